Context: an optimization exercise on an open-source flow, tuned for a short achievable clock period and few clock cycles. The choices shown serve that exercise and are no tape-out recipe.
The RTL was checked by simulation tests, not by an equivalence proof against the original design.
The runs stand in the order in which they began. Some may have run side by side, so a run need not build on the results above it, and the first need not be the original design.
Some runs may be left out. An edit can pass the tests and still lose a function that they never use.

--- design/flow/run.sh ---
#!/bin/bash
# synth_recipe.tcl (not shown) runs the flow's synth.tcl, then flattens the netlist and writes it again
# the make line also repeats each setting of config.mk as NAME=value (left out here)
make -C /OpenROAD-flow-scripts/flow DESIGN_CONFIG=/design/flow/config.mk WORK_HOME=/design/flow/orfs CLKGATE_MAP_FILE= SYNTH_SCRIPT=/design/flow/synth_recipe.tcl finish
--- design/flow/config.mk ---
export PLATFORM = sky130hd
export DESIGN_NAME = mcu_core_p
export DESIGN_NICKNAME = mcu_core_p
export VERILOG_FILES = /design/flow/design.v
export SDC_FILE = /design/flow/constraint.sdc
export NUM_CORES = 4
export LEC_CHECK = 0
export CAP_MARGIN = 20
export CORE_MARGIN = 2
export CORE_UTILIZATION = 40
export SLEW_MARGIN = 20
--- design/flow/constraint.sdc ---
create_clock -name core_clock -period 6.0 [get_ports {clk}]
set_input_delay 1.2000 -clock core_clock [delete_from_list [all_inputs] [get_ports {clk}]]
set_output_delay 1.2000 -clock core_clock [all_outputs]
set_load 0.01 [all_outputs]
--- design/flow/design.v ---
`default_nettype none
package mcu_pkg;
    localparam logic [3:0] OP_NOP  = 4'd0;
    localparam logic [3:0] OP_LDI  = 4'd1;
    localparam logic [3:0] OP_ADDI = 4'd2;
    localparam logic [3:0] OP_SUBI = 4'd3;
    localparam logic [3:0] OP_ANDI = 4'd4;
    localparam logic [3:0] OP_ORI  = 4'd5;
    localparam logic [3:0] OP_XORI = 4'd6;
    localparam logic [3:0] OP_LD   = 4'd7;
    localparam logic [3:0] OP_ST   = 4'd8;
    localparam logic [3:0] OP_ADD  = 4'd9;
    localparam logic [3:0] OP_SUB  = 4'd10;
    localparam logic [3:0] OP_JMP  = 4'd11;
    localparam logic [3:0] OP_JZ   = 4'd12;
    localparam logic [3:0] OP_JC   = 4'd13;
    localparam logic [3:0] OP_OUT  = 4'd14;
    localparam logic [3:0] OP_HALT = 4'd15;
    typedef enum logic [2:0] {
        ST_LOAD   = 3'd0,
        ST_FETCH  = 3'd1,
        ST_DECODE = 3'd2,
        ST_EXEC   = 3'd3,
        ST_HALT   = 3'd4
    } mcu_state_t;
    function automatic integer calc_iw(input integer data_w);
        calc_iw = data_w + 4;
    endfunction
endpackage
`default_nettype wire
`default_nettype none
import mcu_pkg::*;
module mcu_alu
#(
    parameter int DATA_W = 8
) (
    input  logic [3:0]        op_i,
    input  logic [DATA_W-1:0] acc_i,
    input  logic [DATA_W-1:0] operand_i,
    input  logic              c_i,
    output logic [DATA_W-1:0] result_o,
    output logic              z_o,
    output logic              c_o,
    output logic              acc_we_o
);
    logic [DATA_W:0] w_sum;
    logic [DATA_W:0] w_diff;
    assign w_sum  = {1'b0, acc_i} + {1'b0, operand_i};
    assign w_diff = {1'b0, acc_i} - {1'b0, operand_i};
    always_comb begin
        result_o = acc_i;
        c_o      = c_i;
        acc_we_o = 1'b0;
        case (op_i)
            OP_LDI, OP_LD: begin
                result_o = operand_i;
                acc_we_o = 1'b1;
            end
            OP_ADDI, OP_ADD: begin
                result_o = w_sum[DATA_W-1:0];
                c_o      = w_sum[DATA_W];
                acc_we_o = 1'b1;
            end
            OP_SUBI, OP_SUB: begin
                result_o = w_diff[DATA_W-1:0];
                c_o      = w_diff[DATA_W];
                acc_we_o = 1'b1;
            end
            OP_ANDI: begin
                result_o = acc_i & operand_i;
                c_o      = 1'b0;
                acc_we_o = 1'b1;
            end
            OP_ORI: begin
                result_o = acc_i | operand_i;
                c_o      = 1'b0;
                acc_we_o = 1'b1;
            end
            OP_XORI: begin
                result_o = acc_i ^ operand_i;
                c_o      = 1'b0;
                acc_we_o = 1'b1;
            end
            default: ;
        endcase
    end
    assign z_o = (result_o == '0);
endmodule
`default_nettype wire
`default_nettype none
import mcu_pkg::*;
module mcu_core_p
#(
    parameter int  DATA_W     = 8,
    parameter int  PMEM_DEPTH = 256,
    parameter int  DMEM_DEPTH = 16,
    localparam int PC_W       = $clog2(PMEM_DEPTH),
    localparam int DA_W       = $clog2(DMEM_DEPTH),
    localparam int IW         = DATA_W + 4   
) (
    input  logic              clk,
    input  logic              rst,
    input  logic              ld_valid,
    input  logic [IW-1:0]     ld_data,
    input  logic              ld_last,
    output logic              ld_ready,
    output logic [DATA_W-1:0] out_data,
    output logic              out_valid,
    output logic              halted,
    output logic [PC_W-1:0]   pc
);
    if (PC_W > DATA_W) begin : g_bad_params
        $error("mcu_core_p: PMEM_DEPTH needs more address bits than DATA_W");
    end
    localparam logic [PC_W-1:0] LAST_ADDR = PC_W'(PMEM_DEPTH - 1);
    logic [IW-1:0]     pmem [PMEM_DEPTH];
    logic [DATA_W-1:0] dmem [DMEM_DEPTH];
    mcu_pkg::mcu_state_t state_q, state_d;
    logic [PC_W-1:0]   ld_addr_q, ld_addr_d;
    logic [PC_W-1:0]   pc_q, pc_d;
    logic [DATA_W-1:0] acc_q, acc_d;
    logic              z_q, z_d;
    logic              c_q, c_d;
    logic [DATA_W-1:0] out_data_q, out_data_d;
    logic              out_valid_q, out_valid_d;
    logic              ld_ready_q;
    logic              halted_q;
    logic [IW-1:0]     ir_q;
    logic [DATA_W-1:0] dr_q;
    logic              pmem_we;
    logic              dmem_we;
    logic [3:0]        w_op;
    logic [DATA_W-1:0] w_imm;
    logic [DA_W-1:0]   w_daddr;
    logic [PC_W-1:0]   w_pc_inc;
    logic [DATA_W-1:0] w_operand;
    logic [DATA_W-1:0] w_alu_result;
    logic              w_alu_z;
    logic              w_alu_c;
    logic              w_alu_we;
    assign w_op     = ir_q[IW-1:DATA_W];
    assign w_imm    = ir_q[DATA_W-1:0];
    assign w_daddr  = w_imm[DA_W-1:0];
    assign w_pc_inc = (pc_q == LAST_ADDR) ? '0 : pc_q + PC_W'(1);
    assign w_operand = (w_op == OP_LD || w_op == OP_ADD || w_op == OP_SUB) ? dr_q : w_imm;
    mcu_alu #(
        .DATA_W (DATA_W)
    ) u_alu (
        .op_i      (w_op),
        .acc_i     (acc_q),
        .operand_i (w_operand),
        .c_i       (c_q),
        .result_o  (w_alu_result),
        .z_o       (w_alu_z),
        .c_o       (w_alu_c),
        .acc_we_o  (w_alu_we)
    );
    always_comb begin
        state_d     = state_q;
        ld_addr_d   = ld_addr_q;
        pc_d        = pc_q;
        acc_d       = acc_q;
        z_d         = z_q;
        c_d         = c_q;
        out_data_d  = out_data_q;
        out_valid_d = 1'b0;
        pmem_we     = 1'b0;
        dmem_we     = 1'b0;
        unique case (state_q)
            ST_LOAD: begin
                if (ld_valid && ld_ready_q) begin
                    pmem_we   = 1'b1;
                    ld_addr_d = ld_addr_q + PC_W'(1);
                    if (ld_last || ld_addr_q == LAST_ADDR) begin
                        state_d = ST_FETCH;
                        pc_d    = '0;
                        acc_d   = '0;
                        z_d     = 1'b0;
                        c_d     = 1'b0;
                    end
                end
            end
            ST_FETCH:  state_d = ST_DECODE;
            ST_DECODE: state_d = ST_EXEC;
            ST_EXEC: begin
                state_d = ST_FETCH;
                pc_d    = w_pc_inc;
                if (w_alu_we) begin
                    acc_d = w_alu_result;
                    z_d   = w_alu_z;
                    c_d   = w_alu_c;
                end
                case (w_op)
                    OP_JMP: pc_d = w_imm[PC_W-1:0];
                    OP_JZ:  if (z_q) pc_d = w_imm[PC_W-1:0];
                    OP_JC:  if (c_q) pc_d = w_imm[PC_W-1:0];
                    OP_ST:  dmem_we = 1'b1;
                    OP_OUT: begin
                        out_data_d  = acc_q;
                        out_valid_d = 1'b1;
                    end
                    OP_HALT: begin
                        state_d = ST_HALT;
                        pc_d    = pc_q;
                    end
                    default: ;
                endcase
            end
            ST_HALT: ;
            default: state_d = ST_LOAD;
        endcase
    end
    always_ff @(posedge clk) begin
        if (rst) begin
            state_q     <= ST_LOAD;
            ld_addr_q   <= '0;
            pc_q        <= '0;
            acc_q       <= '0;
            z_q         <= 1'b0;
            c_q         <= 1'b0;
            out_data_q  <= '0;
            out_valid_q <= 1'b0;
            ld_ready_q  <= 1'b1;
            halted_q    <= 1'b0;
        end else begin
            state_q     <= state_d;
            ld_addr_q   <= ld_addr_d;
            pc_q        <= pc_d;
            acc_q       <= acc_d;
            z_q         <= z_d;
            c_q         <= c_d;
            out_data_q  <= out_data_d;
            out_valid_q <= out_valid_d;
            ld_ready_q  <= (state_d == ST_LOAD);
            halted_q    <= (state_d == ST_HALT);
        end
    end
    always_ff @(posedge clk) begin
        if (pmem_we && !rst) pmem[ld_addr_q] <= ld_data;
        if (dmem_we && !rst) dmem[w_daddr] <= acc_q;
        if (state_q == ST_FETCH)  ir_q <= pmem[pc_q];
        if (state_q == ST_DECODE) dr_q <= dmem[w_daddr];
    end
    assign ld_ready  = ld_ready_q;
    assign out_data  = out_data_q;
    assign out_valid = out_valid_q;
    assign halted    = halted_q;
    assign pc        = pc_q;
endmodule
`default_nettype wire
==> results_dict.tcl, run 1 <==
set metrics [dict create \
    io_pins 35 \
    wl_per_cell_um 30.68 \
    fmax_ghz 0.2140 \
    die_h_um 566.6 \
    clk_path_buf_depth 4 \
    via_per_inst 5.814 \
    gp_congestion 0.8542 \
    synth_most_common_cell "edfxtp_1" \
    critPathArrivalTime_ns 5.49 \
    cp-startpoint "ir_q[10]" \
    synth-simple-area-share_pct 2.152 \
    cts_root_buffer "clkbuf_16" \
    antenna_found_initial 11 \
    grt_pass1_vias 61750 \
    critPathMaxStageDelay_ns 0.96 \
    grt_overflow_total 0 \
    synth_xor_area_share_pct 0.08993 \
    holdPathEnd "out_data_q[6]" \
    wl_um 324800 \
    synth_warnings 2 \
    min_path_type "register to register" \
    coreArea_mm2 0.3150 \
    rsz0062_at_grt "no" \
    crit_required_ns 6.82 \
    yosysTopAreaCellShare_pct 76.37 \
    async_flop_share_pct 0 \
    fin_cells 10590 \
    synth_compound_area_share_pct 3.274 \
    reg2reg_slack_ns 1.33 \
    synth-seq-cells 3260 \
    gr-max-usage-layer "met2" \
    synth_cell_types 78 \
    clk_latency_ns 0.89 \
    drv_cap 0 \
    final_layout_size_suffix_gt1_share_pct 28.07 \
    cp-end-kind "register" \
    path_cells "and2b_1 > a221oi_4 > buf_4 > mux2i_1 > inv_1 > ha_1 > inv_1 > fa_1 > nand2b_1 > a31oi_1 > o221ai_1 > a221oi_2 > o211ai_1 > or4_1 > o31ai_2" \
    worstHoldStart "out_data_q[6]" \
    finalHoldViolations 0 \
    cp_common_cell "inv_1" \
    clk_pin_slew_ns 0.06 \
    cp.buffers_inverters 3 \
    synth_comb_area_leader "multiplexers" \
    met3_usage_pct 3.660 \
    grt_util_all_layers_pct 19.87 \
    grt_pass1_wl_um 460400 \
    cp_slowest_cell "edfxtp_1" \
    crit_path_start_kind "register" \
    syn-instance-count 5762 \
    synth.cell_area_mm2 0.1266 \
    via_count 61540 \
    dp_hpwl_um 195400 \
    setup_tns_ns 0 \
    grtUsageMet2_pct 32.10 \
    die_w_um 566.6 \
    grt_util_met1_pct 27.57 \
    status "complete, no violations" \
    dr.pass1.iters 9 \
    start_util_pct 40.20 \
    synth_mux_area_share_pct 15.61 \
    synth_fa_ha_area_share_pct 0.3182 \
    dr.first_iter.drc_count 7591 \
    portBuffers 34 \
    cp_top_family "compound AO/OA/AOI/OAI gates" \
    synth_edf_count 3220 \
    synth.avg_cell_area_um2 21.97 \
    synthToLayoutAreaGrowth_pct 14.14 \
    hold_depth 2 \
    worst_pin_slew_ns 1.135 \
    die-area_mm2 0.3210 \
    period_needed_ns 4.672 \
    setup_viol 0 \
    ant_nets 0 \
    seq_area_frac_synth_pct 77.00 \
    crit_fanout 27 \
    cts_setup_buffers 0 \
    r2r-end "z_q" \
    final_nets 6200 \
    drc 0 \
    fp-row-count 206 \
    yosysTopAreaCell "edfxtp_1" \
    synthTopCellsByArea "edfxtp_1 76%, mux4_2 15%, nor2_1 1.0%" \
    cts-resized-gates 0 \
    r2r-start "ir_q[10]" \
    fin_skew_ns 0.05733 \
    cts_sinks 3260 \
    yosys-top-cells-count "3220 x edfxtp_1, 847 x mux4_2, 338 x nor2_1" \
    cts_inserted_buffers 337 \
    htreeDepth 5 \
    hold_buffers 0 \
    critPathKind "register to register" \
    n_fill_cell 25970 \
    reg2reg_depth 15 \
    place_inst 9971 \
    maxSlewHeadroom_pct 24.09 \
    slew_viol_final 0 \
    grt_max_degree 169 \
    timing.final.crit_share_pct 77.87 \
    cts_tree "built" \
    synth_flop_cell "edfxtp_1" \
]
## how the worst max path moves through the flow
| stage | endpoint | slack [ns] | depth (start not counted) |
|---|---|---|---|
| after floorplan | z_q | 2.32 | 15 |
| after global placement | dmem[4][0] | 1.28 | 6 |
| after detailed placement | dmem[8][3] | 1.29 | 6 |
| after CTS | z_q | 1.37 | 15 |
| after global routing | z_q | 1.02 | 15 |
| final | z_q | 1.33 | 15 |
## flip-flops by register name, summed over array words and instances (netlist names)
name         cells
out_data_q       8
halted_q         1
ir_q            12
c_q              1
out_valid_q      1
dr_q             8
pmem          3072
z_q              1
pc_q             8
ld_addr_q        8
state_q          3
acc_q            8
dmem           128
ld_ready_q       1
## cell usage in the layout (no fill, tap or decap), drive strengths merged, types with 20 or more instances in the layout
cell	count
nand2	77
ha	29
clkbuf	413
nor2	338
dfxtp	40
o221ai	20
a21oi	95
a221oi	82
mux2i	59
clkdlybuf4s50	21
nand3	38
bufinv	31
buf	381
a22oi	122
edfxtp	3220
o22ai	45
or2	21
o21ai	56
inv	37
a22o	53
mux4	847
nor2b	26
clkinv	133
nor3	45
## logic make-up after synthesis
kind of cell | Yosys count
flops | 3260
mux | 914
simple gates | 611
compound gates | 556
buf+inv | 377
fa+ha+maj | 31
xor+xnor | 13
## routing by layer
layer / routed length (um) / up-vias / part of all wire [%]
met1: 131700 / 33120 / 41
li1: - / 25240 / -
met2: 157300 / 2664 / 48
met4: 9864 / 8 / 3.0
met5: 49 / - / 0.015
met3: 25800 / 507 / 7.9
## layout make-up
cell class / count / area, um2 / share of cell area [%]
Inverter: 27 / 101.3 / 0.07013
Timing Repair Buffer: 402 / 3586 / 2.481
Clock buffer: 413 / 8886 / 6.149
Multi-Input combinational cell: 2125 / 27330 / 18.91
Sequential cell: 3260 / 97510 / 67.47
Antenna cell: 9 / 22.52 / 0.01558
Clock inverter: 189 / 1879 / 1.300
Tap cell: 4160 / 5205 / 3.602
## tightest hold or removal path, cell delays in order (launching register included)
cell and delay [ns]:
dfxtp_1 0.33, mux2i_1 0.07, nor2_1 0.07
## metrics by stage
| stage | hold WS, ns | cell area, um2 | setup WS [ns] | util (%) |
|---|---|---|---|---|
| after floorplan | 0.4750 | 126600 | 2.324 | - |
| after global placement | 0.4759 | 133600 | 1.283 | 42.41 |
| after detailed placement | 0.4948 | 133700 | 1.290 | 42.44 |
| after CTS | 0.5089 | 144400 | 1.370 | 45.86 |
| after global routing | 0.5440 | 144500 | 1.015 | 45.88 |
| final | 0.5096 | 144500 | 1.328 | 45.88 |
Testbench counts, summed over its fixed seeds: cycles 135,746.
Power of run 1 is not shown: the default activity estimate is doubtful for this run.
==> inputs of run 2 (changes only) <==
==> design/flow/design.v (replaced) <==
`default_nettype none
package mcu_pkg;
    localparam logic [3:0] OP_NOP  = 4'd0;
    localparam logic [3:0] OP_LDI  = 4'd1;
    localparam logic [3:0] OP_ADDI = 4'd2;
    localparam logic [3:0] OP_SUBI = 4'd3;
    localparam logic [3:0] OP_ANDI = 4'd4;
    localparam logic [3:0] OP_ORI  = 4'd5;
    localparam logic [3:0] OP_XORI = 4'd6;
    localparam logic [3:0] OP_LD   = 4'd7;
    localparam logic [3:0] OP_ST   = 4'd8;
    localparam logic [3:0] OP_ADD  = 4'd9;
    localparam logic [3:0] OP_SUB  = 4'd10;
    localparam logic [3:0] OP_JMP  = 4'd11;
    localparam logic [3:0] OP_JZ   = 4'd12;
    localparam logic [3:0] OP_JC   = 4'd13;
    localparam logic [3:0] OP_OUT  = 4'd14;
    localparam logic [3:0] OP_HALT = 4'd15;
    typedef enum logic [2:0] {
        ST_LOAD   = 3'd0,
        ST_FETCH  = 3'd1,
        ST_DECODE = 3'd2,
        ST_EXEC   = 3'd3,
        ST_HALT   = 3'd4
    } mcu_state_t;
    function automatic integer calc_iw(input integer data_w);
        calc_iw = data_w + 4;
    endfunction
endpackage
`default_nettype wire
`default_nettype none
import mcu_pkg::*;
module mcu_alu
#(
    parameter int DATA_W = 8
) (
    input  logic [3:0]        op_i,
    input  logic [DATA_W-1:0] acc_i,
    input  logic [DATA_W-1:0] operand_i,
    input  logic              c_i,
    output logic [DATA_W-1:0] result_o,
    output logic              z_o,
    output logic              c_o,
    output logic              acc_we_o
);
    logic [DATA_W:0] w_sum;
    logic [DATA_W:0] w_diff;
    assign w_sum  = {1'b0, acc_i} + {1'b0, operand_i};
    assign w_diff = {1'b0, acc_i} - {1'b0, operand_i};
    always_comb begin
        result_o = acc_i;
        c_o      = c_i;
        acc_we_o = 1'b0;
        case (op_i)
            OP_LDI, OP_LD: begin
                result_o = operand_i;
                acc_we_o = 1'b1;
            end
            OP_ADDI, OP_ADD: begin
                result_o = w_sum[DATA_W-1:0];
                c_o      = w_sum[DATA_W];
                acc_we_o = 1'b1;
            end
            OP_SUBI, OP_SUB: begin
                result_o = w_diff[DATA_W-1:0];
                c_o      = w_diff[DATA_W];
                acc_we_o = 1'b1;
            end
            OP_ANDI: begin
                result_o = acc_i & operand_i;
                c_o      = 1'b0;
                acc_we_o = 1'b1;
            end
            OP_ORI: begin
                result_o = acc_i | operand_i;
                c_o      = 1'b0;
                acc_we_o = 1'b1;
            end
            OP_XORI: begin
                result_o = acc_i ^ operand_i;
                c_o      = 1'b0;
                acc_we_o = 1'b1;
            end
            default: ;
        endcase
    end
    assign z_o = (result_o == '0);
endmodule
`default_nettype wire
`default_nettype none
import mcu_pkg::*;
module mcu_core_p
#(
    parameter int  DATA_W     = 8,
    parameter int  PMEM_DEPTH = 256,
    parameter int  DMEM_DEPTH = 16,
    localparam int PC_W       = $clog2(PMEM_DEPTH),
    localparam int DA_W       = $clog2(DMEM_DEPTH),
    localparam int IW         = DATA_W + 4   
) (
    input  logic              clk,
    input  logic              rst,
    input  logic              ld_valid,
    input  logic [IW-1:0]     ld_data,
    input  logic              ld_last,
    output logic              ld_ready,
    output logic [DATA_W-1:0] out_data,
    output logic              out_valid,
    output logic              halted,
    output logic [PC_W-1:0]   pc
);
    if (PC_W > DATA_W) begin : g_bad_params
        $error("mcu_core_p: PMEM_DEPTH needs more address bits than DATA_W");
    end
    localparam logic [PC_W-1:0] LAST_ADDR = PC_W'(PMEM_DEPTH - 1);
    localparam int FD   = 8;             
    localparam int FA_W = $clog2(FD);
    logic              ld_ready_q;
    logic [PC_W-1:0]   ld_addr_q;
    logic              lw_valid_q;
    logic              lw_end_q;
    logic [IW-1:0]     lw_data_q;
    logic [PC_W-1:0]   lw_addr_q;
    logic [3:0]        prev_op_q;
    logic [PC_W:0]     wcnt_q;
    logic              ldone_q;
    logic              w_accept;
    logic              w_ld_end;
    assign w_accept = ld_valid & ld_ready_q;
    assign w_ld_end = w_accept & (ld_last | (ld_addr_q == LAST_ADDR));
    always_ff @(posedge clk) begin
        if (rst) begin
            ld_ready_q <= 1'b1;
            ld_addr_q  <= '0;
            lw_valid_q <= 1'b0;
            lw_end_q   <= 1'b0;
            wcnt_q     <= '0;
            ldone_q    <= 1'b0;
        end else begin
            if (w_accept) ld_addr_q <= ld_addr_q + PC_W'(1);
            if (w_ld_end) ld_ready_q <= 1'b0;
            lw_valid_q <= w_accept;
            lw_end_q   <= w_ld_end;
            if (lw_valid_q) wcnt_q <= wcnt_q + (PC_W+1)'(1);
            if (lw_valid_q && lw_end_q) ldone_q <= 1'b1;
        end
        lw_data_q <= ld_data;
        lw_addr_q <= ld_addr_q;
        if (lw_valid_q) prev_op_q <= lw_data_q[IW-1:DATA_W];
    end
    logic [PMEM_DEPTH-1:0][IW-1:0]   pm_ins;
    logic [PMEM_DEPTH-1:0][PC_W-1:0] pm_nxt;
    logic [3:0]        w_lw_op;
    logic [PC_W-1:0]   w_lw_imm;
    logic [PC_W-1:0]   w_lw_next;
    logic              w_fold;
    assign w_lw_op   = lw_data_q[IW-1:DATA_W];
    assign w_lw_imm  = lw_data_q[PC_W-1:0];
    assign w_lw_next = (w_lw_op == OP_HALT) ? lw_addr_q :
                       (w_lw_op == OP_JMP)  ? w_lw_imm  : lw_addr_q + PC_W'(1);
    assign w_fold    = (w_lw_op == OP_JMP) && (lw_addr_q != '0) &&
                       (prev_op_q != OP_JMP) && (prev_op_q != OP_HALT);
    always_ff @(posedge clk) begin
        for (int i = 0; i < PMEM_DEPTH; i++) begin
            if (lw_valid_q && lw_addr_q == PC_W'(i)) begin
                pm_ins[i] <= lw_data_q;
                pm_nxt[i] <= w_lw_next;
            end else if (lw_valid_q && w_fold && lw_addr_q == PC_W'(i + 1)) begin
                pm_nxt[i] <= w_lw_imm;
            end
        end
    end
    logic [PC_W-1:0]   pc_q;
    logic [PC_W-1:0]   pc_out_q;
    logic              hpend_q;
    logic              e_v_q;
    logic [IW-1:0]     e_ir_q;
    logic [DATA_W-1:0] acc_q;
    logic              zv_q;
    logic              c_q;
    logic [DMEM_DEPTH-1:0][DATA_W-1:0] dmem;
    logic [IW-1:0]     w_ins;
    logic [PC_W-1:0]   w_nxt;
    logic [3:0]        e_op;
    logic [DATA_W-1:0] e_imm;
    logic [DA_W-1:0]   e_daddr;
    logic              w_z;
    logic              w_taken;
    logic              w_e_out;
    logic              w_stall_e;
    logic              w_ok;
    logic              w_adv;
    logic [DATA_W-1:0] w_operand;
    logic [DATA_W-1:0] w_alu_result;
    logic              w_alu_z;
    logic              w_alu_c;
    logic              w_alu_we;
    logic              fifo_full;
    assign w_ins   = pm_ins[pc_q];
    assign w_nxt   = pm_nxt[pc_q];
    assign e_op    = e_ir_q[IW-1:DATA_W];
    assign e_imm   = e_ir_q[DATA_W-1:0];
    assign e_daddr = e_imm[DA_W-1:0];
    assign w_z       = zv_q & (acc_q == '0);
    assign w_taken   = e_v_q & (((e_op == OP_JZ) & w_z) | ((e_op == OP_JC) & c_q));
    assign w_e_out   = e_v_q & (e_op == OP_OUT);
    assign w_stall_e = w_e_out & fifo_full & ld_ready_q;
    assign w_ok      = ldone_q | (({1'b0, pc_q} + (PC_W+1)'(1)) < wcnt_q);
    assign w_adv     = ~w_stall_e & ~hpend_q & w_ok & ~w_taken;
    assign w_operand = (e_op == OP_LD || e_op == OP_ADD || e_op == OP_SUB) ? dmem[e_daddr] : e_imm;
    mcu_alu #(
        .DATA_W (DATA_W)
    ) u_alu (
        .op_i      (e_op),
        .acc_i     (acc_q),
        .operand_i (w_operand),
        .c_i       (c_q),
        .result_o  (w_alu_result),
        .z_o       (w_alu_z),
        .c_o       (w_alu_c),
        .acc_we_o  (w_alu_we)
    );
    always_ff @(posedge clk) begin
        if (rst) begin
            pc_q    <= '0;
            hpend_q <= 1'b0;
            e_v_q   <= 1'b0;
            acc_q   <= '0;
            zv_q    <= 1'b0;
            c_q     <= 1'b0;
        end else begin
            if (w_taken)     pc_q <= e_imm[PC_W-1:0];
            else if (w_adv)  pc_q <= w_nxt;
            if (w_adv && w_ins[IW-1:DATA_W] == OP_HALT) hpend_q <= 1'b1;
            if (!w_stall_e)  e_v_q <= w_adv;
            if (e_v_q && w_alu_we) begin
                acc_q <= w_alu_result;
                zv_q  <= 1'b1;
                c_q   <= w_alu_c;
            end
        end
        if (!w_stall_e) e_ir_q <= w_ins;
        if (e_v_q && e_op == OP_ST) dmem[e_daddr] <= acc_q;
        pc_out_q <= pc_q;
    end
    logic [FD-1:0][DATA_W-1:0] fifo_q;
    logic [FA_W-1:0]   frp_q, fwp_q;
    logic [FA_W:0]     fcnt_q;
    logic [DATA_W-1:0] out_data_q;
    logic              out_valid_q;
    logic              halted_q;
    logic              w_can_emit;
    logic              w_fempty;
    logic              w_push;
    logic              w_pop;
    logic              w_fpush;
    assign w_can_emit = ~ld_ready_q;
    assign w_fempty   = (fcnt_q == '0);
    assign fifo_full  = (fcnt_q == (FA_W+1)'(FD));
    assign w_push     = w_e_out & ~w_stall_e;
    assign w_pop      = w_can_emit & ~w_fempty;
    assign w_fpush    = w_push & ~(w_can_emit & w_fempty);
    always_ff @(posedge clk) begin
        if (rst) begin
            out_valid_q <= 1'b0;
            frp_q       <= '0;
            fwp_q       <= '0;
            fcnt_q      <= '0;
            halted_q    <= 1'b0;
        end else begin
            out_valid_q <= w_pop | (w_can_emit & w_push);
            if (w_pop) frp_q <= frp_q + FA_W'(1);
            if (w_fpush) fwp_q <= fwp_q + FA_W'(1);
            fcnt_q <= fcnt_q + (FA_W+1)'(w_fpush) - (FA_W+1)'(w_pop);
            if (hpend_q && w_can_emit && w_fempty && !w_e_out) halted_q <= 1'b1;
        end
        if (w_pop)       out_data_q <= fifo_q[frp_q];
        else             out_data_q <= acc_q;
        if (w_fpush)     fifo_q[fwp_q] <= acc_q;
    end
    assign ld_ready  = ld_ready_q;
    assign out_data  = out_data_q;
    assign out_valid = out_valid_q;
    assign halted    = halted_q;
    assign pc        = pc_out_q;
endmodule
`default_nettype wire
==> run 2 against run 1 <==
  * Flip-flop and latch count rose by 2156
  * Critical path depth fell by 4
  * Sequential share of layout area shrank 6.1 points
  * Register-to-register slack worse by 0.98 ns
  * Largest cell class unchanged
  * First-iteration DRC count grew to 2.6 times the previous value
  * Worst hold slack lost 0.12 ns
  * Routed wire length up 120%
  * Synthesized cell count grew to 2.6 times the previous value
  * Global-route usage up 3.7 points
  * Design area is 82% higher
  * Highest routed layer unchanged
==> results_dict.tcl, run 2 <==
set metrics [dict create \
    status "complete, no violations" \
    synth.avg_cell_area_um2 15.81 \
    dr.pass1.iters 9 \
    wl_per_cell_um 30.84 \
    yosys-top-cells-count "5327 x edfxtp_1, 2502 x nand2_1, 2413 x o21ai_0" \
    grt_pass1_vias 133000 \
    top_regs "pm_ins x3072, pm_nxt x2048, dmem x128" \
    cts_setup_buffers 0 \
    path_cells "buf_16 > buf_12 > buf_4 > mux4_2 > a22o_1 > a221oi_1 > o22ai_1 > o211ai_1 > nand4_1 > a211oi_1 > a211oi_1" \
    seq_area_frac_synth_pct 69.19 \
    grt_pass1_wl_um 1011000 \
    grt_max_degree 189 \
    clk_path_buf_depth 4 \
    final_layout_size_suffix_gt1_share_pct 20.38 \
    worst_pin_slew_ns 1.356 \
    synth-seq-cells 5416 \
    drc 0 \
    cts_sinks 5416 \
    synthToLayoutAreaGrowth_pct 12.77 \
    wl_um 712900 \
    clk_pin_slew_ns 0.06 \
    critPathMaxStageDelay_ns 1.19 \
    yosysTopAreaCellShare_pct 68.43 \
    syn-instance-count 14780 \
    synth_cell_types 73 \
    min_path_type "register to register" \
    rsz0062_at_grt "no" \
    setup_viol 0 \
    fin_skew_ns 0.1021 \
    cp_common_cell "a211oi_1" \
    portBuffers 34 \
    largest_reg_flops 3072 \
    dr.first_iter.drc_count 19390 \
    hold_buffers 0 \
    top_register "pm_ins" \
    timing.final.crit_share_pct 94.13 \
    cp-endpoint "pc_q[3]" \
    period_needed_ns 5.648 \
    die_h_um 768.5 \
    critPathKind "register to register" \
    grt_overflow_total 0 \
    cts_inserted_buffers 574 \
    cts-resized-gates 0 \
    synth_warnings 2 \
    htreeDepth 6 \
    post_dp_cell_area_mm2 0.2454 \
    synthTopCellsByArea "edfxtp_1 68%, mux4_2 14%, o21ai_0 5.2%" \
    setup_tns_ns 0 \
    synth_most_common_cell "edfxtp_1" \
    cts_root_buffer "clkbuf_16" \
    crit_fanout 19 \
    antenna_found_initial 42 \
    yosysTopAreaCell "edfxtp_1" \
    start_util_pct 40.17 \
    cp-startpoint "pc_q[0]" \
    fin_area_mm2 0.2636 \
    die-area_mm2 0.5905 \
    reg2reg_depth 11 \
    n_fill_cell 49760 \
    final_common_cell "edfxtp_1" \
    drv_cap 0 \
    critPathArrivalTime_ns 6.50 \
    maxSlewHeadroom_pct 9.595 \
    coreArea_mm2 0.5819 \
    dp_hpwl_um 438700 \
    final_nets 14940 \
    cts_tree "built" \
    synth.cell_area_mm2 0.2338 \
    synth_edf_count 5327 \
    clk_latency_ns 1.10 \
    finalHoldViolations 0 \
    async_flop_share_pct 0 \
    slew_viol_final 0 \
    gp_congestion 0.8917 \
    via_count 137800 \
    grt_util_all_layers_pct 23.61 \
    final_cell_mix "5327 x edfxtp_1, 2485 x nand2_1, 2403 x o21ai_0" \
    r2r-end "pc_q[3]" \
    ant_nets 0 \
    die_w_um 768.5 \
    via_per_inst 5.962 \
    crit_path_start_kind "register" \
    fp-row-count 280 \
    cp-end-kind "register" \
    synth_flop_cell "edfxtp_1" \
    crit_required_ns 6.85 \
    cp_slowest_cell "a211oi_1" \
    r2r-start "pc_q[0]" \
    io_pins 35 \
    fmax_ghz 0.1771 \
    reg2reg_slack_ns 0.35 \
]
## run 2: how the worst min path moves through the flow
stage | end | depth (start not counted) | start | slack [ns]
after detailed placement | lw_addr_q[6] | 0 | ld_addr_q[6] | 0.37
final | lw_addr_q[7] | 0 | ld_addr_q[7] | 0.39
after global routing | lw_addr_q[7] | 0 | ld_addr_q[7] | 0.40
after global placement | lw_addr_q[6] | 0 | ld_addr_q[6] | 0.37
after CTS | lw_addr_q[7] | 0 | ld_addr_q[7] | 0.38
after floorplan | pc_out_q[2] | 0 | pc_q[2] | 0.33
## run 2: stage by stage
stage	hold WS, ns	utilization, %	std cells	worst slack [ns]
2_1_floorplan	0.3258	-	14780	0.3344
3_3_place_gp	0.3654	42.16	22040	0.4884
3_5_place_dp	0.3698	42.17	22040	0.7738
4_1_cts	0.3829	45.29	23080	0.7577
5_1_grt	0.3959	45.29	23090	0.5651
6_report	0.3897	45.30	23110	0.3525
## run 2: cell families (layout without fill, tap and decap cells)
kind of cell | Yosys count | after routing | synth area share, %
simple gates | 2822 | 2822 | 4.708
compound gates | 3079 | 3079 | 7.376
fa+ha+maj | 60 | 60 | 0.3308
xor+xnor | 29 | 29 | 0.1087
flops | 5416 | 5416 | 69.19
mux | 1767 | 1767 | 15.41
buf+inv | 1610 | 2153 | 2.880
other cells | 0 | 33 | 0
## run 2: cell type report
type | instances | area, um2 | area share (%)
multi-input cells | 7757 | 65570 | 24.87
clock buffers | 744 | 15260 | 5.790
flip-flops and latches | 5416 | 161800 | 61.38
inverters | 324 | 1236 | 0.4689
clock inverters | 293 | 2856 | 1.084
well taps | 7755 | 9703 | 3.681
repair buffers | 792 | 7101 | 2.693
diodes | 33 | 82.58 | 0.03132
## run 2: critical path: cells and delay by family (launching register included)
kind	cells	cell delay, ns
buffers and inverters	3	0.94
AOI/OAI and AO/OA	6	2.76
and+or+nand+nor	1	0.39
muxes	1	0.58
DFF	1	0.72
## run 2: routing by layer
| layer | track usage, % | wire length, um |
|---|---|---|
| met3 | 4.514 | 71130 |
| met2 | 36.72 | 329400 |
| met4 | 9.608 | 32750 |
| met5 | 0.3653 | 403 |
| met1 | 32.84 | 279300 |
Testbench counts for the RTL of run 2, summed over its fixed seeds: cycles 42,517.
Power of run 2 is not shown: the default activity estimate is doubtful for this run.
==> inputs of run 3 (changes only) <==
--- a/design/flow/design.v
+++ b/design/flow/design.v
@@ -89,6 +89,60 @@
 `default_nettype wire
 `default_nettype none
 import mcu_pkg::*;
+module mcu_rd256_16
+#(
+    parameter int W = 8
+) (
+    input  logic [255:0][W-1:0] d_i,
+    input  logic [3:0]          a_i,
+    output logic [15:0][W-1:0]  q_o
+);
+    logic [63:0][W-1:0] l1;
+    always_comb begin
+        for (int k = 0; k < 64; k++) begin
+            case (a_i[1:0])
+                2'd0:    l1[k] = d_i[4*k+0];
+                2'd1:    l1[k] = d_i[4*k+1];
+                2'd2:    l1[k] = d_i[4*k+2];
+                default: l1[k] = d_i[4*k+3];
+            endcase
+        end
+        for (int k = 0; k < 16; k++) begin
+            case (a_i[3:2])
+                2'd0:    q_o[k] = l1[4*k+0];
+                2'd1:    q_o[k] = l1[4*k+1];
+                2'd2:    q_o[k] = l1[4*k+2];
+                default: q_o[k] = l1[4*k+3];
+            endcase
+        end
+    end
+endmodule
+module mcu_rd16
+#(
+    parameter int W = 8
+) (
+    input  logic [15:0][W-1:0] d_i,
+    input  logic [3:0]         a_i,
+    output logic [W-1:0]       q_o
+);
+    logic [3:0][W-1:0] l3;
+    always_comb begin
+        for (int k = 0; k < 4; k++) begin
+            case (a_i[1:0])
+                2'd0:    l3[k] = d_i[4*k+0];
+                2'd1:    l3[k] = d_i[4*k+1];
+                2'd2:    l3[k] = d_i[4*k+2];
+                default: l3[k] = d_i[4*k+3];
+            endcase
+        end
+        case (a_i[3:2])
+            2'd0:    q_o = l3[0];
+            2'd1:    q_o = l3[1];
+            2'd2:    q_o = l3[2];
+            default: q_o = l3[3];
+        endcase
+    end
+endmodule
 module mcu_core_p
 #(
     parameter int  DATA_W     = 8,
@@ -109,8 +163,8 @@
     output logic              halted,
     output logic [PC_W-1:0]   pc
 );
-    if (PC_W > DATA_W) begin : g_bad_params
-        $error("mcu_core_p: PMEM_DEPTH needs more address bits than DATA_W");
+    if (PC_W != 8 || PMEM_DEPTH != 256) begin : g_bad_params
+        $error("mcu_core_p: only a 256-word program memory is supported");
     end
     localparam logic [PC_W-1:0] LAST_ADDR = PC_W'(PMEM_DEPTH - 1);
     localparam int FD   = 8;             
@@ -120,13 +174,23 @@
     logic              lw_valid_q;
     logic              lw_end_q;
     logic [IW-1:0]     lw_data_q;
+    logic [PC_W-1:0]   lw_next_q;   
+    logic              lw_jown_q;   
+    logic              lw_fold_q;   
+    logic              lw_jfold_q;  
+    logic [3:0]        w_ld_op;
+    logic [PC_W-1:0]   w_ld_next;
     logic [PC_W-1:0]   lw_addr_q;
     logic [3:0]        prev_op_q;
-    logic [PC_W:0]     wcnt_q;
+    logic [PC_W:0]     wcnt_q;      
+    logic [PC_W:0]     wlim_q;      
     logic              ldone_q;
     logic              w_accept;
     logic              w_ld_end;
     assign w_accept = ld_valid & ld_ready_q;
+    assign w_ld_op  = ld_data[IW-1:DATA_W];
+    assign w_ld_next = (w_ld_op == OP_HALT) ? ld_addr_q :
+                       (w_ld_op == OP_JMP)  ? ld_data[PC_W-1:0] : ld_addr_q + PC_W'(1);
     assign w_ld_end = w_accept & (ld_last | (ld_addr_q == LAST_ADDR));
     always_ff @(posedge clk) begin
         if (rst) begin
@@ -135,85 +199,146 @@
             lw_valid_q <= 1'b0;
             lw_end_q   <= 1'b0;
             wcnt_q     <= '0;
+            wlim_q     <= '0;
             ldone_q    <= 1'b0;
         end else begin
             if (w_accept) ld_addr_q <= ld_addr_q + PC_W'(1);
             if (w_ld_end) ld_ready_q <= 1'b0;
             lw_valid_q <= w_accept;
             lw_end_q   <= w_ld_end;
-            if (lw_valid_q) wcnt_q <= wcnt_q + (PC_W+1)'(1);
+            if (lw_valid_q) begin
+                wcnt_q <= wcnt_q + (PC_W+1)'(1);
+                wlim_q <= wcnt_q;
+            end
             if (lw_valid_q && lw_end_q) ldone_q <= 1'b1;
         end
-        lw_data_q <= ld_data;
-        lw_addr_q <= ld_addr_q;
-        if (lw_valid_q) prev_op_q <= lw_data_q[IW-1:DATA_W];
+        lw_data_q  <= ld_data;
+        lw_addr_q  <= ld_addr_q;
+        lw_next_q  <= w_ld_next;
+        lw_jown_q  <= (w_ld_next != ld_addr_q + PC_W'(1));
+        lw_jfold_q <= (ld_data[PC_W-1:0] != ld_addr_q);
+        lw_fold_q  <= (w_ld_op == OP_JMP) && (ld_addr_q != '0) &&
+                      (prev_op_q != OP_JMP) && (prev_op_q != OP_HALT);
+        if (w_accept) prev_op_q <= w_ld_op;
     end
     logic [PMEM_DEPTH-1:0][IW-1:0]   pm_ins;
     logic [PMEM_DEPTH-1:0][PC_W-1:0] pm_nxt;
-    logic [3:0]        w_lw_op;
+    logic [PMEM_DEPTH-1:0]           pm_jmp;    
     logic [PC_W-1:0]   w_lw_imm;
-    logic [PC_W-1:0]   w_lw_next;
-    logic              w_fold;
-    assign w_lw_op   = lw_data_q[IW-1:DATA_W];
     assign w_lw_imm  = lw_data_q[PC_W-1:0];
-    assign w_lw_next = (w_lw_op == OP_HALT) ? lw_addr_q :
-                       (w_lw_op == OP_JMP)  ? w_lw_imm  : lw_addr_q + PC_W'(1);
-    assign w_fold    = (w_lw_op == OP_JMP) && (lw_addr_q != '0) &&
-                       (prev_op_q != OP_JMP) && (prev_op_q != OP_HALT);
     always_ff @(posedge clk) begin
         for (int i = 0; i < PMEM_DEPTH; i++) begin
             if (lw_valid_q && lw_addr_q == PC_W'(i)) begin
                 pm_ins[i] <= lw_data_q;
-                pm_nxt[i] <= w_lw_next;
-            end else if (lw_valid_q && w_fold && lw_addr_q == PC_W'(i + 1)) begin
+                pm_nxt[i] <= lw_next_q;
+                pm_jmp[i] <= lw_jown_q;
+            end else if (lw_valid_q && lw_fold_q && lw_addr_q == PC_W'(i + 1)) begin
                 pm_nxt[i] <= w_lw_imm;
+                pm_jmp[i] <= lw_jfold_q;
             end
         end
     end
-    logic [PC_W-1:0]   pc_q;
-    logic [PC_W-1:0]   pc_out_q;
+    localparam int RW  = IW + PC_W + 1;
+    localparam int NB  = 4;             
+    logic [PC_W-1:0]   pc_q;            
+    logic              vp_q;            
+    logic [PC_W-1:0]   pc_p_q;
+    logic [15:0][RW-1:0] cand_q;
+    logic              vr_q;            
+    logic [IW-1:0]     ir_r_q;
+    logic [PC_W-1:0]   pc_r_q;
+    logic              ve_q;            
+    logic [IW-1:0]     ir_e_q;
+    logic [PC_W-1:0]   pc_e_q;
+    logic [DATA_W-1:0] opnd_q;
     logic              hpend_q;
-    logic              e_v_q;
-    logic [IW-1:0]     e_ir_q;
+    logic [PC_W-1:0]   pc_out_q;
     logic [DATA_W-1:0] acc_q;
     logic              zv_q;
     logic              c_q;
     logic [DMEM_DEPTH-1:0][DATA_W-1:0] dmem;
-    logic [IW-1:0]     w_ins;
-    logic [PC_W-1:0]   w_nxt;
+    logic [NB-1:0]             btb_v_q;
+    logic [NB-1:0][PC_W-1:0]   btb_tag_q;
+    logic [NB-1:0][PC_W-1:0]   btb_tgt_q;
+    logic [$clog2(NB)-1:0]     btb_rr_q;
+    logic                      trn_q;
+    logic [PC_W-1:0]           trn_tag_q;
+    logic [PC_W-1:0]           trn_tgt_q;
+    logic [PMEM_DEPTH-1:0][RW-1:0] pm_word;
+    logic [15:0][RW-1:0] w_cand;
+    logic [RW-1:0]     w_word;
+    logic [PC_W-1:0]   w_p_nxt;
+    logic [PC_W-1:0]   w_pred;
+    logic              w_hit;
+    logic [PC_W-1:0]   w_hit_tgt;
+    logic              w_mis;
+    logic              w_p_jmp;
+    logic              hit_p_q;
+    logic [3:0]        r_op;
+    logic [DA_W-1:0]   r_daddr;
     logic [3:0]        e_op;
     logic [DATA_W-1:0] e_imm;
     logic [DA_W-1:0]   e_daddr;
     logic              w_z;
     logic              w_taken;
     logic              w_e_out;
-    logic              w_stall_e;
+    logic              w_e_halt;
+    logic              w_stall;
     logic              w_ok;
     logic              w_adv;
-    logic [DATA_W-1:0] w_operand;
+    logic [PC_W-1:0]   w_pc_d;
+    logic [PC_W-1:0]   pcn_q;           
+    logic [DATA_W-1:0] w_mem;
     logic [DATA_W-1:0] w_alu_result;
     logic              w_alu_z;
     logic              w_alu_c;
     logic              w_alu_we;
     logic              fifo_full;
-    assign w_ins   = pm_ins[pc_q];
-    assign w_nxt   = pm_nxt[pc_q];
-    assign e_op    = e_ir_q[IW-1:DATA_W];
-    assign e_imm   = e_ir_q[DATA_W-1:0];
+    always_comb begin
+        for (int i = 0; i < PMEM_DEPTH; i++) pm_word[i] = {pm_jmp[i], pm_nxt[i], pm_ins[i]};
+    end
+    mcu_rd256_16 #(.W(RW)) u_rd_a (.d_i(pm_word), .a_i(pc_q[3:0]),   .q_o(w_cand));
+    mcu_rd16     #(.W(RW)) u_rd_b (.d_i(cand_q),  .a_i(pc_p_q[7:4]), .q_o(w_word));
+    assign w_p_nxt  = w_word[IW+PC_W-1:IW];
+    assign w_p_jmp  = w_word[RW-1];
+    always_comb begin
+        w_hit     = 1'b0;
+        w_hit_tgt = '0;
+        for (int i = 0; i < NB; i++) begin
+            if (btb_v_q[i] && btb_tag_q[i] == ~pcn_q) begin
+                w_hit     = 1'b1;
+                w_hit_tgt = w_hit_tgt | btb_tgt_q[i];
+            end
+        end
+    end
+    assign w_pred = w_hit ? w_hit_tgt : ~pcn_q + PC_W'(1);
+    assign r_op    = ir_r_q[IW-1:DATA_W];
+    assign r_daddr = ir_r_q[DA_W-1:0];
+    assign e_op    = ir_e_q[IW-1:DATA_W];
+    assign e_imm   = ir_e_q[DATA_W-1:0];
     assign e_daddr = e_imm[DA_W-1:0];
-    assign w_z       = zv_q & (acc_q == '0);
-    assign w_taken   = e_v_q & (((e_op == OP_JZ) & w_z) | ((e_op == OP_JC) & c_q));
-    assign w_e_out   = e_v_q & (e_op == OP_OUT);
-    assign w_stall_e = w_e_out & fifo_full & ld_ready_q;
-    assign w_ok      = ldone_q | (({1'b0, pc_q} + (PC_W+1)'(1)) < wcnt_q);
-    assign w_adv     = ~w_stall_e & ~hpend_q & w_ok & ~w_taken;
-    assign w_operand = (e_op == OP_LD || e_op == OP_ADD || e_op == OP_SUB) ? dmem[e_daddr] : e_imm;
+    assign w_z      = zv_q & (acc_q == '0);
+    assign w_taken  = ve_q & (((e_op == OP_JZ) & w_z) | ((e_op == OP_JC) & c_q));
+    assign w_e_out  = ve_q & (e_op == OP_OUT);
+    assign w_e_halt = ve_q & (e_op == OP_HALT);
+    assign w_stall  = w_e_out & fifo_full & ld_ready_q;
+    assign w_mis    = vp_q & ~w_stall & ~w_taken & ~w_e_halt & ~hpend_q & ~hit_p_q & w_p_jmp;
+    assign w_ok     = ldone_q | ({1'b0, ~pcn_q} < wlim_q);
+    assign w_adv    = ~hpend_q & ~w_e_halt & w_ok & ~w_taken & ~w_mis & ~w_stall;
+    always_comb begin
+        if (w_taken)                w_pc_d = e_imm[PC_W-1:0];
+        else if (w_stall && vp_q)   w_pc_d = pc_p_q;
+        else if (w_mis)             w_pc_d = w_p_nxt;
+        else if (w_adv)             w_pc_d = w_pred;
+        else                        w_pc_d = pc_q;
+    end
+    assign w_mem = (ve_q && e_op == OP_ST && e_daddr == r_daddr) ? acc_q : dmem[r_daddr];
     mcu_alu #(
         .DATA_W (DATA_W)
     ) u_alu (
         .op_i      (e_op),
         .acc_i     (acc_q),
-        .operand_i (w_operand),
+        .operand_i (opnd_q),
         .c_i       (c_q),
         .result_o  (w_alu_result),
         .z_o       (w_alu_z),
@@ -222,26 +347,56 @@
     );
     always_ff @(posedge clk) begin
         if (rst) begin
-            pc_q    <= '0;
-            hpend_q <= 1'b0;
-            e_v_q   <= 1'b0;
-            acc_q   <= '0;
-            zv_q    <= 1'b0;
-            c_q     <= 1'b0;
+            pc_q     <= '0;
+            pcn_q    <= '1;
+            vp_q     <= 1'b0;
+            vr_q     <= 1'b0;
+            ve_q     <= 1'b0;
+            hpend_q  <= 1'b0;
+            acc_q    <= '0;
+            zv_q     <= 1'b0;
+            c_q      <= 1'b0;
+            btb_v_q  <= '0;
+            btb_rr_q <= '0;
+            trn_q    <= 1'b0;
         end else begin
-            if (w_taken)     pc_q <= e_imm[PC_W-1:0];
-            else if (w_adv)  pc_q <= w_nxt;
-            if (w_adv && w_ins[IW-1:DATA_W] == OP_HALT) hpend_q <= 1'b1;
-            if (!w_stall_e)  e_v_q <= w_adv;
-            if (e_v_q && w_alu_we) begin
+            trn_q <= w_mis;
+            pc_q  <= w_pc_d;
+            pcn_q <= ~w_pc_d;
+            vp_q  <= w_adv;
+            if (trn_q) begin
+                btb_v_q[btb_rr_q] <= 1'b1;
+                btb_rr_q <= btb_rr_q + 1'b1;
+            end
+        end
+        if (!rst && !w_stall) begin
+            vr_q <= vp_q & ~w_taken & ~w_e_halt;
+            ve_q <= vr_q & ~w_taken & ~w_e_halt;
+            if (w_e_halt) hpend_q <= 1'b1;
+            if (ve_q && w_alu_we) begin
                 acc_q <= w_alu_result;
                 zv_q  <= 1'b1;
                 c_q   <= w_alu_c;
             end
         end
-        if (!w_stall_e) e_ir_q <= w_ins;
-        if (e_v_q && e_op == OP_ST) dmem[e_daddr] <= acc_q;
-        pc_out_q <= pc_q;
+        if (trn_q) begin
+            btb_tag_q[btb_rr_q] <= trn_tag_q;
+            btb_tgt_q[btb_rr_q] <= trn_tgt_q;
+        end
+        trn_tag_q <= pc_p_q;
+        trn_tgt_q <= w_p_nxt;
+        pc_p_q    <= pc_q;
+        hit_p_q   <= w_hit;
+        cand_q    <= w_cand;
+        if (!w_stall) begin
+            ir_r_q <= w_word[IW-1:0];
+            pc_r_q <= pc_p_q;
+            ir_e_q <= ir_r_q;
+            pc_e_q <= pc_r_q;
+            opnd_q <= (r_op == OP_LD || r_op == OP_ADD || r_op == OP_SUB) ? w_mem : ir_r_q[DATA_W-1:0];
+        end
+        if (ve_q && e_op == OP_ST && !w_stall) dmem[e_daddr] <= acc_q;
+        pc_out_q <= (w_e_halt ? pc_e_q : '0) | (hpend_q ? pc_out_q : '0);
     end
     logic [FD-1:0][DATA_W-1:0] fifo_q;
     logic [FA_W-1:0]   frp_q, fwp_q;
@@ -257,7 +412,7 @@
     assign w_can_emit = ~ld_ready_q;
     assign w_fempty   = (fcnt_q == '0);
     assign fifo_full  = (fcnt_q == (FA_W+1)'(FD));
-    assign w_push     = w_e_out & ~w_stall_e;
+    assign w_push     = w_e_out & ~w_stall;
     assign w_pop      = w_can_emit & ~w_fempty;
     assign w_fpush    = w_push & ~(w_can_emit & w_fempty);
     always_ff @(posedge clk) begin
@@ -272,7 +427,7 @@
             if (w_pop) frp_q <= frp_q + FA_W'(1);
             if (w_fpush) fwp_q <= fwp_q + FA_W'(1);
             fcnt_q <= fcnt_q + (FA_W+1)'(w_fpush) - (FA_W+1)'(w_pop);
-            if (hpend_q && w_can_emit && w_fempty && !w_e_out) halted_q <= 1'b1;
+            if ((hpend_q || w_e_halt) && w_can_emit && w_fempty) halted_q <= 1'b1;
         end
         if (w_pop)       out_data_q <= fifo_q[frp_q];
         else             out_data_q <= acc_q;
--- a/design/flow/config.mk
+++ b/design/flow/config.mk
@@ -7,5 +7,6 @@
 export LEC_CHECK = 0
 export CAP_MARGIN = 20
 export CORE_MARGIN = 2
-export CORE_UTILIZATION = 40
+export CORE_UTILIZATION = 60
+export SETUP_SLACK_MARGIN = 3.5
 export SLEW_MARGIN = 20
==> run 3 against run 2 <==
  * Synthesized area is 13% higher
  * Non-clock buffer count rose by 635
  * Worst hold slack got worse by 0.045 ns
  * Design area is 19% higher
  * Clock skew decreased by 0.057 ns
  * Fmax increased by 85%
  * Register-to-register slack improved by 2.6 ns
  * The layout now fails its checks (max-slew violations)
  * Clock-buffer cell count grew 146
  * Cell count fell by 6.4%
  * Critical path depth fell by 2
==> results_dict.tcl, run 3 <==
set metrics [dict create \
    cts_tree "built" \
    violatedChecks "max-slew violations" \
    synthToLayoutAreaGrowth_pct 19.47 \
    hold_buffers 0 \
    dr.pass1.iters 9 \
    top_regs "pm_ins x3072, pm_nxt x2048, cand_q x336" \
    synth-seq-cells 6170 \
    drv_cap 0 \
    synth_edf_count 5694 \
    min_path_type "register to register" \
    dr_wl_met2_um 401900 \
    largest_reg_flops 3072 \
    start_util_pct 60.23 \
    status "failed layout checks" \
    wl_per_cell_um 40.86 \
    top_register "pm_ins" \
    rsz0062_at_grt "yes" \
    period_needed_ns 3.047 \
    met1Wirelength_um 318900 \
    crit_path_start_kind "register" \
    cp.depth 9 \
    critPathMaxStageDelay_ns 0.69 \
    clk_latency_ns 1.14 \
    top_layer_used "met5" \
    setup_tns_ns 0 \
    grt_overflow_total 0 \
    cts_inserted_buffers 639 \
    crit_fanout 6 \
    cts_root_buffer "clkbuf_16" \
    wl_um 883900 \
    via_count 153700 \
    htreeDepth 6 \
    grt_pass1_vias 148100 \
    final_cell_mix "5694 x edfxtp_1, 2261 x mux2_2, 1542 x mux4_2" \
    synthTopCellsByArea "edfxtp_1 65%, mux4_2 13%, mux2_2 9.9%" \
    synth_warnings 4 \
    reg2reg_depth 9 \
    fp-row-count 243 \
    critPathArrivalTime_ns 3.98 \
    cp_slowest_cell "mux4_2" \
    finalHoldViolations 0 \
    cp.buffers_inverters 5 \
    setup_viol 0 \
    cp-end-kind "register" \
    io_pins 35 \
    synth.avg_cell_area_um2 18.55 \
    grt_util_all_layers_pct 38.62 \
    drc 0 \
    synth_flop_cell "edfxtp_1" \
    dr.first_iter.drc_count 22730 \
    timing.final.crit_share_pct 50.78 \
    synth.cell_area_mm2 0.2637 \
    die_w_um 666.9 \
    critPathKind "register to register" \
    portBuffers 34 \
    r2r-start "pc_p_q[4]" \
    fin_skew_ns 0.04540 \
    slew_viol_final 76 \
    wl_met3_um 101600 \
    final_layout_size_suffix_gt1_share_pct 45.32 \
    via_per_inst 7.107 \
    async_flop_share_pct 0 \
    dp_hpwl_um 465500 \
    yosysTopAreaCell "edfxtp_1" \
    regArea_mm2 0.1807 \
    worst_pin_slew_ns 1.570 \
    antenna_found_initial 91 \
    reg2reg_slack_ns 2.95 \
    yosys-top-cells-count "5694 x edfxtp_1, 2310 x mux2_2, 1541 x mux4_2" \
    synth_cell_types 78 \
    n_fill_cell 26340 \
    path_cells "buf_12 > buf_6 > buf_16 > buf_6 > mux4_2 > mux4_2 > a222oi_1 > buf_4 > a311oi_2" \
    seq_area_frac_synth_pct 68.46 \
    crit_required_ns 6.94 \
    clk_path_buf_depth 4 \
    final_nets 15270 \
    synth_most_common_cell "edfxtp_1" \
    cp_top_family "multiplexers" \
    coreArea_mm2 0.4378 \
    gp_congestion 0.9054 \
    cp-startpoint "pc_p_q[4]" \
    fmax_ghz 0.3282 \
    cts_sinks 6170 \
    die-area_mm2 0.4448 \
    multi_input_area_mm2 0.08428 \
    maxSlewHeadroom_pct -4.664 \
    final_common_cell "edfxtp_1" \
    grt_max_degree 177 \
    yosysTopAreaCellShare_pct 64.85 \
    ant_nets 0 \
    die_h_um 666.9 \
    grt_pass1_wl_um 1191000 \
    syn-instance-count 14210 \
    clk_pin_slew_ns 0.07 \
]
## run 3: worst min path at each step
stage	startpoint	to	cells after the start
3_5_place_dp	register	pc_p_q[5]	0
5_1_grt	register	pc_p_q[5]	0
2_1_floorplan	ld_addr_q[6]	lw_addr_q[6]	0
6_report	register	pc_p_q[5]	0
4_1_cts	register	pc_p_q[5]	0
3_3_place_gp	register	pc_p_q[5]	0
## run 3: cell families after synthesis
family                   after synthesis  synth area share, %
buffers and inverters               1345                1.934
adder cells (fa/ha/maj)               56               0.2743
AO/OA/AOI/OAI                       1029                2.619
flip-flops                          6170                68.46
other                                  1             0.001422
XOR/XNOR                              74               0.2458
multiplexers                        4206                24.39
AND/OR/NAND/NOR                     1333                2.081
## run 3: layout make-up
class	instances	share of cell area [%]
Antenna cell	133	0.1057
Clock buffer	890	5.663
Clock inverter	298	0.8655
Inverter	147	0.2073
Multi-Input combinational cell	6810	26.75
Sequential cell	6170	57.36
Tap cell	5757	2.287
Timing Repair Buffer	1427	6.757
## run 3: metal layers
layer  GRT usage, %  vias up
li1               -    59840
met1          52.59    81220
met2          58.27    10480
met3          8.971     2148
met4          21.44       46
met5              0        -
## run 3: what timing repair did
item / in CTS / in global routing
setup buffers: 535 / 266
setup endpoints to repair: 8391 / 4722
pin swaps: 250 / 120
gates cloned: 216 / 54
resized for setup: 1400 / 480
## run 3: stage by stage
| stage | util, % | std cells | area, um2 | hold slack, ns | setup slack, ns |
|---|---|---|---|---|---|
| finish | 71.95 | 21630 | 315000 | 0.3445 | 2.953 |
| global route | 71.93 | 21590 | 314900 | 0.3442 | 3.003 |
| CTS | 70.44 | 21180 | 308400 | 0.3430 | 3.020 |
| detailed placement | 62.22 | 19240 | 272400 | 0.3344 | 1.467 |
| global placement | 62.17 | 19230 | 272200 | 0.3373 | 1.400 |
| floorplan | - | 14220 | 264600 | 0.3258 | 1.766 |
## run 3: worst reg2reg max path: cells and delay by family (launching register included)
kind            cells  cell delay, ns
flops               1            0.38
compound gates      2            0.46
mux                 2            1.33
buf+inv             5            0.70
Testbench counts for the RTL of run 3, summed over its fixed seeds: cycles 43,536.
Power of run 3 is not shown: the default activity estimate is doubtful for this run.
==> inputs of run 4 (changes only) <==
--- a/design/flow/config.mk
+++ b/design/flow/config.mk
@@ -7,6 +7,6 @@
 export LEC_CHECK = 0
 export CAP_MARGIN = 20
 export CORE_MARGIN = 2
-export CORE_UTILIZATION = 60
+export CORE_UTILIZATION = 50
 export SETUP_SLACK_MARGIN = 3.5
 export SLEW_MARGIN = 20
==> run 4 against run 3 <==
  * The layout still fails its checks (max-slew violations)
  * Synthesized cell count unchanged
  * Design area up 0.34%
  * Fmax shrank 2.1%
  * Global-route usage fell by 6.2 points
  * Non-clock buffer count fell by 12
  * Register-to-register slack got worse by 0.07 ns
  * Cell count is 5.2% higher
  * First-iteration DRC count decreased by 4.7%
==> results_dict.tcl, run 4 <==
set metrics [dict create \
    status "failed layout checks" \
    violatedChecks "max-slew violations" \
    gp_congestion 0.8652 \
    yosysTopAreaCell "edfxtp_1" \
    hold_buffers 0 \
    maxSlewHeadroom_pct -4.793 \
    die-area_mm2 0.5332 \
    cp-end-kind "register" \
    cts_inserted_buffers 650 \
    wl_per_cell_um 39.32 \
    cts_sinks 6170 \
    critPathArrivalTime_ns 4.04 \
    fmax_ghz 0.3212 \
    synth-seq-cells 6170 \
    coreArea_mm2 0.5252 \
    reg2reg_slack_ns 2.89 \
    start_util_pct 50.21 \
    synth_warnings 4 \
    top_regs "pm_ins x3072, pm_nxt x2048, cand_q x336" \
    cts_root_buffer "clkbuf_16" \
    grt_pass1_vias 147800 \
    grt_util_all_layers_pct 32.45 \
    yosys-top-cells-count "5694 x edfxtp_1, 2310 x mux2_2, 1541 x mux4_2" \
    fin_skew_ns 0.09304 \
    period_needed_ns 3.113 \
    ant_nets 0 \
    final_cell_mix "5694 x edfxtp_1, 2304 x mux2_2, 1542 x mux4_2" \
    drv_cap 0 \
    largest_reg_flops 3072 \
    setup_tns_ns 0 \
    via_per_inst 6.714 \
    via_count 152800 \
    seq_area_frac_synth_pct 68.46 \
    finalHoldViolations 0 \
    syn-instance-count 14210 \
    critPathKind "register to register" \
    grt_max_degree 171 \
    drc 0 \
    worst_pin_slew_ns 1.572 \
    portBuffers 34 \
    rsz0062_at_grt "yes" \
    synth.avg_cell_area_um2 18.55 \
    synth_cell_types 78 \
    dp_hpwl_um 470800 \
    die_w_um 730.2 \
    synth_most_common_cell "edfxtp_1" \
    clk_latency_ns 1.14 \
    dr.first_iter.drc_count 21670 \
    grt_pass1_wl_um 1207000 \
    timing.final.crit_share_pct 51.89 \
    async_flop_share_pct 0 \
    slew_viol_final 48 \
    antenna_found_initial 72 \
    top_register "pm_ins" \
    final_layout_size_suffix_gt1_share_pct 45.26 \
    synth.cell_area_mm2 0.2637 \
    crit_fanout 6 \
    cts_tree "built" \
    synth_flop_cell "edfxtp_1" \
    synthTopCellsByArea "edfxtp_1 65%, mux4_2 13%, mux2_2 9.9%" \
    wl_um 894800 \
    crit_required_ns 6.93 \
    die_h_um 730.2 \
    crit_path_start_kind "register" \
    final_nets 15270 \
    yosysTopAreaCellShare_pct 64.85 \
    grt_overflow_total 0 \
    synth_edf_count 5694 \
    htreeDepth 6 \
    fp-row-count 266 \
    setup_viol 0 \
    io_pins 35 \
    clk_path_buf_depth 4 \
    final_common_cell "edfxtp_1" \
    clk_pin_slew_ns 0.06 \
    utilization_pct 60.19 \
    min_path_type "register to register" \
    synthToLayoutAreaGrowth_pct 19.88 \
    dr.pass1.iters 7 \
]
[run 4: routing by layer]
layer | GRT usage (%) | routed length [um]
met1 | 45.17 | 338800
met2 | 49.45 | 410000
met3 | 7.138 | 97000
met4 | 14.67 | 48760
met5 | 0 | 208
[run 4: critical path, cell delays in order, from the launching register on]
cell	delay [ns]
dfxtp_4	0.36
buf_12	0.15
buf_16	0.22
buf_6	0.15
mux4_2	0.72
mux4_2	0.69
a222oi_1	0.32
buf_4	0.19
a311oi_2	0.10
[run 4: path summary, 6_finish.rpt]
kind | startpoint | cells after the start | end
worst min register to register | register | 0 | pc_p_q[6]
worst min-delay path | register | 0 | pc_p_q[6]
worst max-delay path | pc_p_q[4] | 8 | register
worst max register to register | pc_p_q[4] | 8 | register
[run 4: kinds of logic (layout without fill, tap and decap cells)]
kind of cell    count (synthesis)  in the layout  share of synthesized area, %
flops                        6170           6170                         68.46
mux                          4206           4206                         24.39
buf+inv                      1345           2772                         1.934
simple gates                 1333           1437                         2.081
compound gates               1029           1029                         2.619
xor+xnor                       74             74                        0.2458
fa+ha+maj                      56             56                        0.2743
other cells                     1             42                      0.001422
[run 4: repair_timing]
action                      CTS  global route
setup buffers               534           257
gates cloned                220            50
resized for setup          1395           278
pin swaps                   221           137
setup endpoints to repair  8496          3277
[run 4: final cells by class]
cell class              instances  area [um2]
fillers                     37410      209100
flip-flops and latches       6170      180700
multi-input cells            6810       83830
repair buffers               1415       20750
clock buffers                 911       18010
well taps                    6968        8718
clock inverters               299        3379
inverters                     147       635.6
diodes                         34       85.08
[run 4: per-stage QoR]
step / setup slack (ns) / area [um2] / hold WS (ns) / cells
after floorplan: 1.766 / 264600 / 0.3258 / 14220
after global placement: 1.461 / 273800 / 0.3378 / 20440
after detailed placement: 1.651 / 274000 / 0.3365 / 20450
after CTS: 2.985 / 310700 / 0.3291 / 22410
after global routing: 2.899 / 316000 / 0.3510 / 22720
final: 2.887 / 316100 / 0.3486 / 22750
Power of run 4 is not shown: the default activity estimate is doubtful for this run.
==> inputs of run 5 (changes only) <==
--- a/design/flow/design.v
+++ b/design/flow/design.v
@@ -281,6 +281,9 @@
     logic [DA_W-1:0]   e_daddr;
     logic              w_z;
     logic              w_taken;
+    logic              w_ez;
+    logic              w_zn;
+    logic              w_cn;
     logic              w_e_out;
     logic              w_e_halt;
     logic              w_stall;
@@ -318,7 +321,23 @@
     assign e_imm   = ir_e_q[DATA_W-1:0];
     assign e_daddr = e_imm[DA_W-1:0];
     assign w_z      = zv_q & (acc_q == '0);
-    assign w_taken  = ve_q & (((e_op == OP_JZ) & w_z) | ((e_op == OP_JC) & c_q));
+    always_comb begin
+        case (e_op)
+            OP_LDI, OP_LD:   w_ez = (opnd_q == '0);
+            OP_ADDI, OP_ADD: w_ez = ((acc_q[0] ^ opnd_q[0]) == 1'b0) &&
+                                    ((acc_q[DATA_W-1:1] ^ opnd_q[DATA_W-1:1]) ==
+                                     (acc_q[DATA_W-2:0] | opnd_q[DATA_W-2:0]));
+            OP_SUBI, OP_SUB,
+            OP_XORI:         w_ez = (acc_q == opnd_q);
+            OP_ANDI:         w_ez = ((acc_q & opnd_q) == '0);
+            OP_ORI:          w_ez = ((acc_q | opnd_q) == '0);
+            default:         w_ez = w_z;
+        endcase
+    end
+    assign w_zn     = ve_q ? w_ez : w_z;
+    assign w_cn     = (ve_q && w_alu_we) ? w_alu_c : c_q;
+    assign w_taken  = vr_q & ~w_stall & ~w_e_halt &
+                      (((r_op == OP_JZ) & w_zn) | ((r_op == OP_JC) & w_cn));
     assign w_e_out  = ve_q & (e_op == OP_OUT);
     assign w_e_halt = ve_q & (e_op == OP_HALT);
     assign w_stall  = w_e_out & fifo_full & ld_ready_q;
@@ -326,7 +345,7 @@
     assign w_ok     = ldone_q | ({1'b0, ~pcn_q} < wlim_q);
     assign w_adv    = ~hpend_q & ~w_e_halt & w_ok & ~w_taken & ~w_mis & ~w_stall;
     always_comb begin
-        if (w_taken)                w_pc_d = e_imm[PC_W-1:0];
+        if (w_taken)                w_pc_d = ir_r_q[PC_W-1:0];
         else if (w_stall && vp_q)   w_pc_d = pc_p_q;
         else if (w_mis)             w_pc_d = w_p_nxt;
         else if (w_adv)             w_pc_d = w_pred;
@@ -371,7 +390,7 @@
         end
         if (!rst && !w_stall) begin
             vr_q <= vp_q & ~w_taken & ~w_e_halt;
-            ve_q <= vr_q & ~w_taken & ~w_e_halt;
+            ve_q <= vr_q & ~w_e_halt;
             if (w_e_halt) hpend_q <= 1'b1;
             if (ve_q && w_alu_we) begin
                 acc_q <= w_alu_result;
==> design/flow/config.mk (replaced) <==
export PLATFORM = sky130hd
export DESIGN_NAME = mcu_core_p
export DESIGN_NICKNAME = mcu_core_p
export VERILOG_FILES = /design/flow/design.v
export SDC_FILE = /design/flow/constraint.sdc
export NUM_CORES = 4
export LEC_CHECK = 0
export CAP_MARGIN = 30
export CORE_MARGIN = 2
export CORE_UTILIZATION = 45
export SETUP_SLACK_MARGIN = 3.5
export SLEW_MARGIN = 40
==> run 5 against run 4 <==
  * The run now finishes clean
  * Fmax about the same
  * Critical path depth up 1
  * Largest cell class unchanged
  * Design area up 2.2%
==> results_dict.tcl, run 5 <==
set metrics [dict create \
    status "complete, no violations" \
    dr.first_iter.drc_count 23060 \
    die_w_um 772.0 \
    htreeDepth 6 \
    gp_congestion 0.8808 \
    die_h_um 772.0 \
    drv_cap 0 \
    clk_path_buf_depth 4 \
    fmax_ghz 0.3214 \
    synth-seq-cells 6166 \
    top_regs "pm_ins x3072, pm_nxt x2048, cand_q x336" \
    period_needed_ns 3.111 \
    grt_pass1_wl_um 1226000 \
    wl_per_cell_um 38.15 \
    grt_overflow_total 0 \
    seq_area_frac_synth_pct 67.95 \
    dr_wl_met2_um 412600 \
    start_util_pct 45.10 \
    min_path_type "register to register" \
    crit_required_ns 7.03 \
    coreArea_mm2 0.5885 \
    met1Wirelength_um 356600 \
    cp-end-kind "register" \
    clk_latency_ns 1.16 \
    via_per_inst 6.482 \
    portBuffers 34 \
    final_cell_mix "5689 x edfxtp_1, 2292 x mux2_2, 1568 x mux4_2" \
    synth_cell_types 87 \
    antenna_found_initial 100 \
    rsz0062_at_grt "yes" \
    crit_fanout 5 \
    via_count 155100 \
    async_flop_share_pct 0 \
    ant_nets 0 \
    top_layer_used "met5" \
    wl_um 913200 \
    grt_util_all_layers_pct 29.37 \
    final_nets 15570 \
    slew_viol_final 0 \
    fin_area_mm2 0.3229 \
    synth_flop_cell "edfxtp_1" \
    wl_met3_um 101100 \
    setup_viol 0 \
    dp_hpwl_um 485900 \
    setup_tns_ns 0 \
    crit_path_start_kind "register" \
    timing.final.crit_share_pct 51.85 \
    maxSlewHeadroom_pct 32.04 \
    syn-instance-count 14410 \
    synthTopCellsByArea "edfxtp_1 64%, mux4_2 13%, mux2_2 9.8%" \
    yosysTopAreaCell "edfxtp_1" \
    yosysTopAreaCellShare_pct 64.36 \
    cts_sinks 6166 \
    grt_pass1_vias 146300 \
    synth_edf_count 5689 \
    synth_most_common_cell "edfxtp_1" \
    worst_pin_slew_ns 1.019 \
    finalHoldViolations 0 \
    synth.cell_area_mm2 0.2654 \
    synth_warnings 4 \
    critPathKind "register to register" \
    post_dp_cell_area_mm2 0.2783 \
    synthToLayoutAreaGrowth_pct 21.66 \
    grt_max_degree 152 \
    cts_root_buffer "clkbuf_16" \
    cts_inserted_buffers 651 \
    critPathArrivalTime_ns 4.14 \
    fin_skew_ns 0.1061 \
    fp-row-count 282 \
    dr.pass1.iters 6 \
    final_common_cell "edfxtp_1" \
    final_layout_size_suffix_gt1_share_pct 46.77 \
    die-area_mm2 0.5960 \
    io_pins 35 \
    largest_reg_flops 3072 \
    cts_tree "built" \
    drc 0 \
    top_register "pm_ins" \
    yosys-top-cells-count "5689 x edfxtp_1, 2305 x mux2_2, 1568 x mux4_2" \
    synth.avg_cell_area_um2 18.42 \
    clk_pin_slew_ns 0.06 \
]
[run 5: cell types whose count changed after synthesis, sizes merged, moves of 22 or more]
cell	delta
mux4	+26
o21ai	+113
buf	+93
nor2	-376
o22ai	+141
xnor2	+36
o211ai	-24
inv	+149
nand2	+43
nand4	+26
a21oi	+63
xor2	-29
a211oi	-22
[run 5: layout make-up]
| cell class | instances | area, um2 |
|---|---|---|
| antenna | 81 | 202.7 |
| sequential | 6166 | 180600 |
| clock inverter | 312 | 3506 |
| clock buffer | 890 | 18050 |
| tap | 7810 | 9772 |
| inverter | 293 | 1790 |
| multi-input combinational | 6726 | 84320 |
| timing repair buffer | 1652 | 24690 |
| fill | 44910 | 265600 |
| timing repair inverter | 6 | 38.79 |
[run 5: final timing paths]
kind	startpoint	end	slack (ns)	cells after the start
setup / recovery	pc_p_q[4]	register	2.89	9
setup reg to reg	pc_p_q[4]	register	2.89	9
hold reg to reg	register	pc_p_q[6]	0.35	0
hold / removal	register	pc_p_q[6]	0.35	0
[run 5: cells by family after synthesis]
kind of cell / share of synthesized area (%)
fa+ha+maj: 0.2772
xor+xnor: 0.2673
mux: 24.34
flops: 67.95
simple gates: 1.837
buf+inv: 2.284
other cells: 0.001413
compound gates: 3.040
[run 5: repair_timing]
action | 4_1_cts | 5_1_grt
resized for setup | 1314 | 519
gates cloned | 233 | 71
setup buffers | 593 | 203
pin swaps | 177 | 143
setup endpoints to repair | 8363 | 2527
hold endpoints to repair | 0 | 0
hold buffers | 0 | 0
[run 5: layer usage]
metal  track usage [%]  vias to the layer above
met5                 0                        -
met4             11.79                       28
met3             6.232                     1623
met2             44.31                     9702
met1             41.87                    83060
li1                  -                    60730
[run 5: worst max-delay path, cell delays in order, from the launching register on]
cell	delay, ns
dfxtp_4	0.35
buf_12	0.17
buf_12	0.15
mux4_2	0.64
a22oi_2	0.68
nand2_4	0.21
a32o_2	0.34
nor2_2	0.11
a211oi_2	0.09
a22o_1	0.22
[run 5: per-stage QoR]
step	worst slack (ns)	hold WS (ns)	std cells	utilization [%]
5_1_grt	2.908	0.3554	23880	54.85
3_3_place_gp	0.7992	0.3354	21470	46.92
4_1_cts	3.030	0.3497	23570	53.81
2_1_floorplan	0.8837	0.3258	14420	-
3_5_place_dp	1.810	0.3448	21540	47.28
6_report	2.889	0.3502	23940	54.87
Testbench counts for the RTL of run 5, summed over its fixed seeds: cycles 43,169.
Power of run 5 is not shown: the default activity estimate is doubtful for this run.
==> inputs of run 6 (changes only) <==
--- a/design/flow/design.v
+++ b/design/flow/design.v
@@ -281,9 +281,6 @@
     logic [DA_W-1:0]   e_daddr;
     logic              w_z;
     logic              w_taken;
-    logic              w_ez;
-    logic              w_zn;
-    logic              w_cn;
     logic              w_e_out;
     logic              w_e_halt;
     logic              w_stall;
@@ -321,23 +318,7 @@
     assign e_imm   = ir_e_q[DATA_W-1:0];
     assign e_daddr = e_imm[DA_W-1:0];
     assign w_z      = zv_q & (acc_q == '0);
-    always_comb begin
-        case (e_op)
-            OP_LDI, OP_LD:   w_ez = (opnd_q == '0);
-            OP_ADDI, OP_ADD: w_ez = ((acc_q[0] ^ opnd_q[0]) == 1'b0) &&
-                                    ((acc_q[DATA_W-1:1] ^ opnd_q[DATA_W-1:1]) ==
-                                     (acc_q[DATA_W-2:0] | opnd_q[DATA_W-2:0]));
-            OP_SUBI, OP_SUB,
-            OP_XORI:         w_ez = (acc_q == opnd_q);
-            OP_ANDI:         w_ez = ((acc_q & opnd_q) == '0);
-            OP_ORI:          w_ez = ((acc_q | opnd_q) == '0);
-            default:         w_ez = w_z;
-        endcase
-    end
-    assign w_zn     = ve_q ? w_ez : w_z;
-    assign w_cn     = (ve_q && w_alu_we) ? w_alu_c : c_q;
-    assign w_taken  = vr_q & ~w_stall & ~w_e_halt &
-                      (((r_op == OP_JZ) & w_zn) | ((r_op == OP_JC) & w_cn));
+    assign w_taken  = ve_q & (((e_op == OP_JZ) & w_z) | ((e_op == OP_JC) & c_q));
     assign w_e_out  = ve_q & (e_op == OP_OUT);
     assign w_e_halt = ve_q & (e_op == OP_HALT);
     assign w_stall  = w_e_out & fifo_full & ld_ready_q;
@@ -345,7 +326,7 @@
     assign w_ok     = ldone_q | ({1'b0, ~pcn_q} < wlim_q);
     assign w_adv    = ~hpend_q & ~w_e_halt & w_ok & ~w_taken & ~w_mis & ~w_stall;
     always_comb begin
-        if (w_taken)                w_pc_d = ir_r_q[PC_W-1:0];
+        if (w_taken)                w_pc_d = e_imm[PC_W-1:0];
         else if (w_stall && vp_q)   w_pc_d = pc_p_q;
         else if (w_mis)             w_pc_d = w_p_nxt;
         else if (w_adv)             w_pc_d = w_pred;
@@ -390,7 +371,7 @@
         end
         if (!rst && !w_stall) begin
             vr_q <= vp_q & ~w_taken & ~w_e_halt;
-            ve_q <= vr_q & ~w_e_halt;
+            ve_q <= vr_q & ~w_taken & ~w_e_halt;
             if (w_e_halt) hpend_q <= 1'b1;
             if (ve_q && w_alu_we) begin
                 acc_q <= w_alu_result;
--- a/design/flow/config.mk
+++ b/design/flow/config.mk
@@ -7,6 +7,6 @@
 export LEC_CHECK = 0
 export CAP_MARGIN = 30
 export CORE_MARGIN = 2
-export CORE_UTILIZATION = 45
+export CORE_UTILIZATION = 50
 export SETUP_SLACK_MARGIN = 3.5
 export SLEW_MARGIN = 40
==> run 6 against run 5 <==
  * Sequential share of layout area is 0.68 points higher
  * Still clean on timing, DRC and antenna
  * Clock skew fell by 0.041 ns
  * Critical path depth grew 2
  * Register-to-register slack worse by 0.07 ns
  * Synthesized area shrank 0.67%
  * Flip-flop and latch count is 4 higher
==> results_dict.tcl, run 6 <==
set metrics [dict create \
    synthToLayoutAreaGrowth_pct 21.08 \
    syn-instance-count 14210 \
    dp_hpwl_um 478600 \
    r2r-start "pc_p_q[4]" \
    fin_area_mm2 0.3193 \
    async_flop_share_pct 0 \
    grt_pass1_wl_um 1213000 \
    dr_wl_met2_um 414100 \
    synthTopCellsByArea "edfxtp_1 65%, mux4_2 13%, mux2_2 9.9%" \
    finalHoldViolations 0 \
    synth.avg_cell_area_um2 18.55 \
    wl_um 901400 \
    crit_path_start_kind "register" \
    yosys-top-cells-count "5694 x edfxtp_1, 2310 x mux2_2, 1541 x mux4_2" \
    cts_sinks 6170 \
    synth_most_common_cell "edfxtp_1" \
    synth_warnings 4 \
    synth.cell_area_mm2 0.2637 \
    grt_util_all_layers_pct 32.65 \
    synth_cell_types 78 \
    post_dp_cell_area_mm2 0.2756 \
    portBuffers 34 \
    slew_viol_final 0 \
    period_needed_ns 3.181 \
    coreArea_mm2 0.5252 \
    top_layer_used "met5" \
    utilization_pct 60.79 \
    clk_latency_ns 1.13 \
    start_util_pct 50.21 \
    via_count 153200 \
    grt_max_degree 171 \
    met1Wirelength_um 342000 \
    drv_cap 0 \
    fp-row-count 266 \
    dr.first_iter.drc_count 21430 \
    drc 0 \
    setup_viol 0 \
    final_nets 15380 \
    wl_met3_um 98200 \
    die_w_um 730.2 \
    reg2reg_slack_ns 2.82 \
    top_register "pm_ins" \
    clk_path_buf_depth 4 \
    synth-seq-cells 6170 \
    final_layout_size_suffix_gt1_share_pct 46.51 \
    gp_congestion 0.8652 \
    crit_fanout 5 \
    seq_area_frac_synth_pct 68.46 \
    synth_flop_cell "edfxtp_1" \
    critPathArrivalTime_ns 4.18 \
    wl_per_cell_um 39.42 \
    min_path_type "register to register" \
    cts_inserted_buffers 647 \
    top_regs "pm_ins x3072, pm_nxt x2048, cand_q x336" \
    yosysTopAreaCell "edfxtp_1" \
    die-area_mm2 0.5332 \
    cts_root_buffer "clkbuf_16" \
    fmax_ghz 0.3143 \
    r2r-end "pcn_q[1]" \
    holdPathEnd "pc_p_q[7]" \
    hold_depth 0 \
    maxSlewHeadroom_pct 36.53 \
    via_per_inst 6.702 \
    largest_reg_flops 3072 \
    antenna_found_initial 67 \
    htreeDepth 6 \
    fin_skew_ns 0.06518 \
    grt_pass1_vias 148000 \
    io_pins 35 \
    status "complete, no violations" \
    synth_edf_count 5694 \
    final_cell_mix "5694 x edfxtp_1, 2298 x mux2_2, 1542 x mux4_2" \
    final_common_cell "edfxtp_1" \
    reg2reg_depth 11 \
    cp-end-kind "register" \
    crit_required_ns 7.00 \
    rsz0062_at_grt "yes" \
    ant_nets 0 \
    timing.final.crit_share_pct 53.02 \
    setup_tns_ns 0 \
    cts_tree "built" \
    n_fill_cell 37090 \
    yosysTopAreaCellShare_pct 64.85 \
    clk_pin_slew_ns 0.06 \
    worst_pin_slew_ns 0.9521 \
    grt_overflow_total 0 \
    dr.pass1.iters 6 \
    hold_buffers 0 \
    die_h_um 730.2 \
    critPathKind "register to register" \
]
run 6: changes by cell type after synthesis, moves of 42 or more:
cell,delta
o22ai_1,-141
inv_1,-104
o21ai_0,-113
nand2_1,-42
a21oi_1,-61
nor2_1,+465
buf_2,-68
nor2_2,-89
inv_2,-45
run 6: area by class of cell:
type | instances | area (um2) | share of cell area, %
Tap cell | 6968 | 8718 | 2.731
Timing Repair Buffer | 1543 | 23590 | 7.389
Inverter | 147 | 626.9 | 0.1963
Multi-Input combinational cell | 6800 | 84230 | 26.38
Sequential cell | 6170 | 180700 | 56.60
Clock buffer | 891 | 18100 | 5.670
Clock inverter | 307 | 3207 | 1.004
Antenna cell | 39 | 97.59 | 0.03057
run 6: logic make-up after synthesis:
kind of cell | after synthesis | share of synthesized area (%)
flip-flops | 6170 | 68.46
multiplexers | 4206 | 24.39
buffers and inverters | 1345 | 1.934
AND/OR/NAND/NOR | 1333 | 2.081
AO/OA/AOI/OAI | 1029 | 2.619
XOR/XNOR | 74 | 0.2458
adder cells (fa/ha/maj) | 56 | 0.2743
other | 1 | 0.001422
run 6: critical path, cell delays in order (launching register included):
cell and delay (ns):
dfxtp_4 0.46, buf_12 0.14, buf_16 0.17, mux4_2 0.61, nor2_4 0.26, nor4b_1 0.08
and4_4 0.27, buf_12 0.13, nor3b_4 0.28, buf_6 0.16, o21ai_1 0.09, a311o_1 0.38
run 6: worst max-delay path by stage:
stage                 startpoint      endpoint  slack, ns  cells past startpoint
finish                 pc_p_q[4]      pcn_q[1]       2.82                     11
global route           pc_p_q[4]      pcn_q[1]       2.78                     11
CTS                    pc_p_q[4]      pcn_q[1]       2.88                      8
detailed placement    lw_valid_q  pm_nxt[1245]       1.77                      7
global placement      lw_valid_q   pm_jmp[110]       1.46                      6
floorplan           lw_data_q[9]  pm_ins[1005]       1.77                      0
run 6: repair_timing:
action	4_1_cts	5_1_grt
gates resized for setup	1245	456
setup endpoints to repair	8488	3394
hold endpoints to repair	0	0
cloned	241	65
pin swaps	234	139
setup buffers	570	251
run 6: routing by layer:
layer	GRT usage, %	vias to the layer above
li1	-	60030
met1	45.52	82130
met2	49.96	9337
met3	7.248	1716
met4	14.02	30
met5	0	-
run 6: stage by stage:
step           std cells  hold WS, ns  setup slack, ns
2_1_floorplan      14220       0.3258            1.766
3_3_place_gp       20440       0.3378            1.461
3_5_place_dp       20490       0.3353            1.766
4_1_cts            22500       0.3547            2.881
5_1_grt            22830       0.3709            2.780
6_report           22870       0.3591            2.819
Testbench counts for the RTL of run 6, summed over its fixed seeds: cycles 43,536.
Power of run 6 is not shown: the default activity estimate is doubtful for this run.

[separate check: timing with driven ports]
The results above use ideal ports. As a check the final layouts listed here were re-extracted and re-timed, cells and wires unchanged. Step 1 assumes that a clkbuf_16 drives the clock port and a buf_2 every other input. Step 2 times the ports against the registers' clock, not the clock port: input delays grow and output delays shrink by t, the midpoint of the rising clock arrivals with the driver on. a / b / c = ideal ports / drivers / drivers and shift; a / b = the first two.
| run | t, ns | slack for setup (ns) | worst setup path at the end | worst slew at a driven data input, ns |
|---|---|---|---|---|
| run 1 | 0.968 | 1.328 / 1.328 / 1.328 | register to register | 0.10 |
| run 2 | 1.186 | 0.352 / 0.352 / 0.352 | register to register | 0.12 |
| run 3 | 1.215 | 2.953 / 2.953 / 2.410 | input to register | 0.11 |
| run 4 | 1.231 | 2.887 / 2.887 / 2.648 | input to register | 0.12 |
| run 5 | 1.253 | 2.889 / 2.889 / 2.500 | input to register | 0.14 |
| run 6 | 1.248 | 2.819 / 2.819 / 2.637 | input to register | 0.13 |
For run 3, which loses most, drivers alone change the setup slack by 0.000 ns; drivers and shift together by -0.543 ns.
